Background: an optimization exercise with open tools, aiming at small area and a short achievable clock period. Do not read the settings as production practice.
RTL that was checked went through simulation tests only; none was proved equivalent to the original.
The runs stand in the order in which they began. Some may have run side by side, so a run need not build on the results above it, and the first need not be the original design.
Not every run is shown, and edits may drop behaviour that the tests do not exercise.
No functional check of the RTL was part of run 6.
Power figures rest on the tool's default switching activity, not on a simulated workload.

==> flow/design.v <==
package cache_pkg;
  localparam int LINES  = 4;
  localparam int WORDS  = 4;
  localparam int TAG_W  = 4;
  localparam int IDX_W  = 2;
  localparam int OFF_W  = 2;
  localparam int WORD_W = 32;
  localparam int LINE_W = WORDS * WORD_W;
  localparam int BLK_W  = TAG_W + IDX_W;
  typedef struct packed {
    logic              valid;
    logic              dirty;
    logic [TAG_W-1:0]  tag;
    logic [LINE_W-1:0] data;
  } line_t;
  function automatic logic [WORD_W-1:0] word_of(input logic [LINE_W-1:0] d,
                                                input logic [OFF_W-1:0]  off);
    word_of = d[off*WORD_W +: WORD_W];
  endfunction
  function automatic logic [LINE_W-1:0] put_word(input logic [LINE_W-1:0] d,
                                                 input logic [OFF_W-1:0]  off,
                                                 input logic [WORD_W-1:0] w);
    logic [LINE_W-1:0] r;
    r = d;
    r[off*WORD_W +: WORD_W] = w;
    put_word = r;
  endfunction
endpackage
import cache_pkg::*;
module cache_unit (
  input  logic                clk,
  input  logic                reset,
  input  logic                update,
  input  logic [31:0]         addr,
  input  logic [WORD_W-1:0]   wdata,
  input  logic [LINE_W-1:0]   fill_data,
  input  logic                memwrite,
  input  logic [IDX_W-1:0]    dbg_line,
  input  logic [OFF_W-1:0]    dbg_word,
  output logic [WORD_W-1:0]   dbg_data,
  output logic                dbg_dirty,
  output logic [WORD_W-1:0]   rdata,
  output logic                miss,
  output logic                victim_dirty,
  output logic [LINE_W-1:0]   wb_data,
  output logic [BLK_W-1:0]    wb_addr
);
  logic [LINES-1:0]             valid_q, valid_d;
  logic [LINES-1:0]             dirty_q, dirty_d;
  logic [LINES-1:0][TAG_W-1:0]  tag_q,   tag_d;
  logic [LINES-1:0][LINE_W-1:0] data_q,  data_d;
  logic [OFF_W-1:0] off;
  logic [IDX_W-1:0] idx;
  logic [TAG_W-1:0] tag;
  logic              cur_valid;
  logic              cur_dirty;
  logic [TAG_W-1:0]  cur_tag;
  logic [LINE_W-1:0] cur_data;
  logic             unused_addr_hi;
  logic [LINE_W-1:0] dbg_line_data;
  assign off = addr[OFF_W-1:0];
  assign idx = addr[OFF_W +: IDX_W];
  assign tag = addr[OFF_W+IDX_W +: TAG_W];
  assign unused_addr_hi = ^addr[31:OFF_W+IDX_W+TAG_W];
  assign cur_valid    = valid_q[idx];
  assign cur_dirty    = dirty_q[idx];
  assign cur_tag      = tag_q[idx];
  assign cur_data     = data_q[idx];
  assign miss         = !cur_valid || (cur_tag != tag);
  assign rdata        = cur_data[off*WORD_W +: WORD_W];
  assign victim_dirty = cur_valid && cur_dirty;
  assign wb_data      = cur_data;
  assign wb_addr      = {cur_tag, idx};
  assign dbg_line_data = data_q[dbg_line];
  assign dbg_data  = dbg_line_data[dbg_word*WORD_W +: WORD_W];
  assign dbg_dirty = dirty_q[dbg_line];
  always_comb begin
    valid_d = valid_q;
    dirty_d = dirty_q;
    tag_d   = tag_q;
    data_d  = data_q;
    if (update) begin
      valid_d[idx] = 1'b1;
      dirty_d[idx] = 1'b0;
      tag_d[idx]   = tag;
      data_d[idx]  = fill_data;
    end else if (memwrite && !miss) begin
      dirty_d[idx] = 1'b1;
      data_d[idx][off*WORD_W +: WORD_W] = wdata;
    end
  end
  always_ff @(posedge clk or posedge reset) begin
    if (reset) begin
      valid_q <= '0;
      dirty_q <= '0;
      tag_q   <= '0;
      data_q  <= '0;
    end else begin
      valid_q <= valid_d;
      dirty_q <= dirty_d;
      tag_q   <= tag_d;
      data_q  <= data_d;
    end
  end
endmodule
==> flow/run.sh <==
#!/bin/bash
# synth_recipe.tcl (not shown) runs the flow's synth.tcl, then flattens the netlist and writes it again
# the make line also repeats each setting of config.mk as NAME=value (left out here)
make -C /OpenROAD-flow-scripts/flow DESIGN_CONFIG=/design/flow/config.mk WORK_HOME=/design/flow/orfs CLKGATE_MAP_FILE= SYNTH_SCRIPT=/design/flow/synth_recipe.tcl finish
==> flow/config.mk <==
export PLATFORM = sky130hd
export DESIGN_NAME = cache_unit
export DESIGN_NICKNAME = cache_unit
export VERILOG_FILES = /design/flow/design.v
export SDC_FILE = /design/flow/constraint.sdc
export NUM_CORES = 4
export LEC_CHECK = 0
export CAP_MARGIN = 20
export CORE_MARGIN = 2
export CORE_UTILIZATION = 40
export SLEW_MARGIN = 20
==> flow/constraint.sdc <==
create_clock -name core_clock -period 5.0 [get_ports {clk}]
set_input_delay 1.0000 -clock core_clock [delete_from_list [all_inputs] [get_ports {clk}]]
set_output_delay 1.0000 -clock core_clock [all_outputs]
set_load 0.01 [all_outputs]
==> results of run 1 <==
==> metal layers <==
layer	up-vias	GRT usage
li1	13590	-
met1	17500	0.4825
met2	2622	0.5230
met3	479	0.1459
met4	42	0.1615
met5	-	0.01217
==> flip-flops by register name (all words and copies together), names as in the netlist, named ones only <==
name     cells
valid_q      4
data_q     512
tag_q       16
==> final cells by class <==
type	count	area, µm²
Antenna cell	10	25.02
Clock buffer	100	2002
Clock inverter	10	90.09
Fill cell	7846	43810
Inverter	25	107.6
Multi-Input combinational cell	2293	20190
Sequential cell	536	13410
Tap cell	1155	1445
Timing Repair Buffer	564	5803
==> Yosys cell counts, drive strengths merged, types with 6 or more instances <==
library cell	count
o2bb2ai	157
o22a	17
a22oi	148
o21ai	339
a22o	44
nand2b	7
ha	11
xnor2	6
nand3	16
a2bb2oi	158
nand2	287
dfrtp	536
and3	6
and2	19
a222oi	50
a32o	14
inv	22
nor3	23
a221o	35
clkbuf	263
a221oi	91
buf	130
a32oi	77
mux4	327
a31oi	17
nor2b	8
a21oi	204
nor4	12
nor2	187
==> worst max-delay path, delay by kind of cell <==
kind / cells / cell delay (ps)
mux: 2 / 1170
buf+inv: 4 / 1200
==> cell families after synthesis <==
kind of cell	Yosys count	share of synthesized area
XOR/XNOR	7	0.002172
flip-flops	536	0.3817
buffers and inverters	418	0.04978
AND/OR/NAND/NOR	574	0.07036
multiplexers	331	0.2107
AO/OA/AOI/OAI	1370	0.2814
adder cells (fa/ha/maj)	11	0.003916
==> final timing paths <==
path,from,endpoint,slack [ps]
min,valid_q[1]$_DFFE_PP0P_,valid_q[1]$_DFFE_PP0P_,460
min in group asynchronous,reset,data_q[140]$_DFFE_PP0P_,920
max reg2reg,tag_q[2]$_DFFE_PP0P_,data_q[131]$_DFFE_PP0P_,1940
max,addr[3],rdata[20],540
min reg2reg,valid_q[1]$_DFFE_PP0P_,valid_q[1]$_DFFE_PP0P_,460
max in group asynchronous,reset,data_q[230]$_DFFE_PP0P_,2900
==> power groups by stage <==
stage / combinational [mW] / sequential, mW / clock (mW)
after floorplan: 2.38 / 5.26 / 0
after detailed placement: 4.30 / 5.41 / 0
after global placement: 4.25 / 5.37 / 0
final: 4.41 / 5.35 / 4.84
after CTS: 4.31 / 5.34 / 4.85
after global routing: 4.58 / 5.42 / 5.02
==> through the flow <==
step | worst slack (ps) | TNS, ps | power [mW]
floorplan | -3288 | -1762380 | 7.640
global placement | 200.0 | 0 | 9.624
detailed placement | 96.85 | 0 | 9.705
CTS | 553.7 | 0 | 14.49
global route | 466.2 | 0 | 15.03
finish | 540.3 | 0 | 14.60
==> results.yml, run 1 <==
synth:
  synth_area_per_cell_um2: 10.82
  ys_ff_latch: 536
  synth.area.top_cells: "sky130_fd_sc_hd__dfrtp_1 38%, sky130_fd_sc_hd__mux4_2 21%, sky130_fd_sc_hd__o21ai_0 4.1%, sky130_fd_sc_hd__a2bb2oi_1 3.9%, sky130_fd_sc_hd__o2bb2ai_1 3.9%"
  synth_sequential_area_ratio: 0.3817
  ys_async_sr_fraction: 1.000
  number_of_synthesized_flops_with_an_enable_pin: 0
  yosys.cell_types.count: 67
  mappedNetlistArea_mm2: 0.03514
  ys.warnings.count: 1
  postSynthCellCount: 3247
  synth.top_cell.area_share: 0.3817
  synthFlopType: "sky130_fd_sc_hd__dfrtp_1"
  synth_largest_area_cell: "sky130_fd_sc_hd__dfrtp_1"
  syn_nets: 3458
sta:
  rsz0062_at_grt: "false"
  slew-limit-headroom: 0.2141
  final-hold-violation-count: 0
  period_share: 0.8919
  period_minus_slack_ps: 4460
  max_freq_ghz: 0.2242
  final_max_slew_viol_count: 0
  pin_slew_with_the_least_headroom_to_its_limit_ps: 1179
  final-setup-viol-count: 0
  clock-skew-final_ps: 28.34
  holdWs_ps: 461.4
global_route:
  grt_antenna_before_repair: 28
  grt_remaining_overflow: 0
  groute.usage.overall: 0.3639
  grt_start_max_net_pins: 121
  via_count_of_the_first_global_routing_pass: 32850
  first_pass_grt_wire_length_um: 240500
die:
  placeableCoreArea_mm2: 0.08689
  core.rowCount: 108
  chipHeight_um: 300.4
  dieArea_mm2: 0.09024
  die_width_um: 300.4
  initial_standard_cell_utilization_of_the_core: 0.4044
  design.portCount: 401
cts:
  max_h_tree_level: 3
  cts_sinks: 536
  cts.clk_slew.worst_paths_ps: 60
  holdBufCountCts: 0
  cts_buffers: 66
  clock_insertion_delay_worst_skew_ps: 630
  cts.root.buffer_cell: "sky130_fd_sc_hd__clkbuf_16"
  postCtsResizedCells: 0
  max-clock-path-buffers: 3
  tritoncts: "done"
  post_cts_buffers: 0
layout:
  area_delta_synth_final_pct: 22.57
  design_area_mm2: 0.04307
  final_cell_count_no_fill: 4693
  layout.core_utilization: 0.4957
  drive_gt1_frac: 0.1925
  layout_commonest_cell: "sky130_fd_sc_hd__dfrtp_1"
  design.final.nets: 3697
  mostFrequentLayoutCells: "536 x sky130_fd_sc_hd__dfrtp_1, 367 x sky130_fd_sc_hd__clkdlybuf4s50_1, 327 x sky130_fd_sc_hd__mux4_2"
power:
  power_density_mw_per_mm2: 339.0
  p_sw_mw: 4.887
  clock_power_share: 0.331
  cellLeakagePower_nw: 15.56
  pwr-share-comb: 0.302
  swShare: 0.3347
  internal_power_mw: 9.716
  irDropWorstVdd_v: 0.0002145
  p_seq_frac: 0.367
drt:
  drt-met1-wl_um: 61460
  topRoutingLayerUsed: "met5"
  met3_wire_len_um: 24940
  routed_antenna_nets: 0
  drt_pre_antenna_iters: 8
  drt_drc_violations_left: 0
  detailed_route_wire_length_per_cell_um: 35.59
  drt_iter0_markers: 5019
  wire_length_on_met2_um: 72030
  via_per_inst: 7.294
  vias: 34230
  detail_route.wirelength_um: 167000
worst_setup_path:
  cpPeakStageDelay_ps: 660
  cp_required_ps: 4000
  critical_path_arrival_ps: 3460
  timing.setup.critical_path_class: "primary input to output port"
  critical_path.max_fanout: 33
  worst-r2r-cell-count: 8
  cp-start-kind: "primary input"
  crit_path_cell_trace: "clkbuf_8 > buf_12 > buf_12 > mux4_2 > mux4_2 > clkdlybuf4s50_1"
  critPathSlowestCell: "sky130_fd_sc_hd__mux4_2"
  endpoint_kind: "output port"
min_path:
  min_path_cells: 1
  worst_hold_path_class: "register to register"
place:
  hpwlAfterDp_um: 111600
  io_buffer_count: 376
  place_inst: 4573
  postPlaceCellArea_mm2: 0.04095
  globalplace.congestion: 0.9607
status:
  status: "no timing/DRC/antenna violations"
job:
  drv_cap: 0
==> run 2, diff against run 1 <==
--- a/flow/design.v
+++ b/flow/design.v
@@ -45,61 +45,84 @@
   output logic [LINE_W-1:0]   wb_data,
   output logic [BLK_W-1:0]    wb_addr
 );
-  logic [LINES-1:0]             valid_q, valid_d;
-  logic [LINES-1:0]             dirty_q, dirty_d;
-  logic [LINES-1:0][TAG_W-1:0]  tag_q,   tag_d;
-  logic [LINES-1:0][LINE_W-1:0] data_q,  data_d;
+  logic [LINES-1:0]                          valid_q;
+  logic [LINES-1:0]                          dirty_q;
+  logic [LINES-1:0][TAG_W-1:0]               tag_q;
+  logic [LINES*LINE_W-1:0]                   data_q;
   logic [OFF_W-1:0] off;
   logic [IDX_W-1:0] idx;
   logic [TAG_W-1:0] tag;
-  logic              cur_valid;
-  logic              cur_dirty;
-  logic [TAG_W-1:0]  cur_tag;
-  logic [LINE_W-1:0] cur_data;
   logic             unused_addr_hi;
-  logic [LINE_W-1:0] dbg_line_data;
   assign off = addr[OFF_W-1:0];
   assign idx = addr[OFF_W +: IDX_W];
   assign tag = addr[OFF_W+IDX_W +: TAG_W];
   assign unused_addr_hi = ^addr[31:OFF_W+IDX_W+TAG_W];
-  assign cur_valid    = valid_q[idx];
-  assign cur_dirty    = dirty_q[idx];
-  assign cur_tag      = tag_q[idx];
-  assign cur_data     = data_q[idx];
-  assign miss         = !cur_valid || (cur_tag != tag);
-  assign rdata        = cur_data[off*WORD_W +: WORD_W];
-  assign victim_dirty = cur_valid && cur_dirty;
+  logic [LINES-1:0] sel, dsel;
+  always_comb begin
+    for (int i = 0; i < LINES; i++) begin
+      sel[i]  = valid_q[i] && (idx == IDX_W'(i));
+      dsel[i] = valid_q[i] && (dbg_line == IDX_W'(i));
+    end
+  end
+  logic [TAG_W-1:0]  cur_tag;
+  logic              cur_dirty;
+  logic [LINE_W-1:0] cur_data;
+  always_comb begin
+    cur_tag   = '0;
+    cur_dirty = 1'b0;
+    cur_data  = '0;
+    for (int i = 0; i < LINES; i++) begin
+      cur_tag   = cur_tag   | ({TAG_W{sel[i]}} & tag_q[i]);
+      cur_dirty = cur_dirty | (sel[i] & dirty_q[i]);
+      cur_data  = cur_data  | ({LINE_W{sel[i]}} & data_q[i*LINE_W +: LINE_W]);
+    end
+  end
+  logic hit;
+  assign hit          = (|sel) && (cur_tag == tag);
+  assign miss         = !hit;
+  assign victim_dirty = cur_dirty;
   assign wb_data      = cur_data;
   assign wb_addr      = {cur_tag, idx};
-  assign dbg_line_data = data_q[dbg_line];
-  assign dbg_data  = dbg_line_data[dbg_word*WORD_W +: WORD_W];
-  assign dbg_dirty = dirty_q[dbg_line];
+  assign rdata        = cur_data[off*WORD_W +: WORD_W];
+  logic [WORD_W-1:0] dbg_acc;
+  logic              dbg_d;
   always_comb begin
-    valid_d = valid_q;
-    dirty_d = dirty_q;
-    tag_d   = tag_q;
-    data_d  = data_q;
-    if (update) begin
-      valid_d[idx] = 1'b1;
-      dirty_d[idx] = 1'b0;
-      tag_d[idx]   = tag;
-      data_d[idx]  = fill_data;
-    end else if (memwrite && !miss) begin
-      dirty_d[idx] = 1'b1;
-      data_d[idx][off*WORD_W +: WORD_W] = wdata;
+    dbg_acc = '0;
+    dbg_d   = 1'b0;
+    for (int i = 0; i < LINES; i++) begin
+      dbg_d = dbg_d | (dsel[i] & dirty_q[i]);
+      for (int w = 0; w < WORDS; w++)
+        dbg_acc = dbg_acc | ({WORD_W{dsel[i] && (dbg_word == OFF_W'(w))}} & data_q[(i*WORDS+w)*WORD_W +: WORD_W]);
     end
   end
+  assign dbg_data  = dbg_acc;
+  assign dbg_dirty = dbg_d;
+  logic store;
+  assign store = memwrite && hit;
+  logic [WORDS-1:0][WORD_W-1:0] src;
+  always_comb
+    for (int w = 0; w < WORDS; w++)
+      src[w] = update ? fill_data[w*WORD_W +: WORD_W] : wdata;
   always_ff @(posedge clk or posedge reset) begin
-    if (reset) begin
-      valid_q <= '0;
-      dirty_q <= '0;
-      tag_q   <= '0;
-      data_q  <= '0;
-    end else begin
-      valid_q <= valid_d;
-      dirty_q <= dirty_d;
-      tag_q   <= tag_d;
-      data_q  <= data_d;
+    if (reset) valid_q <= '0;
+    else begin
+      for (int i = 0; i < LINES; i++)
+        if (update && idx == IDX_W'(i)) valid_q[i] <= 1'b1;
+    end
+  end
+  always_ff @(posedge clk) begin
+    for (int i = 0; i < LINES; i++) begin
+      if (idx == IDX_W'(i)) begin
+        if (update) begin
+          dirty_q[i] <= 1'b0;
+          tag_q[i]   <= tag;
+        end else if (store) begin
+          dirty_q[i] <= 1'b1;
+        end
+      end
+      for (int w = 0; w < WORDS; w++)
+        if (idx == IDX_W'(i) && (update || (store && off == OFF_W'(w))))
+          data_q[(i*WORDS+w)*WORD_W +: WORD_W] <= src[w];
     end
   end
 endmodule
==> results.yml, run 2 <==
synth:
  ys_ff_latch: 536
  ys.warnings.count: 1
  postSynthCellCount: 1733
  number_of_synthesized_flops_with_an_enable_pin: 532
  syn_nets: 1933
  synth.area.top_cells: "sky130_fd_sc_hd__edfxtp_1 67%, sky130_fd_sc_hd__a22o_1 6.9%, sky130_fd_sc_hd__nand2_1 5.9%, sky130_fd_sc_hd__a221oi_1 4.7%, sky130_fd_sc_hd__a22oi_1 4.2%"
  post-synth-top-count-cell: "sky130_fd_sc_hd__edfxtp_1"
  synth_area_per_cell_um2: 13.85
  synthFlopType: "sky130_fd_sc_hd__edfxtp_1"
  synth_largest_area_cell: "sky130_fd_sc_hd__edfxtp_1"
  ys_async_sr_fraction: 0.007463
  synth_sequential_area_ratio: 0.6698
  synth.cells.most_frequent: "532 x sky130_fd_sc_hd__edfxtp_1, 378 x sky130_fd_sc_hd__nand2_1, 190 x sky130_fd_sc_hd__a22o_1, 135 x sky130_fd_sc_hd__a22oi_1, 128 x sky130_fd_sc_hd__a221oi_1"
  synth.top_cell.area_share: 0.6657
  yosys.cell_types.count: 38
  mappedNetlistArea_mm2: 0.02400
layout:
  largest_registers: "data_q x512, tag_q x16"
  area_delta_synth_final_pct: 31.06
  largest_reg_flops: 512
  largest_register: "data_q"
  layout_commonest_cell: "sky130_fd_sc_hd__edfxtp_1"
  design.final.nets: 2328
  drive_gt1_frac: 0.1214
  diodes_inserted: 0
  mostFrequentLayoutCells: "532 x sky130_fd_sc_hd__edfxtp_1, 378 x sky130_fd_sc_hd__nand2_1, 373 x sky130_fd_sc_hd__clkdlybuf4s50_1"
sta:
  final-hold-violation-count: 0
  pin_slew_with_the_least_headroom_to_its_limit_ps: 991.1
  max_freq_ghz: 0.2053
  period_minus_slack_ps: 4870
  clock-skew-final_ps: 24.46
  holdWs_ps: 600.5
  rsz0062_at_grt: "false"
  final_max_slew_viol_count: 0
  slew-limit-headroom: 0.3362
  setup-tns-final_ps: 0
  period_share: 0.9741
  final-setup-viol-count: 0
place:
  hpwlAfterDp_um: 60100
  io_buffer_count: 376
  globalplace.congestion: 0.8969
cts:
  holdBufCountCts: 0
  tritoncts: "done"
  max-clock-path-buffers: 3
  cts.root.buffer_cell: "sky130_fd_sc_hd__clkbuf_16"
  cts_sinks: 536
  cts_buffers: 56
  max_h_tree_level: 2
  clock_insertion_delay_worst_skew_ps: 620
  postCtsResizedCells: 0
  cts.clk_slew.worst_paths_ps: 50
  post_cts_buffers: 0
job:
  drv_cap: 0
worst_setup_path:
  timing.setup.critical_path_class: "primary input to output port"
  critPathSlowestCell: "sky130_fd_sc_hd__and2_4"
  cpPeakStageDelay_ps: 640
  worst-r2r-cell-count: 8
  timing.critical_path.buf_inv: 3
  endpoint_kind: "output port"
  critical_path.max_fanout: 39
  setup.reg_to_reg.worst_slack_ps: 1460
  cp_required_ps: 4000
  r2r_end: "data_q[54]$_DFFE_PP_"
  crit_path_cell_trace: "clkdlybuf4s50_1 > nor2b_1 > and2_4 > buf_12 > a221o_1 > mux4_2 > clkdlybuf4s50_1"
  cp-start-kind: "primary input"
  critical_path_arrival_ps: 3870
  worst_r2r_startpoint: "valid_q[2]$_DFFE_PP0P_"
  worst_path_dominant_cell_family: "buffers and inverters"
  timing.critical_path.mode_cell: "sky130_fd_sc_hd__clkdlybuf4s50_1"
drt:
  detailed_route_wire_length_per_cell_um: 31.62
  detail_route.wirelength_um: 93190
  drt_drc_violations_left: 0
  drt_iter0_markers: 2752
  drt_pre_antenna_iters: 6
  routed_antenna_nets: 0
  vias: 18980
  via_per_inst: 6.441
power:
  cellLeakagePower_nw: 10.94
  irDropWorstVdd_v: 0.0002812
  report.power.total_mw: 11.32
  power_density_mw_per_mm2: 359.8
global_route:
  grt_use_met2: 0.4834
  first_pass_grt_wire_length_um: 131800
  grt_start_max_net_pins: 65
  use_met1: 0.3732
  groute.usage.overall: 0.2928
  top_usage_layer: "met2"
  grt.met3_usage: 0.06437
  grt_antenna_before_repair: 0
  grt_remaining_overflow: 0
  via_count_of_the_first_global_routing_pass: 18900
die:
  dieArea_mm2: 0.06197
  chipHeight_um: 248.9
  placeableCoreArea_mm2: 0.05913
  design.portCount: 401
  initial_standard_cell_utilization_of_the_core: 0.4059
  core.rowCount: 89
  die_width_um: 248.9
status:
  status: "no timing/DRC/antenna violations"
min_path:
  worst_hold_path_class: "primary input to asynchronous set/reset pin"
run 2: how the worst max path moves through the flow:
stage	end	startpoint	slack (ps)	cells past startpoint
floorplan	data_q[0]$_DFFE_PP_	addr[3]	740	8
global placement	rdata[6]	addr[2]	240	7
detailed placement	rdata[1]	addr[2]	220	8
CTS	rdata[6]	addr[2]	200	7
global route	dbg_data[8]	dbg_word[0]	100	9
finish	rdata[6]	addr[2]	130	7
run 2: cells by family (layout without fill, tap and decap cells):
family / Yosys count / after routing / share of synthesized area
buffers and inverters: 147 / 588 / 0.02575
multiplexers: 34 / 34 / 0.03191
AND/OR/NAND/NOR: 481 / 481 / 0.08279
flip-flops: 536 / 536 / 0.6698
AO/OA/AOI/OAI: 534 / 534 / 0.1894
XOR/XNOR: 1 / 1 / 0.0003650
run 2: power breakdown:
group / internal, mW / total, mW / switching [mW]
registers: 5.24 / 5.36 / 0.122
logic: 0.897 / 1.93 / 1.03
clock network: 2.33 / 4.03 / 1.70
run 2: per-layer routing:
| metal | wire [µm] | vias up |
|---|---|---|
| met3 | 11050 | 262 |
| met5 | 0 | - |
| li1 | - | 7922 |
| met1 | 33710 | 9315 |
| met2 | 44310 | 1484 |
| met4 | 4116 | 0 |
run 2: metrics by stage:
stage	utilization	setup WS, ps	cells	cell area, µm²
2_1_floorplan	-	736.7	1733	24000
3_3_place_gp	0.5019	243.3	2843	29680
3_5_place_dp	0.5019	223.8	2843	29680
4_1_cts	0.5319	202.9	2947	31450
5_1_grt	0.5319	97.17	2947	31450
6_report	0.5319	129.5	2947	31450
run 2: area by class of cell:
cell class                 instances  area [µm²]
multi-input combinational       1050        7537
timing repair buffer             480        5085
tap                              773       967.2
clock buffer                      66        1460
inverter                           4       15.01
fill                            4916       27680
sequential                       536       16080
clock inverter                    38       314.1
==> run 3, diff against run 2 <==
==> flow/flow/run.sh (new file) <==
#!/bin/bash
set -euo pipefail
export BUFFER_PORTS_ARGS="-buffer_cell sky130_fd_sc_hd__buf_1"
bash standard.sh finish > flow_standard.log 2>&1
==> flow/standard.sh (new file) <==
#!/bin/bash
# synth_recipe.tcl (not shown) runs the flow's synth.tcl, then flattens the netlist and writes it again
# the make line also repeats each setting of config.mk as NAME=value (left out here)
make -C /OpenROAD-flow-scripts/flow DESIGN_CONFIG=/design/flow/config.mk WORK_HOME=/design/flow/orfs CLKGATE_MAP_FILE= SYNTH_SCRIPT=/design/flow/synth_recipe.tcl "${@:-finish}"
--- a/flow/config.mk
+++ b/flow/config.mk
@@ -8,4 +8,5 @@
 export CAP_MARGIN = 20
 export CORE_MARGIN = 2
 export CORE_UTILIZATION = 40
+export SETUP_SLACK_MARGIN = 1.5
 export SLEW_MARGIN = 20
removed: flow/run.sh
==> results.yml, run 3 <==
drt:
  routed_antenna_nets: 0
  drt_pre_antenna_iters: 6
  detailed_route_wire_length_per_cell_um: 34.33
  detail_route.wirelength_um: 107100
  vias: 20720
  drt_drc_violations_left: 0
  drt_iter0_markers: 2977
  via_per_inst: 6.638
synth:
  synth_largest_area_cell: "sky130_fd_sc_hd__edfxtp_1"
  synth.area.top_cells: "sky130_fd_sc_hd__edfxtp_1 67%, sky130_fd_sc_hd__a22o_1 6.9%, sky130_fd_sc_hd__nand2_1 5.9%, sky130_fd_sc_hd__a221oi_1 4.7%, sky130_fd_sc_hd__a22oi_1 4.2%"
  post-synth-top-count-cell: "sky130_fd_sc_hd__edfxtp_1"
  synth.cells.most_frequent: "532 x sky130_fd_sc_hd__edfxtp_1, 378 x sky130_fd_sc_hd__nand2_1, 190 x sky130_fd_sc_hd__a22o_1, 135 x sky130_fd_sc_hd__a22oi_1, 128 x sky130_fd_sc_hd__a221oi_1"
  synth_area_per_cell_um2: 13.85
  synthFlopType: "sky130_fd_sc_hd__edfxtp_1"
  number_of_synthesized_flops_with_an_enable_pin: 532
  synth_sequential_area_ratio: 0.6698
  yosys.cell_types.count: 38
  ys_ff_latch: 536
  mappedNetlistArea_mm2: 0.02400
  synth.top_cell.area_share: 0.6657
  ys.warnings.count: 1
  syn_nets: 1933
  postSynthCellCount: 1733
  ys_async_sr_fraction: 0.007463
status:
  status: "no timing/DRC/antenna violations"
die:
  dieArea_mm2: 0.06197
  core.rowCount: 89
  design.portCount: 401
  initial_standard_cell_utilization_of_the_core: 0.4059
  die_width_um: 248.9
  placeableCoreArea_mm2: 0.05913
  chipHeight_um: 248.9
worst_setup_path:
  crit_path_cell_trace: "buf_16 > nor2b_4 > and2_4 > buf_12 > a221o_1 > mux4_2 > buf_6"
  timing.setup.critical_path_class: "primary input to output port"
  cp.depth: 7
  critical_path_arrival_ps: 2850
  worst-r2r-cell-count: 11
  cpPeakStageDelay_ps: 530
  critical_path.max_fanout: 11
  cp_required_ps: 4000
  worst_path_dominant_cell_family: "multiplexers"
  critPathSlowestCell: "sky130_fd_sc_hd__mux4_2"
  cp-start-kind: "primary input"
  timing.critical_path.buf_inv: 3
  worst_setup_path_startpoint: "addr[2]"
  endpoint_kind: "output port"
  worst_r2r_startpoint: "valid_q[2]$_DFFE_PP0P_"
cts:
  max-clock-path-buffers: 3
  tritoncts: "done"
  clock_insertion_delay_worst_skew_ps: 630
  cts_buffers: 53
  cts.root.buffer_cell: "sky130_fd_sc_hd__clkbuf_16"
  max_h_tree_level: 2
  cts_sinks: 536
  cts.clk_slew.worst_paths_ps: 60
sta:
  clock-skew-final_ps: 29.92
  setup-tns-final_ps: 0
  finalWorstSetupSlack_ps: 1152
  pin_slew_with_the_least_headroom_to_its_limit_ps: 978.2
  final-setup-viol-count: 0
  slew-limit-headroom: 0.3479
  max_freq_ghz: 0.2598
  period_minus_slack_ps: 3848
  period_share: 0.7697
  final-hold-violation-count: 0
  final_max_slew_viol_count: 0
  rsz0062_at_grt: "true"
layout:
  final_cell_count_no_fill: 3121
  area_delta_synth_final_pct: 34.55
  layout_commonest_cell: "sky130_fd_sc_hd__edfxtp_1"
  largest_reg_flops: 512
  multi_input_comb_area_mm2: 0.008493
  seq_cell_area_mm2: 0.01608
  largest_register: "data_q"
  largest_registers: "data_q x512, tag_q x16"
  nFillCells: 4821
  design.final.nets: 2499
  mostFrequentLayoutCells: "532 x sky130_fd_sc_hd__edfxtp_1, 366 x sky130_fd_sc_hd__nand2_1, 308 x sky130_fd_sc_hd__buf_1"
  design_area_mm2: 0.03229
  drive_gt1_frac: 0.2671
job:
  drv_cap: 0
global_route:
  grt_start_max_net_pins: 58
  grt_antenna_before_repair: 4
  first_pass_grt_wire_length_um: 143200
  grt_remaining_overflow: 0
  groute.usage.overall: 0.3237
  via_count_of_the_first_global_routing_pass: 19660
power:
  power_density_mw_per_mm2: 349.1
  report.power.total_mw: 11.27
  cellLeakagePower_nw: 11.61
  irDropWorstVdd_v: 0.0002820
place:
  hpwlAfterDp_um: 56620
  io_buffer_count: 376
  globalplace.congestion: 0.8831
  postPlaceCellArea_mm2: 0.02690
  place_ws_ps: 576.5
  place_inst: 2821
min_path:
  worst_hold_path_class: "primary input to asynchronous set/reset pin"
==> run 3: cell counts after synthesis <==
Identical to the previous run, type by type.
==> run 3: routing by layer <==
metal / vias to the layer above / part of all wire / wire length [µm] / global-route usage
met5: - / 0.00012 / 13 / 0
met1: 10180 / 0.34 / 36800 / 0.3976
met3: 391 / 0.12 / 13230 / 0.07816
met4: 2 / 0.060 / 6464 / 0.1683
li1: 8329 / - / - / -
met2: 1810 / 0.47 / 50630 / 0.5321
==> run 3: report_power, final <==
group | internal [mW] | switching [mW] | total (mW)
clock network | 2.29 | 1.72 | 4.01
registers | 5.24 | 0.140 | 5.38
logic | 0.734 | 1.15 | 1.89
==> run 3: final cells by class <==
class | instances | share of cell area
Timing Repair Buffer | 639 | 0.1544
Tap cell | 773 | 0.02995
Clock inverter | 37 | 0.01093
Clock buffer | 63 | 0.04289
Sequential cell | 536 | 0.4980
Inverter | 4 | 0.0004650
Multi-Input combinational cell | 1065 | 0.2630
Antenna cell | 4 | 0.0003100
==> run 3: what timing repair did <==
| item | in CTS | in global routing |
|---|---|---|
| hold endpoints to repair | 0 | 0 |
| setup endpoints to repair | 701 | 103 |
| hold buffers | 0 | 0 |
| pin swaps | 59 | 70 |
| setup buffers | 90 | 57 |
| gates resized for setup | 250 | 105 |
| gates cloned | 33 | 16 |
==> run 3: stage by stage <==
stage          hold slack (ps)  utilization
3_5_place_dp             654.1       0.4549
5_1_grt                  259.2       0.5459
6_report                 251.0       0.5461
3_3_place_gp             646.4       0.4549
4_1_cts                  233.0       0.5262
2_1_floorplan            545.4            -
==> run 3: worst paths after layout <==
| check | slack [ps] | endpoint |
|---|---|---|
| max reg2reg | 1650 | data_q[151]$_DFFE_PP_ |
| min reg2reg | 690 | valid_q[3]$_DFFE_PP0P_ |
| max in group asynchronous | 4570 | valid_q[1]$_DFFE_PP0P_ |
| max | 1150 | rdata[4] |
| min in group core_clock | 690 | valid_q[3]$_DFFE_PP0P_ |
| min | 250 | valid_q[1]$_DFFE_PP0P_ |
==> run 3: kinds of logic (layout without fill, tap and decap cells) <==
group / after synthesis / after routing / share of synthesized area
other: 0 / 4 / 0
XOR/XNOR: 1 / 1 / 0.0003650
multiplexers: 34 / 34 / 0.03191
buffers and inverters: 147 / 743 / 0.02575
AND/OR/NAND/NOR: 481 / 496 / 0.08279
AO/OA/AOI/OAI: 534 / 534 / 0.1894
flip-flops: 536 / 536 / 0.6698
==> run 4, diff against run 3 <==
==> flow/run.sh (new file) <==
#!/bin/bash
# synth_recipe.tcl (not shown) runs the flow's synth.tcl, then flattens the netlist and writes it again
# the make line also repeats each setting of config.mk as NAME=value (left out here)
make -C /OpenROAD-flow-scripts/flow DESIGN_CONFIG=/design/flow/config.mk WORK_HOME=/design/flow/orfs CLKGATE_MAP_FILE= SYNTH_SCRIPT=/design/flow/synth_recipe.tcl finish
removed: flow/flow/run.sh
removed: flow/standard.sh
==> results.yml, run 4 <==
cts:
  max-clock-path-buffers: 3
  cts.root.buffer_cell: "sky130_fd_sc_hd__clkbuf_16"
  cts.clk_slew.worst_paths_ps: 60
  clock_insertion_delay_worst_skew_ps: 620
  cts_sinks: 536
  tritoncts: "done"
  max_h_tree_level: 2
  cts_buffers: 56
global_route:
  grt_start_max_net_pins: 98
  grt_remaining_overflow: 0
  grt_antenna_before_repair: 3
  via_count_of_the_first_global_routing_pass: 20780
  first_pass_grt_wire_length_um: 149400
  groute.usage.overall: 0.3367
worst_setup_path:
  setup.reg_to_reg.worst_slack_ps: 1590
  timing.setup.critical_path_class: "primary input to output port"
  worst-r2r-cell-count: 11
  critical_path_arrival_ps: 2920
  timing.critical_path.mode_cell: "sky130_fd_sc_hd__buf_12"
  timing.critical_path.buf_inv: 4
  cpPeakStageDelay_ps: 600
  endpoint_kind: "output port"
  cp_required_ps: 4000
  worst_r2r_startpoint: "valid_q[2]$_DFFE_PP0P_"
  cp-start-kind: "primary input"
  r2r_end: "data_q[476]$_DFFE_PP_"
  crit_end: "rdata[10]"
  critPathSlowestCell: "sky130_fd_sc_hd__mux4_2"
  cp.depth: 8
  worst_path_dominant_cell_family: "multiplexers"
  critical_path.max_fanout: 11
  worst_setup_path_startpoint: "addr[3]"
  crit_path_cell_trace: "buf_12 > buf_4 > buf_12 > and3_4 > a22o_1 > a221o_1 > mux4_2 > buf_6"
die:
  initial_standard_cell_utilization_of_the_core: 0.4059
  core.rowCount: 89
  design.portCount: 401
  chipHeight_um: 248.9
  placeableCoreArea_mm2: 0.05913
  die_width_um: 248.9
  dieArea_mm2: 0.06197
power:
  cellLeakagePower_nw: 13.83
  report.power.total_mw: 11.78
  irDropWorstVdd_v: 0.0002850
  power_density_mw_per_mm2: 323.5
place:
  hpwlAfterDp_um: 58570
  io_buffer_count: 376
  globalplace.congestion: 0.8944
drt:
  topRoutingLayerUsed: "met5"
  via_per_inst: 6.596
  detailed_route_wire_length_per_cell_um: 34.28
  drt_pre_antenna_iters: 6
  drt_drc_violations_left: 0
  routed_antenna_nets: 0
  drt-met1-wl_um: 39170
  wire_length_on_met2_um: 51330
  drt_iter0_markers: 3248
  met3_wire_len_um: 14190
  detail_route.wirelength_um: 111900
  vias: 21520
synth:
  ys_async_sr_fraction: 0.007463
  synthFlopType: "sky130_fd_sc_hd__edfxtp_1"
  ys.warnings.count: 1
  synth.top_cell.area_share: 0.6657
  synth.area.top_cells: "sky130_fd_sc_hd__edfxtp_1 67%, sky130_fd_sc_hd__a22o_1 6.9%, sky130_fd_sc_hd__nand2_1 5.9%, sky130_fd_sc_hd__a221oi_1 4.7%, sky130_fd_sc_hd__a22oi_1 4.2%"
  ys_ff_latch: 536
  synth_area_per_cell_um2: 13.85
  post-synth-top-count-cell: "sky130_fd_sc_hd__edfxtp_1"
  synth_largest_area_cell: "sky130_fd_sc_hd__edfxtp_1"
  number_of_synthesized_flops_with_an_enable_pin: 532
  postSynthCellCount: 1733
  mappedNetlistArea_mm2: 0.02400
  yosys.cell_types.count: 38
  synth_sequential_area_ratio: 0.6698
  synth.cells.most_frequent: "532 x sky130_fd_sc_hd__edfxtp_1, 378 x sky130_fd_sc_hd__nand2_1, 190 x sky130_fd_sc_hd__a22o_1, 135 x sky130_fd_sc_hd__a22oi_1, 128 x sky130_fd_sc_hd__a221oi_1"
  syn_nets: 1933
sta:
  clock-skew-final_ps: 17.58
  period_minus_slack_ps: 3918
  slew-limit-headroom: 0.3082
  final-setup-viol-count: 0
  final-hold-violation-count: 0
  period_share: 0.7837
  rsz0062_at_grt: "true"
  max_freq_ghz: 0.2552
  setup-tns-final_ps: 0
  pin_slew_with_the_least_headroom_to_its_limit_ps: 1038
  final_max_slew_viol_count: 0
layout:
  drive_gt1_frac: 0.3493
  area_delta_synth_final_pct: 51.74
  largest_reg_flops: 512
  layout_commonest_cell: "sky130_fd_sc_hd__edfxtp_1"
  design.final.nets: 2644
  mostFrequentLayoutCells: "532 x sky130_fd_sc_hd__edfxtp_1, 357 x sky130_fd_sc_hd__nand2_1, 193 x sky130_fd_sc_hd__buf_4"
  largest_registers: "data_q x512, tag_q x16"
  largest_register: "data_q"
job:
  drv_cap: 0
status:
  status: "no timing/DRC/antenna violations"
min_path:
  worst_hold_path_class: "primary input to asynchronous set/reset pin"
-- run 4: cell types whose count changed in the layout (fill, tap and decap cells not counted), sizes merged, moves of 8 or more --
cell           change
clkdlybuf4s50    +169
clkinv             -8
clkdlybuf4s15     +35
clkbuf            +16
dlygate4sd2       +56
buf              -127
-- run 4: layer usage --
| metal | vias to the layer above | GRT usage |
|---|---|---|
| met3 | 424 | 0.08004 |
| met5 | - | 0 |
| met1 | 10610 | 0.4208 |
| li1 | 8608 | - |
| met2 | 1883 | 0.5375 |
| met4 | 2 | 0.1934 |
-- run 4: cells by family after synthesis --
family                 after synthesis  share of synthesized area
AO/OA/AOI/OAI                      534                     0.1894
flip-flops                         536                     0.6698
multiplexers                        34                    0.03191
buffers and inverters              147                    0.02575
XOR/XNOR                             1                  0.0003650
AND/OR/NAND/NOR                    481                    0.08279
-- run 4: timing repair --
item | CTS | global route
gates resized for setup | 766 | 198
hold buffers | 0 | 0
cloned | 41 | 17
pin swaps | 108 | 117
endpoints found under the setup margin | 711 | 145
setup buffers | 158 | 91
-- run 4: worst min path at each step --
stage          cells after the start              startpoint                endpoint
3_3_place_gp                       1  valid_q[0]$_DFFE_PP0P_  valid_q[0]$_DFFE_PP0P_
5_1_grt                            2                   reset  valid_q[0]$_DFFE_PP0P_
4_1_cts                            2                   reset  valid_q[0]$_DFFE_PP0P_
6_report                           2                   reset  valid_q[0]$_DFFE_PP0P_
3_5_place_dp                       1  valid_q[2]$_DFFE_PP0P_  valid_q[2]$_DFFE_PP0P_
2_1_floorplan                      1  valid_q[2]$_DFFE_PP0P_  valid_q[2]$_DFFE_PP0P_
-- run 4: power by group --
group | total, mW | switching (mW) | internal, mW
sequential | 5.39 | 0.150 | 5.24
clock | 4.10 | 1.75 | 2.35
combinational | 2.29 | 1.22 | 1.08
total | 11.8 | 3.12 | 8.66
-- run 4: cell type report --
| type | count | area (µm²) |
|---|---|---|
| diodes | 2 | 5.005 |
| flip-flops and latches | 536 | 16080 |
| multi-input cells | 1063 | 8813 |
| inverters | 4 | 15.01 |
| fillers | 4329 | 22710 |
| clock buffers | 74 | 1490 |
| repair buffers | 783 | 8773 |
| well taps | 773 | 967.2 |
| clock inverters | 28 | 272.8 |
-- run 4: through the flow --
| stage | hold slack (ps) | instances | area (µm²) | utilization | setup slack, ps |
|---|---|---|---|---|---|
| after floorplan | 545.4 | 1733 | 24180 | - | 1343 |
| after global placement | 674.9 | 2852 | 29730 | 0.5027 | 133.0 |
| after detailed placement | 667.7 | 2852 | 29730 | 0.5027 | 127.4 |
| after CTS | 578.0 | 3153 | 34690 | 0.5867 | 1107 |
| after global routing | 602.2 | 3261 | 36410 | 0.6158 | 1064 |
| final | 589.6 | 3263 | 36420 | 0.6159 | 1082 |
==> run 5, diff against run 4 <==
==> flow/flow/run.sh (new file) <==
#!/bin/bash
set -euo pipefail
export BUFFER_PORTS_ARGS="-buffer_cell sky130_fd_sc_hd__buf_1"
bash standard.sh finish > flow_standard.log 2>&1
==> flow/standard.sh (new file) <==
#!/bin/bash
# synth_recipe.tcl (not shown) runs the flow's synth.tcl, then flattens the netlist and writes it again
# the make line also repeats each setting of config.mk as NAME=value (left out here)
make -C /OpenROAD-flow-scripts/flow DESIGN_CONFIG=/design/flow/config.mk WORK_HOME=/design/flow/orfs CLKGATE_MAP_FILE= SYNTH_SCRIPT=/design/flow/synth_recipe.tcl "${@:-finish}"
--- a/flow/config.mk
+++ b/flow/config.mk
@@ -7,6 +7,7 @@
 export LEC_CHECK = 0
 export CAP_MARGIN = 20
 export CORE_MARGIN = 2
-export CORE_UTILIZATION = 40
+export CORE_UTILIZATION = 60
+export CTS_BUF_LIST = sky130_fd_sc_hd__clkbuf_8
 export SETUP_SLACK_MARGIN = 1.5
 export SLEW_MARGIN = 20
removed: flow/run.sh
==> results.yml, run 5 <==
status:
  status: "no timing/DRC/antenna violations"
synth:
  synth_sequential_area_ratio: 0.6698
  number_of_synthesized_flops_with_an_enable_pin: 532
  post-synth-top-count-cell: "sky130_fd_sc_hd__edfxtp_1"
  ys_ff_latch: 536
  synth.top_cell.area_share: 0.6657
  ys_async_sr_fraction: 0.007463
  synth.area.top_cells: "sky130_fd_sc_hd__edfxtp_1 67%, sky130_fd_sc_hd__a22o_1 6.9%, sky130_fd_sc_hd__nand2_1 5.9%, sky130_fd_sc_hd__a221oi_1 4.7%, sky130_fd_sc_hd__a22oi_1 4.2%"
  synth_largest_area_cell: "sky130_fd_sc_hd__edfxtp_1"
  yosys.cell_types.count: 38
  syn_nets: 1933
  synth_area_per_cell_um2: 13.85
  synthFlopType: "sky130_fd_sc_hd__edfxtp_1"
  postSynthCellCount: 1733
  ys.warnings.count: 1
  mappedNetlistArea_mm2: 0.02400
  synth.cells.most_frequent: "532 x sky130_fd_sc_hd__edfxtp_1, 378 x sky130_fd_sc_hd__nand2_1, 190 x sky130_fd_sc_hd__a22o_1, 135 x sky130_fd_sc_hd__a22oi_1, 128 x sky130_fd_sc_hd__a221oi_1"
die:
  placeableCoreArea_mm2: 0.03964
  die_width_um: 204.0
  initial_standard_cell_utilization_of_the_core: 0.6054
  dieArea_mm2: 0.04161
  chipHeight_um: 204.0
  design.portCount: 401
  core.rowCount: 73
worst_setup_path:
  setup.reg_to_reg.worst_slack_ps: 1510
  cp_required_ps: 4000
  critical_path_arrival_ps: 2970
  critPathSlowestCell: "sky130_fd_sc_hd__dfrtp_2"
  cp-start-kind: "register"
  crit_path_cell_trace: "buf_4 > buf_12 > buf_8 > nand2_8 > nor4_4 > buf_4 > buf_16 > a22o_1 > a221oi_2 > nand4_1 > buf_2"
  worst_r2r_startpoint: "valid_q[2]$_DFFE_PP0P_"
  endpoint_kind: "output port"
  r2r_end: "data_q[461]$_DFFE_PP_"
  critical_path.max_fanout: 9
  cpPeakStageDelay_ps: 430
  worst-r2r-cell-count: 12
  timing.setup.critical_path_class: "register to output port"
  timing.critical_path.mode_cell: "sky130_fd_sc_hd__buf_4"
cts:
  holdBufCountCts: 0
  cts.clk_slew.worst_paths_ps: 60
  tritoncts: "done"
  cts.root.buffer_cell: "sky130_fd_sc_hd__clkbuf_8"
  max-clock-path-buffers: 3
  clock_insertion_delay_worst_skew_ps: 680
  cts_buffers: 87
  max_h_tree_level: 3
  cts_sinks: 536
power:
  irDropWorstVdd_v: 0.0002231
  swShare: 0.2831
  p_seq_frac: 0.501
  cellLeakagePower_nw: 11.48
  p_sw_mw: 3.043
  power_density_mw_per_mm2: 340.8
  internal_power_mw: 7.706
  pwr-share-comb: 0.177
  clock_power_share: 0.322
layout:
  drive_gt1_frac: 0.2599
  seq_cell_area_mm2: 0.01608
  area_delta_synth_final_pct: 31.43
  design_area_mm2: 0.03154
  mostFrequentLayoutCells: "532 x sky130_fd_sc_hd__edfxtp_1, 370 x sky130_fd_sc_hd__nand2_1, 294 x sky130_fd_sc_hd__buf_1"
  final_cell_count_no_fill: 2894
  multi_input_comb_area_mm2: 0.008337
  largest_registers: "data_q x512, tag_q x16"
  design.final.nets: 2502
  nFillCells: 2267
  largest_register: "data_q"
  largest_reg_flops: 512
  layout_commonest_cell: "sky130_fd_sc_hd__edfxtp_1"
place:
  io_buffer_count: 376
  hpwlAfterDp_um: 51190
  globalplace.congestion: 0.8878
  postPlaceCellArea_mm2: 0.02665
  place_inst: 2574
global_route:
  via_count_of_the_first_global_routing_pass: 20340
  grt_remaining_overflow: 0
  first_pass_grt_wire_length_um: 137000
  grt_start_max_net_pins: 76
  grt_antenna_before_repair: 4
  groute.usage.overall: 0.4692
sta:
  period_share: 0.7941
  clock-skew-final_ps: 21.71
  max_freq_ghz: 0.2519
  setup-tns-final_ps: 0
  pin_slew_with_the_least_headroom_to_its_limit_ps: 996.5
  final-setup-viol-count: 0
  final_max_slew_viol_count: 0
  rsz0062_at_grt: "true"
  final-hold-violation-count: 0
  slew-limit-headroom: 0.3325
  period_minus_slack_ps: 3971
drt:
  via_per_inst: 7.355
  drt_iter0_markers: 3659
  routed_antenna_nets: 0
  drt_drc_violations_left: 0
  detailed_route_wire_length_per_cell_um: 34.63
  drt_pre_antenna_iters: 7
  detail_route.wirelength_um: 100200
  vias: 21290
min_path:
  worst_hold_path_class: "primary input to asynchronous set/reset pin"
job:
  drv_cap: 0
[run 5: area by class of cell]
class | instances | area share
diodes | 3 | 0.0002380
clock buffers | 88 | 0.03840
clock inverters | 65 | 0.01008
inverters | 4 | 0.0004760
multi-input cells | 1059 | 0.2643
flip-flops and latches | 536 | 0.5098
well taps | 525 | 0.02083
repair buffers | 614 | 0.1559
[run 5: worst max-delay path: cells and delay by family (launching register included)]
family | cells | cell delay, ps
AOI/OAI and AO/OA | 2 | 480
buffers and inverters | 6 | 970
DFF | 1 | 430
and+or+nand+nor | 3 | 410
[run 5: logic make-up (layout without fill, tap and decap cells)]
family,after synthesis,count (layout),synth area share
AO/OA/AOI/OAI,534,534,0.1894
buffers and inverters,147,771,0.02575
flip-flops,536,536,0.6698
XOR/XNOR,1,1,0.0003650
other,0,3,0
multiplexers,34,34,0.03191
AND/OR/NAND/NOR,481,490,0.08279
[run 5: how the worst max path moves through the flow]
stage                                 startpoint                     to  slack (ps)  cells after the start
after floorplan                          addr[2]               rdata[0]        1340                      8
after global placement                   addr[3]  data_q[457]$_DFFE_PP_         700                      8
after detailed placement                 addr[3]  data_q[461]$_DFFE_PP_         630                      8
after CTS                 valid_q[2]$_DFFE_PP0P_              rdata[24]        1120                      7
after global routing      valid_q[2]$_DFFE_PP0P_           dbg_data[31]         960                     11
final                     valid_q[2]$_DFFE_PP0P_           dbg_data[31]        1030                     11
[run 5: through the flow]
| step | total power, mW | setup slack [ps] | utilization | hold slack (ps) |
|---|---|---|---|---|
| floorplan | 6.234 | 1343 | - | 545.4 |
| global placement | 6.850 | 701.1 | 0.6722 | 668.2 |
| detailed placement | 6.878 | 627.9 | 0.6722 | 683.8 |
| CTS | 10.52 | 1116 | 0.7762 | 140.3 |
| global route | 10.98 | 962.8 | 0.7955 | 166.1 |
| finish | 10.75 | 1029 | 0.7957 | 164.3 |
[run 5: per-layer routing]
layer  wire (µm)  GRT usage  vias to the layer above
met3       16120     0.1413                      641
met4        8966     0.3282                        2
met5          11          0                        -
met2       43480     0.7026                     2219
met1       31640     0.5892                    10100
li1            -          -                     8321
[run 5: power groups by stage]
stage	registers (mW)	clock network (mW)	logic (mW)
floorplan	5.40	0	0.831
global placement	5.44	0	1.41
detailed placement	5.45	0	1.43
CTS	5.37	3.43	1.72
global route	5.40	3.62	1.96
finish	5.38	3.46	1.91
[run 5: what timing repair did]
action	4_1_cts	5_1_grt
cloned	36	5
setup buffers	82	41
resized for setup	262	91
pin swaps	83	38
endpoints found under the hold margin	0	0
setup endpoints to repair	497	89
==> run 6, diff against run 5 <==
--- a/flow/design.v
+++ b/flow/design.v
@@ -83,7 +83,14 @@
   assign victim_dirty = cur_dirty;
   assign wb_data      = cur_data;
   assign wb_addr      = {cur_tag, idx};
-  assign rdata        = cur_data[off*WORD_W +: WORD_W];
+  logic [WORD_W-1:0] rd_acc;
+  always_comb begin
+    rd_acc = '0;
+    for (int i = 0; i < LINES; i++)
+      for (int w = 0; w < WORDS; w++)
+        rd_acc = rd_acc | ({WORD_W{sel[i] && (off == OFF_W'(w))}} & data_q[(i*WORDS+w)*WORD_W +: WORD_W]);
+  end
+  assign rdata = rd_acc;
   logic [WORD_W-1:0] dbg_acc;
   logic              dbg_d;
   always_comb begin
==> results.yml, run 6 <==
synth:
  number_of_synthesized_flops_with_an_enable_pin: 532
  syn_nets: 2237
  ys_async_sr_fraction: 0.007463
  synth_sequential_area_ratio: 0.6472
  synth.top_cell.area_share: 0.6432
  mappedNetlistArea_mm2: 0.02484
  synth_largest_area_cell: "sky130_fd_sc_hd__edfxtp_1"
  yosys.cell_types.count: 43
  synth.area.top_cells: "sky130_fd_sc_hd__edfxtp_1 64%, sky130_fd_sc_hd__a22oi_1 15%, sky130_fd_sc_hd__nand2_1 8.8%, sky130_fd_sc_hd__mux4_2 2.5%, sky130_fd_sc_hd__clkbuf_1 1.5%"
  post-synth-top-count-cell: "sky130_fd_sc_hd__nand2_1"
  ys_ff_latch: 536
  ys.warnings.count: 1
  postSynthCellCount: 2037
  synth.cells.most_frequent: "580 x sky130_fd_sc_hd__nand2_1, 532 x sky130_fd_sc_hd__edfxtp_1, 483 x sky130_fd_sc_hd__a22oi_1, 97 x sky130_fd_sc_hd__clkbuf_1, 39 x sky130_fd_sc_hd__o21ai_0"
  synthFlopType: "sky130_fd_sc_hd__edfxtp_1"
  synth_area_per_cell_um2: 12.19
worst_setup_path:
  worst-r2r-cell-count: 10
  crit_path_cell_trace: "clkbuf_16 > buf_4 > and3b_4 > buf_8 > buf_16 > a22oi_1 > nand2_1 > mux4_2 > buf_6"
  cpPeakStageDelay_ps: 510
  setup.reg_to_reg.worst_slack_ps: 1870
  cp_required_ps: 4000
  timing.setup.critical_path_class: "primary input to output port"
  endpoint_kind: "output port"
  r2r_end: "data_q[499]$_DFFE_PP_"
  critical_path_arrival_ps: 2890
  worst_r2r_startpoint: "valid_q[2]$_DFFE_PP0P_"
  critical_path.max_fanout: 13
  critPathSlowestCell: "sky130_fd_sc_hd__mux4_2"
  cp-start-kind: "primary input"
die:
  dieArea_mm2: 0.04304
  chipHeight_um: 207.5
  placeableCoreArea_mm2: 0.04083
  die_width_um: 207.5
  initial_standard_cell_utilization_of_the_core: 0.6083
  design.portCount: 401
  core.rowCount: 74
place:
  io_buffer_count: 376
  hpwlAfterDp_um: 52630
  globalplace.congestion: 0.9213
  postPlaceCellArea_mm2: 0.02745
sta:
  final_max_slew_viol_count: 0
  period_share: 0.7790
  holdWs_ps: 220.8
  clock-skew-final_ps: 30.01
  period_minus_slack_ps: 3895
  max_freq_ghz: 0.2568
  final-setup-viol-count: 0
  final-hold-violation-count: 0
  rsz0062_at_grt: "true"
  pin_slew_with_the_least_headroom_to_its_limit_ps: 1171
  slew-limit-headroom: 0.2183
  setup-tns-final_ps: 0
status:
  status: "no timing/DRC/antenna violations"
drt:
  topRoutingLayerUsed: "met5"
  met3_wire_len_um: 18300
  drt_drc_violations_left: 0
  vias: 23010
  wire_length_on_met2_um: 47240
  via_per_inst: 7.194
  routed_antenna_nets: 0
  drt_iter0_markers: 4273
  drt_pre_antenna_iters: 7
  drt-met1-wl_um: 33520
  detailed_route_wire_length_per_cell_um: 33.41
  detail_route.wirelength_um: 106900
global_route:
  groute.usage.overall: 0.4677
  grt_start_max_net_pins: 79
  grt_remaining_overflow: 0
  first_pass_grt_wire_length_um: 144800
  via_count_of_the_first_global_routing_pass: 21900
  grt_antenna_before_repair: 2
cts:
  cts.root.buffer_cell: "sky130_fd_sc_hd__clkbuf_8"
  cts.clk_slew.worst_paths_ps: 60
  cts_sinks: 536
  max_h_tree_level: 3
  clock_insertion_delay_worst_skew_ps: 670
  max-clock-path-buffers: 3
  cts_buffers: 86
  tritoncts: "done"
layout:
  mostFrequentLayoutCells: "533 x sky130_fd_sc_hd__nand2_1, 532 x sky130_fd_sc_hd__edfxtp_1, 281 x sky130_fd_sc_hd__a22oi_1"
  drive_gt1_frac: 0.3189
  design_area_mm2: 0.03372
  design.final.nets: 2797
  largest_registers: "data_q x512, tag_q x16"
  seq_cell_area_mm2: 0.01608
  multi_input_comb_area_mm2: 0.009657
  largest_reg_flops: 512
  largest_register: "data_q"
  nFillCells: 2188
  layout.core_utilization: 0.8258
  area_delta_synth_final_pct: 35.75
  layout_commonest_cell: "sky130_fd_sc_hd__nand2_1"
power:
  irDropWorstVdd_v: 0.0003621
  cellLeakagePower_nw: 12.67
  power_density_mw_per_mm2: 341.0
min_path:
  worst_hold_path_class: "primary input to asynchronous set/reset pin"
job:
  drv_cap: 0
==> run 6: cell count changes in the layout (fill, tap and decap cells not counted), sizes merged, moves of 8 or more <==
cell	previous run	this run
a22oi	136	483
nand2	378	580
a22o	190	8
a221oi	128	0
a221o	62	1
o21ai	2	42
nand3	5	37
or4	0	32
nand4	32	10
clkbuf	104	120
and3	3	15
a21oi	5	14
bufinv	1	9
mux2	0	8
==> run 6: worst max path at each step <==
stage               depth (start not counted)             endpoint                   start  slack (ps)
finish                                      9             rdata[5]                 addr[3]        1110
global route                                9            rdata[12]  valid_q[0]$_DFFE_PP0P_        1050
CTS                                         9         dbg_data[29]  valid_q[0]$_DFFE_PP0P_        1180
detailed placement                          8         dbg_data[12]             dbg_line[1]         690
global placement                            8         dbg_data[12]             dbg_line[1]         710
floorplan                                   7  data_q[0]$_DFFE_PP_                 addr[3]        1390
==> run 6: kinds of logic after synthesis <==
kind of cell | Yosys count | synth area share
AND/OR/NAND/NOR | 727 | 0.1231
multiplexers | 36 | 0.02902
XOR/XNOR | 3 | 0.001360
buffers and inverters | 165 | 0.03224
AO/OA/AOI/OAI | 570 | 0.1671
flip-flops | 536 | 0.6472
==> run 6: where the power goes <==
part | leakage, nW | switching [mW] | internal (mW) | total [mW]
combinational | 6.92 | 1.26 | 0.924 | 2.19
sequential | 4.80 | 0.158 | 5.24 | 5.40
clock | 0.950 | 1.82 | 2.09 | 3.91
==> run 6: final cells by class <==
type,instances,area share
Sequential cell,536,0.4768
Multi-Input combinational cell,1336,0.2864
Timing Repair Buffer,627,0.1644
Clock buffer,87,0.03551
Tap cell,532,0.01974
Clock inverter,69,0.01599
Inverter,10,0.001113
Antenna cell,1,0.00007422
==> run 6: worst max-delay path, delay by kind of cell <==
| family | cells | cell delay, ps |
|---|---|---|
| multiplexers | 1 | 510 |
| AO/OA/AOI/OAI | 1 | 210 |
| AND/OR/NAND/NOR | 2 | 420 |
| buffers and inverters | 5 | 750 |
==> run 6: what timing repair did <==
| item | in CTS | in global routing |
|---|---|---|
| gates resized for setup | 296 | 337 |
| setup buffers | 99 | 35 |
| endpoints found under the hold margin | 0 | 0 |
| hold buffers | 0 | 0 |
| cloned | 32 | 11 |
| endpoints found under the setup margin | 194 | 147 |
| pin swaps | 84 | 113 |
==> run 6: routing by layer <==
metal  vias to the layer above  global-route usage
met1                     10860              0.6027
li1                       9063                   -
met3                       574              0.1487
met4                         2              0.2786
met2                      2508              0.7000
met5                         -                   0
==> run 6: metrics by stage <==
stage | power, mW | instances | setup slack, ps
after detailed placement | 6.924 | 2864 | 687.7
after global placement | 6.893 | 2864 | 707.6
final | 11.50 | 3198 | 1105
after floorplan | 6.261 | 2037 | 1386
after CTS | 11.09 | 3151 | 1179
after global routing | 11.73 | 3198 | 1051
==> run 7, diff against run 6 <==
--- a/flow/design.v
+++ b/flow/design.v
@@ -83,14 +83,7 @@
   assign victim_dirty = cur_dirty;
   assign wb_data      = cur_data;
   assign wb_addr      = {cur_tag, idx};
-  logic [WORD_W-1:0] rd_acc;
-  always_comb begin
-    rd_acc = '0;
-    for (int i = 0; i < LINES; i++)
-      for (int w = 0; w < WORDS; w++)
-        rd_acc = rd_acc | ({WORD_W{sel[i] && (off == OFF_W'(w))}} & data_q[(i*WORDS+w)*WORD_W +: WORD_W]);
-  end
-  assign rdata = rd_acc;
+  assign rdata        = cur_data[off*WORD_W +: WORD_W];
   logic [WORD_W-1:0] dbg_acc;
   logic              dbg_d;
   always_comb begin
--- a/flow/config.mk
+++ b/flow/config.mk
@@ -5,9 +5,9 @@
 export SDC_FILE = /design/flow/constraint.sdc
 export NUM_CORES = 4
 export LEC_CHECK = 0
+export ABC_AREA = 1
 export CAP_MARGIN = 20
 export CORE_MARGIN = 2
 export CORE_UTILIZATION = 60
 export CTS_BUF_LIST = sky130_fd_sc_hd__clkbuf_8
-export SETUP_SLACK_MARGIN = 1.5
 export SLEW_MARGIN = 20
==> results.yml, run 7 <==
worst_setup_path:
  worst_setup_path_startpoint: "dbg_line[0]"
  r2r_end: "data_q[374]$_DFFE_PP_"
  worst_path_dominant_cell_family: "buffers and inverters"
  crit_path_cell_trace: "buf_1 > inv_1 > nand3_1 > nor2_1 > inv_1 > buf_4 > nor2_1 > a2111oi_0 > nand2_1 > buf_1"
  cp-start-kind: "primary input"
  critical_path.max_fanout: 11
  cpPeakStageDelay_ps: 570
  worst-r2r-cell-count: 11
  cp_required_ps: 4000
  timing.setup.critical_path_class: "primary input to output port"
  critical_path_arrival_ps: 3560
  critPathSlowestCell: "sky130_fd_sc_hd__a2111oi_0"
  worst_r2r_startpoint: "valid_q[3]$_DFFE_PP0P_"
  setup.reg_to_reg.worst_slack_ps: 1200
  endpoint_kind: "output port"
  timing.critical_path.buf_inv: 5
sta:
  max_freq_ghz: 0.2194
  slew-limit-headroom: 0.3026
  final_max_slew_viol_count: 0
  setup-tns-final_ps: 0
  finalWorstSetupSlack_ps: 442.7
  final-hold-violation-count: 0
  rsz0062_at_grt: "false"
  pin_slew_with_the_least_headroom_to_its_limit_ps: 1045
  period_share: 0.9115
  final-setup-viol-count: 0
  clock-skew-final_ps: 26.05
  holdWs_ps: 198.1
  period_minus_slack_ps: 4557
place:
  place_ws_ps: 405.8
  hpwlAfterDp_um: 64360
  globalplace.congestion: 0.9960
  io_buffer_count: 376
drt:
  drt_pre_antenna_iters: 9
  via_per_inst: 6.368
  detailed_route_wire_length_per_cell_um: 27.42
  drt_drc_violations_left: 0
  vias: 23160
  detail_route.wirelength_um: 99740
  drt_iter0_markers: 4043
  routed_antenna_nets: 0
layout:
  area_delta_synth_final_pct: 17.17
  largest_registers: "data_q x512, tag_q x16"
  largest_reg_flops: 512
  seq_cell_area_mm2: 0.01608
  design.final.nets: 3234
  drive_gt1_frac: 0.08266
  multi_input_comb_area_mm2: 0.007631
  layout.core_utilization: 0.7108
  layout_commonest_cell: "sky130_fd_sc_hd__nand2_1"
  nFillCells: 3228
  mostFrequentLayoutCells: "703 x sky130_fd_sc_hd__nand2_1, 532 x sky130_fd_sc_hd__edfxtp_1, 413 x sky130_fd_sc_hd__inv_1"
  largest_register: "data_q"
die:
  core.rowCount: 75
  design.portCount: 401
  dieArea_mm2: 0.04407
  die_width_um: 209.9
  placeableCoreArea_mm2: 0.04195
  initial_standard_cell_utilization_of_the_core: 0.6067
  chipHeight_um: 209.9
cts:
  cts.clk_slew.worst_paths_ps: 60
  cts.root.buffer_cell: "sky130_fd_sc_hd__clkbuf_8"
  max_h_tree_level: 3
  postCtsResizedCells: 0
  clock_insertion_delay_worst_skew_ps: 670
  cts_buffers: 84
  holdBufCountCts: 0
  post_cts_buffers: 0
  max-clock-path-buffers: 3
  tritoncts: "done"
  cts_sinks: 536
synth:
  synth.area.top_cells: "sky130_fd_sc_hd__edfxtp_1 63%, sky130_fd_sc_hd__nand2_1 10%, sky130_fd_sc_hd__inv_1 5.8%, sky130_fd_sc_hd__nor2_1 3.4%, sky130_fd_sc_hd__o22ai_1 2.5%"
  ys.warnings.count: 1
  post_synthesis_share_of_cell_area_spent_on_xor_and_xnor_gates: 0
  ys_ff_latch: 536
  synth_sequential_area_ratio: 0.6317
  syn_nets: 2793
  synth.cells.most_frequent: "704 x sky130_fd_sc_hd__nand2_1, 532 x sky130_fd_sc_hd__edfxtp_1, 390 x sky130_fd_sc_hd__inv_1, 229 x sky130_fd_sc_hd__nor2_1, 103 x sky130_fd_sc_hd__o22ai_1"
  postSynthCellCount: 2593
  synth_largest_area_cell: "sky130_fd_sc_hd__edfxtp_1"
  synthFlopType: "sky130_fd_sc_hd__edfxtp_1"
  ys_async_sr_fraction: 0.007463
  mappedNetlistArea_mm2: 0.02545
  synth.mux.area_fraction: 0
  yosys.cell_types.count: 31
  synth_compound_area_frac: 0.1183
  largest_family_of_logic_cells_by_synthesized_area: "simple AND/OR/NAND/NOR gates"
  post_synth_and_or_nand_nor_area_fraction: 0.1715
  synth_fa_ha_area_frac: 0
  synth.top_cell.area_share: 0.6278
  synth_area_per_cell_um2: 9.814
  post-synth-top-count-cell: "sky130_fd_sc_hd__nand2_1"
  number_of_synthesized_flops_with_an_enable_pin: 532
job:
  drv_cap: 0
global_route:
  first_pass_grt_wire_length_um: 141400
  groute.usage.overall: 0.4511
  grt_start_max_net_pins: 75
  via_count_of_the_first_global_routing_pass: 21880
  grt_remaining_overflow: 0
  grt_antenna_before_repair: 1
power:
  cellLeakagePower_nw: 12.03
  report.power.total_mw: 9.968
  irDropWorstVdd_v: 0.0003196
  power_density_mw_per_mm2: 334.3
min_path:
  worst_hold_path_class: "primary input to asynchronous set/reset pin"
status:
  status: "no timing/DRC/antenna violations"
[run 7: worst register-to-register path, delay by kind of cell, from the launching register on]
| family | cells | cell delay (ps) |
|---|---|---|
| compound gates | 1 | 680 |
| buf+inv | 5 | 1230 |
| flops | 1 | 370 |
| simple gates | 5 | 1180 |
[run 7: final cells by class]
cell class              instances  share of cell area
diodes                          1          0.00008392
inverters                     393             0.04956
multi-input cells            1535              0.2559
clock inverters                60            0.009567
repair buffers                484             0.08204
flip-flops and latches        536              0.5391
clock buffers                  89             0.04108
well taps                     539             0.02262
[run 7: worst max path at each step]
stage / slack [ps] / end / cells after the start
after detailed placement: 410 / data_q[360]$_DFFE_PP_ / 12
after floorplan: 790 / data_q[256]$_DFFE_PP_ / 10
after global routing: 400 / dbg_data[4] / 10
final: 440 / dbg_data[4] / 10
after CTS: 630 / dbg_data[4] / 10
after global placement: 480 / data_q[360]$_DFFE_PP_ / 12
[run 7: cell families (layout without fill, tap and decap cells)]
logic type      after synthesis  in the layout
simple gates               1086           1086
flops                       536            536
buf+inv                     522           1026
compound gates              449            449
other cells                   0              1
[run 7: per-layer routing]
metal  track usage  share of wire  wire length (µm)  up-vias
met5             0        0.00019                19        -
met4        0.2267          0.059              5930        2
met3        0.1211           0.16             16170      451
met2        0.6994           0.44             44160     2157
met1        0.5934           0.34             33460    10720
li1              -              -                 -     9833
[run 7: power by group]
| group | switching (mW) | leakage (nW) | internal (mW) | total, mW |
|---|---|---|---|---|
| Combinational | 0.993 | 6.17 | 0.352 | 1.34 |
| Clock | 1.73 | 0.891 | 1.70 | 3.43 |
| Sequential | 0.0516 | 4.97 | 5.14 | 5.20 |
| Total | 2.77 | 12.0 | 7.19 | 9.97 |
[run 7: through the flow]
step | cell area, µm² | cells
2_1_floorplan | 25450 | 2593
3_5_place_dp | 28300 | 3487
4_1_cts | 29810 | 3636
3_3_place_gp | 28280 | 3486
5_1_grt | 29810 | 3636
6_report | 29820 | 3637
==> run 8, diff against run 7 <==
--- a/flow/config.mk
+++ b/flow/config.mk
@@ -5,7 +5,6 @@
 export SDC_FILE = /design/flow/constraint.sdc
 export NUM_CORES = 4
 export LEC_CHECK = 0
-export ABC_AREA = 1
 export CAP_MARGIN = 20
 export CORE_MARGIN = 2
 export CORE_UTILIZATION = 60
==> results.yml, run 8 <==
layout:
  layout_commonest_cell: "sky130_fd_sc_hd__edfxtp_1"
  final_cell_count_no_fill: 2723
  design.final.nets: 2337
  area_delta_synth_final_pct: 17.31
  largest_register: "data_q"
  diodes_inserted: 0
  drive_gt1_frac: 0.1215
  largest_reg_flops: 512
  largest_registers: "data_q x512, tag_q x16"
  mostFrequentLayoutCells: "532 x sky130_fd_sc_hd__edfxtp_1, 378 x sky130_fd_sc_hd__nand2_1, 373 x sky130_fd_sc_hd__buf_1"
synth:
  post-synth-top-count-cell: "sky130_fd_sc_hd__edfxtp_1"
  synth_largest_area_cell: "sky130_fd_sc_hd__edfxtp_1"
  number_of_synthesized_flops_with_an_enable_pin: 532
  ys.warnings.count: 1
  yosys.cell_types.count: 38
  ys_async_sr_fraction: 0.007463
  mappedNetlistArea_mm2: 0.02400
  synthFlopType: "sky130_fd_sc_hd__edfxtp_1"
  synth.cells.most_frequent: "532 x sky130_fd_sc_hd__edfxtp_1, 378 x sky130_fd_sc_hd__nand2_1, 190 x sky130_fd_sc_hd__a22o_1, 135 x sky130_fd_sc_hd__a22oi_1, 128 x sky130_fd_sc_hd__a221oi_1"
  synth_sequential_area_ratio: 0.6698
  synth.area.top_cells: "sky130_fd_sc_hd__edfxtp_1 67%, sky130_fd_sc_hd__a22o_1 6.9%, sky130_fd_sc_hd__nand2_1 5.9%, sky130_fd_sc_hd__a221oi_1 4.7%, sky130_fd_sc_hd__a22oi_1 4.2%"
  synth_area_per_cell_um2: 13.85
  ys_ff_latch: 536
  synth.top_cell.area_share: 0.6657
  postSynthCellCount: 1733
  syn_nets: 1933
global_route:
  grt_antenna_before_repair: 0
  grt_remaining_overflow: 0
  grt_start_max_net_pins: 77
  first_pass_grt_wire_length_um: 120400
  via_count_of_the_first_global_routing_pass: 18690
  groute.usage.overall: 0.4047
power:
  swShare: 0.2713
  pwr-share-comb: 0.141
  clock_power_share: 0.342
  cellLeakagePower_nw: 9.784
  power_density_mw_per_mm2: 368.3
  irDropWorstVdd_v: 0.0002436
  p_sw_mw: 2.813
  p_seq_frac: 0.517
  internal_power_mw: 7.556
sta:
  slew-limit-headroom: 0.3553
  rsz0062_at_grt: "false"
  period_minus_slack_ps: 4433
  setup-tns-final_ps: 0
  period_share: 0.8865
  final_max_slew_viol_count: 0
  clock-skew-final_ps: 34.32
  pin_slew_with_the_least_headroom_to_its_limit_ps: 962.5
  final-setup-viol-count: 0
  max_freq_ghz: 0.2256
  final-hold-violation-count: 0
cts:
  cts.root.buffer_cell: "sky130_fd_sc_hd__clkbuf_8"
  holdBufCountCts: 0
  postCtsResizedCells: 0
  post_cts_buffers: 0
  cts_buffers: 86
  cts_sinks: 536
  clock_insertion_delay_worst_skew_ps: 670
  max-clock-path-buffers: 3
  max_h_tree_level: 3
  tritoncts: "done"
  cts.clk_slew.worst_paths_ps: 60
worst_setup_path:
  critical_path_arrival_ps: 3430
  worst-r2r-cell-count: 7
  worst_r2r_startpoint: "valid_q[2]$_DFFE_PP0P_"
  endpoint_kind: "output port"
  r2r_end: "data_q[431]$_DFFE_PP_"
  setup.reg_to_reg.worst_slack_ps: 1480
  critical_path.max_fanout: 38
  cp-start-kind: "primary input"
  cp_required_ps: 4000
  timing.setup.critical_path_class: "primary input to output port"
die:
  chipHeight_um: 204.0
  placeableCoreArea_mm2: 0.03964
  die_width_um: 204.0
  dieArea_mm2: 0.04161
  initial_standard_cell_utilization_of_the_core: 0.6054
  design.portCount: 401
  core.rowCount: 73
drt:
  drt_iter0_markers: 2727
  routed_antenna_nets: 0
  via_per_inst: 7.127
  drt_drc_violations_left: 0
  drt_pre_antenna_iters: 6
  detailed_route_wire_length_per_cell_um: 31.24
  detail_route.wirelength_um: 85060
  vias: 19410
status:
  status: "no timing/DRC/antenna violations"
place:
  globalplace.congestion: 0.8829
  hpwlAfterDp_um: 51480
  place_inst: 2574
  io_buffer_count: 376
min_path:
  worst_hold_path_class: "primary input to asynchronous set/reset pin"
job:
  drv_cap: 0
run 8: cell count changes in the layout (fill, tap and decap cells not counted), moves of 38 or more:
| cell | before | now |
|---|---|---|
| sky130_fd_sc_hd__a221o_1 | 0 | 62 |
| sky130_fd_sc_hd__a221oi_1 | 30 | 128 |
| sky130_fd_sc_hd__nor3_1 | 39 | 0 |
| sky130_fd_sc_hd__o2111ai_1 | 50 | 0 |
| sky130_fd_sc_hd__o21ai_0 | 99 | 2 |
| sky130_fd_sc_hd__a22oi_1 | 62 | 135 |
| sky130_fd_sc_hd__a22o_1 | 16 | 190 |
| sky130_fd_sc_hd__nand2_1 | 703 | 378 |
| sky130_fd_sc_hd__inv_1 | 413 | 28 |
| sky130_fd_sc_hd__o22ai_1 | 103 | 5 |
| sky130_fd_sc_hd__nor2_1 | 215 | 6 |
| sky130_fd_sc_hd__nor4_1 | 38 | 0 |
run 8: worst max-delay path by stage:
stage,startpoint,end,slack (ps)
detailed placement,addr[3],data_q[429]$_DFFE_PP_,560
CTS,addr[2],rdata[8],610
floorplan,addr[3],data_q[0]$_DFFE_PP_,740
global route,addr[2],rdata[18],510
global placement,addr[3],data_q[429]$_DFFE_PP_,620
finish,addr[2],rdata[8],570
run 8: cell type report:
class	instances	area (µm²)
flip-flops and latches	536	16080
fillers	2773	11490
multi-input cells	1050	7537
repair buffers	459	2293
clock buffers	87	1197
well taps	525	656.9
clock inverters	62	379.1
inverters	4	15.01
run 8: critical path, stage by stage:
cell and delay [ps]:
sky130_fd_sc_hd__buf_1 390, sky130_fd_sc_hd__and3b_4 440, sky130_fd_sc_hd__buf_4 340, sky130_fd_sc_hd__a22o_1 270, sky130_fd_sc_hd__a221o_1 320, sky130_fd_sc_hd__mux4_2 470
sky130_fd_sc_hd__buf_1 140
run 8: metrics by stage:
stage | setup slack, ps | total power [mW] | instance area [µm²] | util | hold slack, ps
2_1_floorplan | 736.7 | 6.222 | 24000 | - | 545.4
3_3_place_gp | 617.5 | 6.848 | 26580 | 0.6705 | 650.8
3_5_place_dp | 559.9 | 6.874 | 26580 | 0.6705 | 661.0
4_1_cts | 612.1 | 10.34 | 28150 | 0.7102 | 188.4
5_1_grt | 505.9 | 10.66 | 28150 | 0.7102 | 195.7
6_report | 567.4 | 10.37 | 28150 | 0.7102 | 205.5
run 8: cell families (layout without fill, tap and decap cells):
group / after synthesis / in the layout / synth area share
DFF: 536 / 536 / 0.6698
AOI/OAI and AO/OA: 534 / 534 / 0.1894
and+or+nand+nor: 481 / 481 / 0.08279
buffers and inverters: 147 / 612 / 0.02575
muxes: 34 / 34 / 0.03191
xor gates and xnor gates: 1 / 1 / 0.0003650
run 8: routing by layer:
metal | GRT usage | wire (µm) | up-vias
li1 | - | - | 7930
met1 | 0.5355 | 29380 | 9341
met2 | 0.6244 | 39100 | 1777
met3 | 0.1046 | 12150 | 358
met4 | 0.2081 | 4430 | 0
met5 | 0 | 0 | -
run 8: power groups by stage:
stage	combinational, mW	sequential [mW]	clock [mW]
finish	1.47	5.36	3.54
global route	1.54	5.38	3.75
CTS	1.43	5.35	3.55
detailed placement	1.43	5.44	0
global placement	1.41	5.44	0
floorplan	0.815	5.41	0
==> run 9, diff against run 8 <==
--- a/flow/config.mk
+++ b/flow/config.mk
@@ -5,8 +5,9 @@
 export SDC_FILE = /design/flow/constraint.sdc
 export NUM_CORES = 4
 export LEC_CHECK = 0
-export CAP_MARGIN = 20
+export CAP_MARGIN = 50
 export CORE_MARGIN = 2
 export CORE_UTILIZATION = 60
 export CTS_BUF_LIST = sky130_fd_sc_hd__clkbuf_8
-export SLEW_MARGIN = 20
+export PLACE_DENSITY = 0.75
+export SLEW_MARGIN = 70
==> results.yml, run 9 <==
synth:
  syn_nets: 1933
  synth.area.top_cells: "sky130_fd_sc_hd__edfxtp_1 67%, sky130_fd_sc_hd__a22o_1 6.9%, sky130_fd_sc_hd__nand2_1 5.9%, sky130_fd_sc_hd__a221oi_1 4.7%, sky130_fd_sc_hd__a22oi_1 4.2%"
  synth.cells.most_frequent: "532 x sky130_fd_sc_hd__edfxtp_1, 378 x sky130_fd_sc_hd__nand2_1, 190 x sky130_fd_sc_hd__a22o_1, 135 x sky130_fd_sc_hd__a22oi_1, 128 x sky130_fd_sc_hd__a221oi_1"
  mappedNetlistArea_mm2: 0.02400
  ys_async_sr_fraction: 0.007463
  synthFlopType: "sky130_fd_sc_hd__edfxtp_1"
  postSynthCellCount: 1733
  ys.warnings.count: 1
  post-synth-top-count-cell: "sky130_fd_sc_hd__edfxtp_1"
  yosys.cell_types.count: 38
  ys_ff_latch: 536
  synth_largest_area_cell: "sky130_fd_sc_hd__edfxtp_1"
  synth_area_per_cell_um2: 13.85
  synth_sequential_area_ratio: 0.6698
  synth.top_cell.area_share: 0.6657
  number_of_synthesized_flops_with_an_enable_pin: 532
sta:
  setup-tns-final_ps: 0
  final-setup-viol-count: 0
  max_freq_ghz: 0.2343
  rsz0062_at_grt: "false"
  period_share: 0.8537
  clock-skew-final_ps: 30.06
  pin_slew_with_the_least_headroom_to_its_limit_ps: 437.1
  final-hold-violation-count: 0
  final_max_slew_viol_count: 0
  period_minus_slack_ps: 4269
  finalWorstSetupSlack_ps: 731.4
  slew-limit-headroom: 0.7086
drt:
  via_per_inst: 7.178
  detailed_route_wire_length_per_cell_um: 31.26
  drt_pre_antenna_iters: 7
  drt-met1-wl_um: 28770
  detail_route.wirelength_um: 85850
  wire_length_on_met2_um: 39100
  met3_wire_len_um: 13560
  routed_antenna_nets: 0
  topRoutingLayerUsed: "met5"
  vias: 19710
  drt_drc_violations_left: 0
  drt_iter0_markers: 3267
global_route:
  first_pass_grt_wire_length_um: 122000
  grt_remaining_overflow: 0
  groute.usage.overall: 0.4082
  grt_start_max_net_pins: 75
  via_count_of_the_first_global_routing_pass: 19090
  grt_antenna_before_repair: 2
place:
  place_ws_ps: 800.2
  hpwlAfterDp_um: 53550
  globalplace.congestion: 0.9291
  io_buffer_count: 376
cts:
  max_h_tree_level: 3
  post_cts_buffers: 0
  tritoncts: "done"
  cts.root.buffer_cell: "sky130_fd_sc_hd__clkbuf_8"
  holdBufCountCts: 0
  postCtsResizedCells: 0
  cts_sinks: 536
  clock_insertion_delay_worst_skew_ps: 660
  cts.clk_slew.worst_paths_ps: 60
  max-clock-path-buffers: 3
  cts_buffers: 86
layout:
  largest_reg_flops: 512
  area_delta_synth_final_pct: 19.03
  layout.core_utilization: 0.7207
  largest_register: "data_q"
  largest_registers: "data_q x512, tag_q x16"
  mostFrequentLayoutCells: "532 x sky130_fd_sc_hd__edfxtp_1, 378 x sky130_fd_sc_hd__nand2_1, 369 x sky130_fd_sc_hd__buf_1"
  layout_commonest_cell: "sky130_fd_sc_hd__edfxtp_1"
  drive_gt1_frac: 0.1356
  design.final.nets: 2354
worst_setup_path:
  worst-r2r-cell-count: 9
  crit_path_cell_trace: "buf_2 > and3b_4 > buf_16 > buf_4 > a22o_1 > a221o_1 > mux4_2 > buf_1"
  critical_path.max_fanout: 23
  critPathSlowestCell: "sky130_fd_sc_hd__mux4_2"
  worst_r2r_startpoint: "valid_q[2]$_DFFE_PP0P_"
  worst_path_dominant_cell_family: "buffers and inverters"
  r2r_end: "data_q[388]$_DFFE_PP_"
  timing.critical_path.buf_inv: 4
  cp.depth: 8
  crit_end: "rdata[16]"
  cp-start-kind: "primary input"
  timing.setup.critical_path_class: "primary input to output port"
  setup.reg_to_reg.worst_slack_ps: 1870
  worst_setup_path_startpoint: "addr[2]"
  critical_path_arrival_ps: 3270
  cp_required_ps: 4000
  cpPeakStageDelay_ps: 490
  endpoint_kind: "output port"
min_path:
  worst_hold_path_class: "primary input to asynchronous set/reset pin"
die:
  design.portCount: 401
  dieArea_mm2: 0.04161
  initial_standard_cell_utilization_of_the_core: 0.6054
  core.rowCount: 73
  placeableCoreArea_mm2: 0.03964
  chipHeight_um: 204.0
  die_width_um: 204.0
job:
  drv_cap: 0
power:
  irDropWorstVdd_v: 0.0002985
  cellLeakagePower_nw: 9.941
  report.power.total_mw: 10.54
  power_density_mw_per_mm2: 369.0
status:
  status: "no timing/DRC/antenna violations"
[run 9: cell types whose count changed in the layout (fill, tap and decap cells not counted), sizes merged]
cell	delta
diode	+2
inv	-11
clkinvlp	+1
clkinv	+11
clkbuf	+2
buf	+16
bufinv	+2
[run 9: per-layer routing]
layer / vias up / GRT usage
met5: - / 0
met4: 2 / 0.2057
met3: 333 / 0.1092
met2: 1961 / 0.6294
met1: 9420 / 0.5402
li1: 7996 / -
[run 9: how the worst min path moves through the flow]
stage / start / endpoint / slack (ps)
floorplan: valid_q[2]$_DFFE_PP0P_ / valid_q[2]$_DFFE_PP0P_ / 550
global placement: valid_q[2]$_DFFE_PP0P_ / valid_q[2]$_DFFE_PP0P_ / 670
detailed placement: valid_q[2]$_DFFE_PP0P_ / valid_q[2]$_DFFE_PP0P_ / 670
CTS: reset / valid_q[1]$_DFFE_PP0P_ / 200
global route: reset / valid_q[1]$_DFFE_PP0P_ / 230
finish: reset / valid_q[1]$_DFFE_PP0P_ / 230
[run 9: power by group]
group	internal (mW)	switching (mW)
Clock	1.94	1.71
Sequential	5.24	0.125
Combinational	0.517	1.01
Total	7.70	2.84
[run 9: layout make-up]
class	count	area (µm²)
antenna	2	5.005
clock buffer	88	1211
clock inverter	65	431.7
fill	2655	11070
inverter	4	17.52
multi-input combinational	1050	7610
sequential	536	16080
tap	525	656.9
timing repair buffer	476	2560
[run 9: kinds of logic (layout without fill, tap and decap cells)]
kind of cell,count (synthesis),after routing,share of synthesized area
AO/OA/AOI/OAI,534,534,0.1894
XOR/XNOR,1,1,0.0003650
buffers and inverters,147,633,0.02575
flip-flops,536,536,0.6698
multiplexers,34,34,0.03191
other,0,2,0
AND/OR/NAND/NOR,481,481,0.08279
[run 9: worst reg2reg max path: cells and delay by family (launching register included)]
family	cells	cell delay (ps)
simple gates	3	1000
flops	1	480
buf+inv	3	700
compound gates	3	650
[run 9: through the flow]
step / hold WS (ps) / cells / instance area, µm²
final: 225.1 / 2746 / 28570
after global routing: 232.6 / 2744 / 28560
after CTS: 204.8 / 2743 / 28530
after detailed placement: 672.0 / 2590 / 26890
after global placement: 666.3 / 2575 / 26510
after floorplan: 545.4 / 1733 / 24000
==> run 10, diff against run 9 <==
--- a/flow/design.v
+++ b/flow/design.v
@@ -27,6 +27,44 @@
   endfunction
 endpackage
 import cache_pkg::*;
+module cu_nand2 (input logic a, b, output logic y);
+  assign y = ~(a & b);
+endmodule
+module cu_sel4 (input logic [3:0] s, input logic [3:0] d, output logic y);
+  assign y = ~(~((s[0] & d[0]) | (s[1] & d[1])) & ~((s[2] & d[2]) | (s[3] & d[3])));
+endmodule
+module cu_nor2 (input logic a, b, output logic y);
+  assign y = ~(a | b);
+endmodule
+module cu_sel16 (input logic [15:0] s, input logic [15:0] d, output logic y);
+  logic [3:0] p;
+  logic [1:0] q;
+  for (genvar k = 0; k < 4; k++) begin : g_q
+    cu_sel4 u_s (.s(s[4*k +: 4]), .d(d[4*k +: 4]), .y(p[k]));
+  end
+  cu_nor2  u_n0 (.a(p[0]), .b(p[1]), .y(q[0]));
+  cu_nor2  u_n1 (.a(p[2]), .b(p[3]), .y(q[1]));
+  cu_nand2 u_o  (.a(q[0]), .b(q[1]), .y(y));
+endmodule
+module cu_dec4v (input logic [1:0] a, input logic [3:0] v, output logic [3:0] s);
+  assign s[0] = v[0] & ~a[1] & ~a[0];
+  assign s[1] = v[1] & ~a[1] &  a[0];
+  assign s[2] = v[2] &  a[1] & ~a[0];
+  assign s[3] = v[3] &  a[1] &  a[0];
+endmodule
+module cu_dec4 (input logic [1:0] a, output logic [3:0] s);
+  assign s[0] = ~a[1] & ~a[0];
+  assign s[1] = ~a[1] &  a[0];
+  assign s[2] =  a[1] & ~a[0];
+  assign s[3] =  a[1] &  a[0];
+endmodule
+module cu_dec16v (input logic [1:0] l, input logic [1:0] wd, input logic [3:0] v,
+                  output logic [15:0] s);
+  always_comb
+    for (int i = 0; i < 4; i++)
+      for (int w = 0; w < 4; w++)
+        s[4*i+w] = v[i] & (l == 2'(i)) & (wd == 2'(w));
+endmodule
 module cache_unit (
   input  logic                clk,
   input  logic                reset,
@@ -45,10 +83,10 @@
   output logic [LINE_W-1:0]   wb_data,
   output logic [BLK_W-1:0]    wb_addr
 );
-  logic [LINES-1:0]                          valid_q;
-  logic [LINES-1:0]                          dirty_q;
-  logic [LINES-1:0][TAG_W-1:0]               tag_q;
-  logic [LINES*LINE_W-1:0]                   data_q;
+  logic [LINES-1:0]             valid_q;
+  logic [LINES-1:0]             dirty_q;
+  logic [LINES-1:0][TAG_W-1:0]  tag_q;
+  logic [LINES*LINE_W-1:0]      data_q;    
   logic [OFF_W-1:0] off;
   logic [IDX_W-1:0] idx;
   logic [TAG_W-1:0] tag;
@@ -57,48 +95,65 @@
   assign idx = addr[OFF_W +: IDX_W];
   assign tag = addr[OFF_W+IDX_W +: TAG_W];
   assign unused_addr_hi = ^addr[31:OFF_W+IDX_W+TAG_W];
-  logic [LINES-1:0] sel, dsel;
-  always_comb begin
-    for (int i = 0; i < LINES; i++) begin
-      sel[i]  = valid_q[i] && (idx == IDX_W'(i));
-      dsel[i] = valid_q[i] && (dbg_line == IDX_W'(i));
-    end
+  localparam int NSEL = 8;
+  localparam int NDBG = 2;
+  logic [LINES-1:0] sel;           
+  logic [NSEL-1:0][LINES-1:0] wsel;
+  logic [NDBG-1:0][WORDS-1:0] osel;
+  logic [NDBG-1:0][LINES*WORDS-1:0] dsel;
+  always_comb
+    for (int i = 0; i < LINES; i++)
+      sel[i] = valid_q[i] && (idx == IDX_W'(i));
+  for (genvar g = 0; g < NSEL; g++) begin : g_sel
+    cu_dec4v u_dec (.a(idx), .v(valid_q), .s(wsel[g]));
+  end
+  for (genvar g = 0; g < NDBG; g++) begin : g_dsel
+    cu_dec4  u_odec (.a(off), .s(osel[g]));
+    cu_dec16v u_ddec (.l(dbg_line), .wd(dbg_word), .v(valid_q), .s(dsel[g]));
   end
   logic [TAG_W-1:0]  cur_tag;
   logic              cur_dirty;
-  logic [LINE_W-1:0] cur_data;
+  logic              dbg_d;
   always_comb begin
     cur_tag   = '0;
     cur_dirty = 1'b0;
-    cur_data  = '0;
+    dbg_d     = 1'b0;
     for (int i = 0; i < LINES; i++) begin
       cur_tag   = cur_tag   | ({TAG_W{sel[i]}} & tag_q[i]);
       cur_dirty = cur_dirty | (sel[i] & dirty_q[i]);
-      cur_data  = cur_data  | ({LINE_W{sel[i]}} & data_q[i*LINE_W +: LINE_W]);
+      dbg_d     = dbg_d | (valid_q[i] && (dbg_line == IDX_W'(i)) && dirty_q[i]);
     end
   end
-  logic hit;
-  assign hit          = (|sel) && (cur_tag == tag);
+  logic [LINE_W-1:0] cur_data;
+  for (genvar b = 0; b < LINE_W; b++) begin : g_wb
+    cu_sel4 u_wb (.s(wsel[b/(LINE_W/NSEL)]),
+                  .d({data_q[3*LINE_W+b], data_q[2*LINE_W+b], data_q[LINE_W+b], data_q[b]}),
+                  .y(cur_data[b]));
+  end
+  for (genvar b = 0; b < WORD_W; b++) begin : g_rd
+    cu_sel4 u_rd (.s(osel[b/(WORD_W/NDBG)]),
+                  .d({cur_data[3*WORD_W+b], cur_data[2*WORD_W+b], cur_data[WORD_W+b], cur_data[b]}),
+                  .y(rdata[b]));
+    logic [LINES*WORDS-1:0] dcol;
+    for (genvar k = 0; k < LINES*WORDS; k++) begin : g_col
+      assign dcol[k] = data_q[k*WORD_W+b];
+    end
+    cu_sel16 u_dbg (.s(dsel[b/(WORD_W/NDBG)]), .d(dcol), .y(dbg_data[b]));
+  end
+  logic [LINES-1:0] lhit;
+  logic             hit;
+  always_comb begin
+    hit = 1'b0;
+    for (int i = 0; i < LINES; i++) begin
+      lhit[i] = valid_q[i] && (tag_q[i] == tag);
+      hit     = hit | (lhit[i] && (idx == IDX_W'(i)));
+    end
+  end
   assign miss         = !hit;
   assign victim_dirty = cur_dirty;
   assign wb_data      = cur_data;
   assign wb_addr      = {cur_tag, idx};
-  assign rdata        = cur_data[off*WORD_W +: WORD_W];
-  logic [WORD_W-1:0] dbg_acc;
-  logic              dbg_d;
-  always_comb begin
-    dbg_acc = '0;
-    dbg_d   = 1'b0;
-    for (int i = 0; i < LINES; i++) begin
-      dbg_d = dbg_d | (dsel[i] & dirty_q[i]);
-      for (int w = 0; w < WORDS; w++)
-        dbg_acc = dbg_acc | ({WORD_W{dsel[i] && (dbg_word == OFF_W'(w))}} & data_q[(i*WORDS+w)*WORD_W +: WORD_W]);
-    end
-  end
-  assign dbg_data  = dbg_acc;
-  assign dbg_dirty = dbg_d;
-  logic store;
-  assign store = memwrite && hit;
+  assign dbg_dirty    = dbg_d;
   logic [WORDS-1:0][WORD_W-1:0] src;
   always_comb
     for (int w = 0; w < WORDS; w++)
@@ -116,12 +171,12 @@
         if (update) begin
           dirty_q[i] <= 1'b0;
           tag_q[i]   <= tag;
-        end else if (store) begin
+        end else if (memwrite && lhit[i]) begin
           dirty_q[i] <= 1'b1;
         end
       end
       for (int w = 0; w < WORDS; w++)
-        if (idx == IDX_W'(i) && (update || (store && off == OFF_W'(w))))
+        if (idx == IDX_W'(i) && (update || (memwrite && lhit[i] && off == OFF_W'(w))))
           data_q[(i*WORDS+w)*WORD_W +: WORD_W] <= src[w];
     end
   end
--- a/flow/config.mk
+++ b/flow/config.mk
@@ -10,4 +10,6 @@
 export CORE_UTILIZATION = 60
 export CTS_BUF_LIST = sky130_fd_sc_hd__clkbuf_8
 export PLACE_DENSITY = 0.75
+export SETUP_SLACK_MARGIN = 1.3
 export SLEW_MARGIN = 70
+export SYNTH_HIERARCHICAL = 1
==> results.yml, run 10 <==
worst_setup_path:
  endpoint_kind: "output port"
  cp_required_ps: 4000
  setup.reg_to_reg.worst_slack_ps: 2490
  r2r_end: "data_q[164]$_DFFE_PP_"
  critical_path.max_fanout: 16
  timing.setup.critical_path_class: "register to output port"
  worst_setup_path_startpoint: "valid_q[0]$_DFFE_PP0P_"
  worst_r2r_startpoint: "valid_q[1]$_DFFE_PP0P_"
  critical_path_arrival_ps: 2770
  cp-start-kind: "register"
  crit_end: "rdata[29]"
  worst-r2r-cell-count: 7
layout:
  largest_reg_flops: 512
  largest_registers: "data_q x512, tag_q x16"
  largest_register: "data_q"
  area_delta_synth_final_pct: 25.17
  design.final.nets: 2841
  mostFrequentLayoutCells: "610 x sky130_fd_sc_hd__nand2_1, 532 x sky130_fd_sc_hd__edfxtp_1, 530 x sky130_fd_sc_hd__a22oi_1"
  layout_commonest_cell: "sky130_fd_sc_hd__nand2_1"
  drive_gt1_frac: 0.1797
global_route:
  first_pass_grt_wire_length_um: 136000
  grt_antenna_before_repair: 5
  via_count_of_the_first_global_routing_pass: 20130
  grt_start_max_net_pins: 57
  grt_remaining_overflow: 0
  groute.usage.overall: 0.4618
drt:
  detail_route.wirelength_um: 100500
  drt_drc_violations_left: 0
  routed_antenna_nets: 0
  drt_iter0_markers: 5041
  detailed_route_wire_length_per_cell_um: 31.11
  drt-met1-wl_um: 34530
  drt_pre_antenna_iters: 9
  met3_wire_len_um: 21640
  wire_length_on_met2_um: 40600
  vias: 22630
  topRoutingLayerUsed: "met5"
  via_per_inst: 7.007
die:
  placeableCoreArea_mm2: 0.03973
  die_width_um: 204.7
  initial_standard_cell_utilization_of_the_core: 0.6081
  core.rowCount: 73
  chipHeight_um: 204.7
  dieArea_mm2: 0.04189
  design.portCount: 401
sta:
  final-hold-violation-count: 0
  final_max_slew_viol_count: 0
  period_minus_slack_ps: 3773
  max_freq_ghz: 0.2651
  clock-skew-final_ps: 23.79
  slew-limit-headroom: 0.6327
  setup-tns-final_ps: 0
  period_share: 0.7545
  pin_slew_with_the_least_headroom_to_its_limit_ps: 550.9
  rsz0062_at_grt: "true"
  final-setup-viol-count: 0
place:
  io_buffer_count: 376
  hpwlAfterDp_um: 66220
  globalplace.congestion: 0.9669
power:
  irDropWorstVdd_v: 0.0002640
  report.power.total_mw: 10.67
  power_density_mw_per_mm2: 352.9
  cellLeakagePower_nw: 11.49
cts:
  tritoncts: "done"
  cts_sinks: 536
  max_h_tree_level: 3
  holdBufCountCts: 0
  clock_insertion_delay_worst_skew_ps: 670
  cts.root.buffer_cell: "sky130_fd_sc_hd__clkbuf_8"
  cts_buffers: 83
  cts.clk_slew.worst_paths_ps: 70
  max-clock-path-buffers: 3
synth:
  ys.warnings.count: 8
  synth.area.top_cells: "sky130_fd_sc_hd__edfxtp_1 66%, sky130_fd_sc_hd__a22oi_1 18%, sky130_fd_sc_hd__nand2_1 9.6%, sky130_fd_sc_hd__nor2_1 1.5%, sky130_fd_sc_hd__and3b_1 0.62%"
  ys_async_sr_fraction: 0.007463
  synth.top_cell.area_share: 0.6612
  postSynthCellCount: 1982
  synthFlopType: "sky130_fd_sc_hd__edfxtp_1"
  post-synth-top-count-cell: "sky130_fd_sc_hd__nand2_1"
  mappedNetlistArea_mm2: 0.02416
  yosys.cell_types.count: 36
  synth_sequential_area_ratio: 0.6654
  number_of_synthesized_flops_with_an_enable_pin: 532
  syn_nets: 2182
  ys_ff_latch: 536
  synth_area_per_cell_um2: 12.19
  synth_largest_area_cell: "sky130_fd_sc_hd__edfxtp_1"
  synth.cells.most_frequent: "617 x sky130_fd_sc_hd__nand2_1, 576 x sky130_fd_sc_hd__a22oi_1, 532 x sky130_fd_sc_hd__edfxtp_1, 96 x sky130_fd_sc_hd__nor2_1, 20 x sky130_fd_sc_hd__o21ai_0"
min_path:
  worst_hold_path_class: "primary input to asynchronous set/reset pin"
status:
  status: "no timing/DRC/antenna violations"
job:
  drv_cap: 0
-- run 10: stage by stage --
| stage | cells | hold WS [ps] | setup slack, ps | instance area (µm²) | utilization |
|---|---|---|---|---|---|
| after global routing | 3229 | 249.0 | 1214 | 30240 | 0.7611 |
| final | 3230 | 268.2 | 1227 | 30240 | 0.7612 |
| after floorplan | 1982 | 573.1 | 588.4 | 24160 | - |
| after CTS | 3124 | 237.7 | 1279 | 29200 | 0.7349 |
| after detailed placement | 2968 | 733.2 | 974.7 | 27410 | 0.6899 |
| after global placement | 2936 | 790.9 | 600.1 | 27010 | 0.6798 |
-- run 10: how the worst min path moves through the flow --
stage,start,end,slack [ps],cells after the start
finish,reset,valid_q[1]$_DFFE_PP0P_,270,2
floorplan,valid_q[0]$_DFFE_PP0P_,valid_q[0]$_DFFE_PP0P_,570,1
global placement,valid_q[0]$_DFFE_PP0P_,valid_q[0]$_DFFE_PP0P_,790,1
global route,reset,valid_q[1]$_DFFE_PP0P_,250,2
detailed placement,valid_q[1]$_DFFE_PP0P_,valid_q[1]$_DFFE_PP0P_,730,1
CTS,reset,valid_q[1]$_DFFE_PP0P_,240,2
-- run 10: cell type report --
class	count	area, µm²
flip-flops and latches	536	16080
fillers	2575	9489
multi-input cells	1417	8569
repair buffers	596	3304
clock buffers	92	1266
well taps	525	656.9
clock inverters	56	336.6
inverters	7	26.28
diodes	1	2.502
-- run 10: per-layer routing --
layer | vias up | global-route usage
li1 | 9147 | -
met5 | - | 0.01667
met3 | 367 | 0.2626
met4 | 10 | 0.1115
met1 | 10600 | 0.6448
met2 | 2505 | 0.6211
-- run 10: critical path, cell delays in order, from the launching register on --
cell and delay (ps):
sky130_fd_sc_hd__dfrtp_2 480, sky130_fd_sc_hd__buf_2 210, sky130_fd_sc_hd__nor3b_2 170, sky130_fd_sc_hd__buf_6 190, sky130_fd_sc_hd__a22oi_1 290, sky130_fd_sc_hd__nand2_1 110, sky130_fd_sc_hd__a22oi_1 240, sky130_fd_sc_hd__buf_2 220
sky130_fd_sc_hd__nand2_1 60, sky130_fd_sc_hd__buf_1 130
-- run 10: modules after synthesis, one instance, submodules excluded, excerpt --
| module | flops+latches | cell area [µm²] | times used |
|---|---|---|---|
| cache_unit | 536 | 17850 | 1 |
| cu_dec16v | 0 | 117.6 | 2 |
| cu_dec4v | 0 | 32.53 | 8 |
| cu_dec4 | 0 | 26.28 | 2 |
| cu_sel4 | 0 | 18.77 | 288 |
| cu_nand2 | 0 | 3.754 | 32 |
| cu_nor2 | 0 | 3.754 | 64 |
-- run 10: what timing repair did --
action | CTS | global route
gates cloned | 0 | 1
setup endpoints to repair | 64 | 51
pin swaps | 2 | 15
setup buffers | 8 | 43
resized for setup | 25 | 112
-- run 10: logic make-up (layout without fill, tap and decap cells) --
| logic type | Yosys count | after routing | synth area share |
|---|---|---|---|
| simple gates | 791 | 791 | 0.1351 |
| other cells | 0 | 1 | 0 |
| xor+xnor | 16 | 16 | 0.005800 |
| compound gates | 610 | 610 | 0.1879 |
| flops | 536 | 536 | 0.6654 |
| buf+inv | 29 | 751 | 0.005852 |
-- run 10: power by group --
part | switching [mW] | internal (mW) | total, mW
clock network | 1.74 | 1.89 | 3.63
logic | 1.17 | 0.504 | 1.67
registers | 0.133 | 5.24 | 5.37
total | 3.04 | 7.63 | 10.7
==> run 11, diff against run 10 <==
--- a/flow/config.mk
+++ b/flow/config.mk
@@ -10,6 +10,6 @@
 export CORE_UTILIZATION = 60
 export CTS_BUF_LIST = sky130_fd_sc_hd__clkbuf_8
 export PLACE_DENSITY = 0.75
-export SETUP_SLACK_MARGIN = 1.3
+export SETUP_SLACK_MARGIN = 0.8
 export SLEW_MARGIN = 70
 export SYNTH_HIERARCHICAL = 1
==> results.yml, run 11 <==
status:
  status: "no timing/DRC/antenna violations"
synth:
  ys_async_sr_fraction: 0.007463
  synthFlopType: "sky130_fd_sc_hd__edfxtp_1"
  synth_largest_area_cell: "sky130_fd_sc_hd__edfxtp_1"
  postSynthCellCount: 1982
  synth_area_per_cell_um2: 12.19
  synth.top_cell.area_share: 0.6612
  yosys.cell_types.count: 36
  mappedNetlistArea_mm2: 0.02416
  ys_ff_latch: 536
  synth.cells.most_frequent: "617 x sky130_fd_sc_hd__nand2_1, 576 x sky130_fd_sc_hd__a22oi_1, 532 x sky130_fd_sc_hd__edfxtp_1, 96 x sky130_fd_sc_hd__nor2_1, 20 x sky130_fd_sc_hd__o21ai_0"
  post-synth-top-count-cell: "sky130_fd_sc_hd__nand2_1"
  synth.area.top_cells: "sky130_fd_sc_hd__edfxtp_1 66%, sky130_fd_sc_hd__a22oi_1 18%, sky130_fd_sc_hd__nand2_1 9.6%, sky130_fd_sc_hd__nor2_1 1.5%, sky130_fd_sc_hd__and3b_1 0.62%"
  syn_nets: 2182
  number_of_synthesized_flops_with_an_enable_pin: 532
  synth_sequential_area_ratio: 0.6654
  ys.warnings.count: 8
power:
  p_sw_mw: 2.994
  irDropWorstVdd_v: 0.0002192
  swShare: 0.2826
  p_seq_frac: 0.506
  power_density_mw_per_mm2: 358.5
  internal_power_mw: 7.600
  cellLeakagePower_nw: 11.17
  clock_power_share: 0.341
  pwr-share-comb: 0.153
  report.power.total_mw: 10.59
cts:
  cts.clk_slew.worst_paths_ps: 70
  post_cts_buffers: 0
  cts_sinks: 536
  postCtsResizedCells: 0
  clock_insertion_delay_worst_skew_ps: 660
  max_h_tree_level: 3
  tritoncts: "done"
  holdBufCountCts: 0
  cts_buffers: 83
  max-clock-path-buffers: 3
  cts.root.buffer_cell: "sky130_fd_sc_hd__clkbuf_8"
sta:
  slew-limit-headroom: 0.6588
  rsz0062_at_grt: "false"
  finalWorstSetupSlack_ps: 906.6
  clock-skew-final_ps: 32.92
  period_minus_slack_ps: 4093
  final-hold-violation-count: 0
  max_freq_ghz: 0.2443
  period_share: 0.8187
  setup-tns-final_ps: 0
  final-setup-viol-count: 0
  pin_slew_with_the_least_headroom_to_its_limit_ps: 511.8
  final_max_slew_viol_count: 0
global_route:
  grt.met3_usage: 0.2537
  groute.usage.overall: 0.4618
  grt_use_met2: 0.6170
  first_pass_grt_wire_length_um: 135800
  grt_remaining_overflow: 0
  grt_antenna_before_repair: 7
  grt_start_max_net_pins: 57
  top_usage_layer: "met1"
  use_met1: 0.6577
  via_count_of_the_first_global_routing_pass: 19980
layout:
  design.final.nets: 2797
  largest_register: "data_q"
  largest_registers: "data_q x512, tag_q x16"
  design_area_mm2: 0.02955
  multi_input_comb_area_mm2: 0.008371
  drive_gt1_frac: 0.1436
  nFillCells: 2687
  largest_reg_flops: 512
  mostFrequentLayoutCells: "613 x sky130_fd_sc_hd__nand2_1, 562 x sky130_fd_sc_hd__a22oi_1, 532 x sky130_fd_sc_hd__edfxtp_1"
  seq_cell_area_mm2: 0.01608
  layout.core_utilization: 0.7439
  area_delta_synth_final_pct: 22.33
  layout_commonest_cell: "sky130_fd_sc_hd__nand2_1"
worst_setup_path:
  timing.setup.critical_path_class: "register to output port"
  endpoint_kind: "output port"
  critical_path.max_fanout: 13
  cp_required_ps: 4000
  cpPeakStageDelay_ps: 550
  critical_path_arrival_ps: 3090
  crit_path_cell_trace: "or3b_4 > nor3_4 > buf_4 > a22oi_1 > clkbuf_2 > nand2_1 > nor2_1 > nand2_1 > buf_1"
  critPathSlowestCell: "sky130_fd_sc_hd__dfrtp_2"
  cp-start-kind: "register"
  timing.critical_path.mode_cell: "sky130_fd_sc_hd__nand2_1"
die:
  placeableCoreArea_mm2: 0.03973
  dieArea_mm2: 0.04189
  chipHeight_um: 204.7
  initial_standard_cell_utilization_of_the_core: 0.6081
  die_width_um: 204.7
  design.portCount: 401
  core.rowCount: 73
place:
  hpwlAfterDp_um: 66220
  place_ws_ps: 974.7
  globalplace.congestion: 0.9669
  io_buffer_count: 376
  postPlaceCellArea_mm2: 0.02741
drt:
  vias: 22400
  detail_route.wirelength_um: 98790
  drt_pre_antenna_iters: 11
  drt_iter0_markers: 5147
  drt_drc_violations_left: 0
  via_per_inst: 7.022
  detailed_route_wire_length_per_cell_um: 30.97
  routed_antenna_nets: 0
min_path:
  worst_hold_path_class: "primary input to asynchronous set/reset pin"
job:
  drv_cap: 0
## run 11: cell count changes in the layout (fill, tap and decap cells not counted), sizes merged
cell | previous run | this run
diode | 1 | 5
dlymetal6s2s | 2 | 4
buf | 520 | 476
clkdlybuf4s15 | 0 | 5
clkbuf | 166 | 159
## run 11: per-module statistics from Yosys, one instance, submodules excluded, excerpt
| module | flip-flops and latches | area, µm² |
|---|---|---|
| cu_dec4v | 0 | 32.53 |
| cu_sel4 | 0 | 18.77 |
| cache_unit | 536 | 17850 |
| cu_dec16v | 0 | 117.6 |
| cu_dec4 | 0 | 26.28 |
| cu_nor2 | 0 | 3.754 |
| cu_nand2 | 0 | 3.754 |
## run 11: final timing paths
kind / from / to / slack [ps] / cells past startpoint
setup / recovery: valid_q[0]$_DFFE_PP0P_ / dbg_data[13] / 910 / 9
hold / removal: reset / valid_q[1]$_DFFE_PP0P_ / 270 / 2
setup reg to reg: tag_q[6]$_DFFE_PP_ / data_q[164]$_DFFE_PP_ / 2550 / 7
hold reg to reg: valid_q[0]$_DFFE_PP0P_ / valid_q[0]$_DFFE_PP0P_ / 730 / 1
max in group asynchronous: reset / valid_q[3]$_DFFE_PP0P_ / 4520 / 2
min in group core_clock: fill_data[3] / data_q[259]$_DFFE_PP_ / 690 / 3
## run 11: logic make-up (layout without fill, tap and decap cells)
kind of cell / after synthesis / in the layout / share of synthesized area
and+or+nand+nor: 791 / 791 / 0.1351
AOI/OAI and AO/OA: 610 / 610 / 0.1879
other: 0 / 5 / 0
DFF: 536 / 536 / 0.6654
xor gates and xnor gates: 16 / 16 / 0.005800
buffers and inverters: 29 / 707 / 0.005852
## run 11: layer usage
layer / share of wire / up-vias
li1: - / 9063
met1: 0.34 / 10410
met2: 0.40 / 2565
met3: 0.22 / 354
met4: 0.036 / 6
met5: 0.0012 / -
## run 11: area by class of cell
type,instances,share of cell area
Sequential cell,536,0.5441
Multi-Input combinational cell,1417,0.2832
Timing Repair Buffer,552,0.09492
Clock buffer,92,0.04284
Tap cell,525,0.02223
Clock inverter,56,0.01139
Inverter,7,0.0008890
Antenna cell,5,0.0004234
## run 11: critical path, delay by kind of cell, from the launching register on
kind	cells	cell delay (ps)
AOI/OAI and AO/OA	1	130
buffers and inverters	3	650
DFF	1	550
and+or+nand+nor	5	1090
## run 11: through the flow
step,std cells,hold WS [ps]
floorplan,1982,573.1
global placement,2936,790.9
detailed placement,2968,733.2
CTS,3116,237.6
global route,3185,253.5
finish,3190,268.0
## run 11: power by group through the flow
stage               Combinational [mW]  Sequential [mW]  Clock (mW)
CTS                               1.50             5.36        3.59
finish                            1.62             5.37        3.61
global route                      1.68             5.38        3.77
global placement                  1.43             5.43           0
floorplan                        0.769             5.42           0
detailed placement                1.49             5.45           0
==> run 12, diff against run 11 <==
==> flow/design.v: back to that of run 2 <==
==> flow/config.mk (replaced) <==
export PLATFORM = sky130hd
export DESIGN_NAME = cache_unit
export DESIGN_NICKNAME = cache_unit
export VERILOG_FILES = /design/flow/design.v
export SDC_FILE = /design/flow/constraint.sdc
export NUM_CORES = 4
export LEC_CHECK = 0
export CAP_MARGIN = 20
export CORE_MARGIN = 2
export CORE_UTILIZATION = 60
export CTS_BUF_LIST = sky130_fd_sc_hd__clkbuf_8
export SETUP_SLACK_MARGIN = 0.8
export SLEW_MARGIN = 20
==> results.yml, run 12 <==
status:
  status: "no timing/DRC/antenna violations"
worst_setup_path:
  timing.setup.critical_path_class: "primary input to output port"
  critical_path.max_fanout: 43
  critPathSlowestCell: "sky130_fd_sc_hd__nor2_2"
  endpoint_kind: "output port"
  cp-start-kind: "primary input"
  crit_path_cell_trace: "clkbuf_4 > nor2_2 > and2_4 > buf_12 > a221o_1 > mux4_2 > buf_1"
  cpPeakStageDelay_ps: 470
  setup.reg_to_reg.worst_slack_ps: 1580
  critical_path_arrival_ps: 3220
  cp_required_ps: 4000
layout:
  mostFrequentLayoutCells: "532 x sky130_fd_sc_hd__edfxtp_1, 378 x sky130_fd_sc_hd__nand2_1, 371 x sky130_fd_sc_hd__buf_1"
  area_delta_synth_final_pct: 18.18
  layout_commonest_cell: "sky130_fd_sc_hd__edfxtp_1"
  diodes_inserted: 0
  nFillCells: 2743
  largest_registers: "data_q x512, tag_q x16"
  largest_reg_flops: 512
  design.final.nets: 2347
  largest_register: "data_q"
  design_area_mm2: 0.02836
  layout.core_utilization: 0.7155
  drive_gt1_frac: 0.1281
die:
  chipHeight_um: 204.0
  design.portCount: 401
  dieArea_mm2: 0.04161
  placeableCoreArea_mm2: 0.03964
  die_width_um: 204.0
  initial_standard_cell_utilization_of_the_core: 0.6054
  core.rowCount: 73
global_route:
  via_count_of_the_first_global_routing_pass: 18540
  grt_antenna_before_repair: 0
  groute.usage.overall: 0.4101
  first_pass_grt_wire_length_um: 121700
  grt_remaining_overflow: 0
  grt_start_max_net_pins: 75
synth:
  synth_compound_area_frac: 0.1894
  ys_async_sr_fraction: 0.007463
  largest_family_of_logic_cells_by_synthesized_area: "compound AO/OA/AOI/OAI gates"
  ys.warnings.count: 1
  post_synthesis_share_of_cell_area_spent_on_xor_and_xnor_gates: 0.0003649
  synth.top_cell.area_share: 0.6657
  synth_largest_area_cell: "sky130_fd_sc_hd__edfxtp_1"
  synth_sequential_area_ratio: 0.6698
  synth.mux.area_fraction: 0.03191
  syn_nets: 1933
  post-synth-top-count-cell: "sky130_fd_sc_hd__edfxtp_1"
  synth_fa_ha_area_frac: 0
  number_of_synthesized_flops_with_an_enable_pin: 532
  synth.area.top_cells: "sky130_fd_sc_hd__edfxtp_1 67%, sky130_fd_sc_hd__a22o_1 6.9%, sky130_fd_sc_hd__nand2_1 5.9%, sky130_fd_sc_hd__a221oi_1 4.7%, sky130_fd_sc_hd__a22oi_1 4.2%"
  post_synth_and_or_nand_nor_area_fraction: 0.08279
  yosys.cell_types.count: 38
  synth.cells.most_frequent: "532 x sky130_fd_sc_hd__edfxtp_1, 378 x sky130_fd_sc_hd__nand2_1, 190 x sky130_fd_sc_hd__a22o_1, 135 x sky130_fd_sc_hd__a22oi_1, 128 x sky130_fd_sc_hd__a221oi_1"
  postSynthCellCount: 1733
  mappedNetlistArea_mm2: 0.02400
  ys_ff_latch: 536
  synth_area_per_cell_um2: 13.85
  synthFlopType: "sky130_fd_sc_hd__edfxtp_1"
power:
  irDropWorstVdd_v: 0.0002387
  power_density_mw_per_mm2: 362.5
  cellLeakagePower_nw: 9.857
drt:
  drt_pre_antenna_iters: 7
  detailed_route_wire_length_per_cell_um: 31.87
  via_per_inst: 7.195
  drt_iter0_markers: 2962
  vias: 19670
  routed_antenna_nets: 0
  detail_route.wirelength_um: 87140
  drt_drc_violations_left: 0
cts:
  cts_sinks: 536
  cts_buffers: 85
  tritoncts: "done"
  cts.clk_slew.worst_paths_ps: 60
  holdBufCountCts: 0
  max_h_tree_level: 3
  clock_insertion_delay_worst_skew_ps: 670
  cts.root.buffer_cell: "sky130_fd_sc_hd__clkbuf_8"
  max-clock-path-buffers: 3
sta:
  max_freq_ghz: 0.2370
  slew-limit-headroom: 0.2680
  final-setup-viol-count: 0
  clock-skew-final_ps: 42.06
  setup-tns-final_ps: 0
  period_minus_slack_ps: 4219
  final_max_slew_viol_count: 0
  rsz0062_at_grt: "false"
  final-hold-violation-count: 0
  pin_slew_with_the_least_headroom_to_its_limit_ps: 1098
  period_share: 0.8438
place:
  globalplace.congestion: 0.8982
  postPlaceCellArea_mm2: 0.02664
  io_buffer_count: 376
  hpwlAfterDp_um: 50850
job:
  drv_cap: 0
min_path:
  worst_hold_path_class: "primary input to asynchronous set/reset pin"
run 12: cell types whose count changed in the layout (fill, tap and decap cells not counted), moves of 25 or more:
cell,previous run,this run
sky130_fd_sc_hd__a221o_1,4,62
sky130_fd_sc_hd__a22oi_1,562,135
sky130_fd_sc_hd__buf_12,7,32
sky130_fd_sc_hd__a22o_1,4,190
sky130_fd_sc_hd__a221oi_1,0,128
sky130_fd_sc_hd__nand4_1,0,32
sky130_fd_sc_hd__nand2_1,613,378
sky130_fd_sc_hd__mux4_2,0,34
sky130_fd_sc_hd__nor2_1,95,5
sky130_fd_sc_hd__clkbuf_2,64,1
run 12: kinds of logic (layout without fill, tap and decap cells):
family / after synthesis / after routing
compound gates: 534 / 534
flops: 536 / 536
buf+inv: 147 / 617
xor+xnor: 1 / 1
mux: 34 / 34
simple gates: 481 / 487
run 12: power breakdown:
group	switching, mW	internal (mW)	total, mW
clock network	1.71	1.71	3.42
logic	0.996	0.507	1.50
registers	0.121	5.24	5.36
run 12: cell type report:
type                            instances  area [µm²]  area share
Sequential cell                       536       16080      0.5669
Multi-Input combinational cell       1056        7600      0.2679
Timing Repair Buffer                  464        2489     0.08774
Clock buffer                           86        1184     0.04173
Tap cell                              525       656.9     0.02316
Clock inverter                         63       339.1     0.01195
Inverter                                4       17.52   0.0006176
run 12: path summary, 6_finish.rpt:
kind / from / to / cells after the start
worst min register to register: valid_q[3]$_DFFE_PP0P_ / valid_q[3]$_DFFE_PP0P_ / 1
worst min-delay path: reset / valid_q[3]$_DFFE_PP0P_ / 2
worst max register to register: valid_q[2]$_DFFE_PP0P_ / data_q[446]$_DFFE_PP_ / 7
worst max-delay path: addr[2] / rdata[18] / 7
max in group asynchronous: reset / valid_q[2]$_DFFE_PP0P_ / 2
min in group core_clock: fill_data[45] / data_q[429]$_DFFE_PP_ / 3
run 12: layer usage:
layer  track usage  part of all wire  up-vias
met5             0                 0        -
met4        0.2068             0.055        0
met3        0.1001              0.15      343
met2        0.6265              0.45     1851
met1        0.5545              0.35     9510
li1              -                 -     7966
run 12: metrics by stage:
step                cells  total power [mW]  setup slack (ps)  hold slack, ps
floorplan            1733             6.223             736.7           545.4
global placement     2568             6.857             595.2           665.5
detailed placement   2568             6.882             564.4           665.9
CTS                  2722             10.23             693.8           196.0
global route         2734             10.55             803.4           228.0
finish               2734             10.28             780.9           218.5
run 12: what timing repair did:
| action | in CTS | in global routing |
|---|---|---|
| pin swaps | 3 | 3 |
| setup buffers | 0 | 11 |
| endpoints found under the setup margin | 42 | 45 |
| gates cloned | 5 | 1 |
| gates resized for setup | 3 | 9 |
run 12: worst max-delay path: cells and delay by family:
family | cells | cell delay (ps)
AO/OA/AOI/OAI | 1 | 310
buffers and inverters | 3 | 670
multiplexers | 1 | 270
AND/OR/NAND/NOR | 2 | 930
==> run 13, diff against run 12 <==
==> flow/design.v: back to that of run 10 <==
==> flow/config.mk (replaced) <==
export PLATFORM = sky130hd
export DESIGN_NAME = cache_unit
export DESIGN_NICKNAME = cache_unit
export VERILOG_FILES = /design/flow/design.v
export SDC_FILE = /design/flow/constraint.sdc
export NUM_CORES = 4
export LEC_CHECK = 0
export CAP_MARGIN = 50
export CORE_MARGIN = 2
export CORE_UTILIZATION = 60
export CTS_BUF_LIST = sky130_fd_sc_hd__clkbuf_8
export CTS_CLUSTER_DIAMETER = 70
export CTS_CLUSTER_SIZE = 14
export PLACE_DENSITY = 0.75
export SETUP_SLACK_MARGIN = 1.3
export SLEW_MARGIN = 70
export SYNTH_HIERARCHICAL = 1
==> results.yml, run 13 <==
status:
  status: "no timing/DRC/antenna violations"
die:
  design.portCount: 401
  dieArea_mm2: 0.04189
  die_width_um: 204.7
  placeableCoreArea_mm2: 0.03973
  chipHeight_um: 204.7
  initial_standard_cell_utilization_of_the_core: 0.6081
  core.rowCount: 73
worst_setup_path:
  endpoint_kind: "output port"
  critical_path_arrival_ps: 2800
  setup.reg_to_reg.worst_slack_ps: 2490
  cp_required_ps: 4000
  cp-start-kind: "register"
  timing.setup.critical_path_class: "register to output port"
  worst-r2r-cell-count: 7
  r2r_end: "data_q[163]$_DFFE_PP_"
  worst_r2r_startpoint: "valid_q[1]$_DFFE_PP0P_"
  critical_path.max_fanout: 16
synth:
  synth_compound_area_frac: 0.1879
  largest_family_of_logic_cells_by_synthesized_area: "compound AO/OA/AOI/OAI gates"
  syn_nets: 2182
  synth_fa_ha_area_frac: 0
  synth.mux.area_fraction: 0
  post-synth-top-count-cell: "sky130_fd_sc_hd__nand2_1"
  synthFlopType: "sky130_fd_sc_hd__edfxtp_1"
  postSynthCellCount: 1982
  synth_sequential_area_ratio: 0.6654
  ys_async_sr_fraction: 0.007463
  yosys.cell_types.count: 36
  synth_largest_area_cell: "sky130_fd_sc_hd__edfxtp_1"
  post_synth_and_or_nand_nor_area_fraction: 0.1351
  ys_ff_latch: 536
  synth_area_per_cell_um2: 12.19
  post_synthesis_share_of_cell_area_spent_on_xor_and_xnor_gates: 0.005800
  synth.area.top_cells: "sky130_fd_sc_hd__edfxtp_1 66%, sky130_fd_sc_hd__a22oi_1 18%, sky130_fd_sc_hd__nand2_1 9.6%, sky130_fd_sc_hd__nor2_1 1.5%, sky130_fd_sc_hd__and3b_1 0.62%"
  ys.warnings.count: 8
  synth.top_cell.area_share: 0.6612
  synth.cells.most_frequent: "617 x sky130_fd_sc_hd__nand2_1, 576 x sky130_fd_sc_hd__a22oi_1, 532 x sky130_fd_sc_hd__edfxtp_1, 96 x sky130_fd_sc_hd__nor2_1, 20 x sky130_fd_sc_hd__o21ai_0"
  number_of_synthesized_flops_with_an_enable_pin: 532
  mappedNetlistArea_mm2: 0.02416
sta:
  final-hold-violation-count: 0
  rsz0062_at_grt: "true"
  final_max_slew_viol_count: 0
  final-setup-viol-count: 0
  max_freq_ghz: 0.2634
  slew-limit-headroom: 0.6452
  clock-skew-final_ps: 20.97
  setup-tns-final_ps: 0
  period_share: 0.7594
  period_minus_slack_ps: 3797
  holdWs_ps: 277.0
  pin_slew_with_the_least_headroom_to_its_limit_ps: 532.1
layout:
  largest_register: "data_q"
  largest_reg_flops: 512
  mostFrequentLayoutCells: "612 x sky130_fd_sc_hd__nand2_1, 541 x sky130_fd_sc_hd__a22oi_1, 532 x sky130_fd_sc_hd__edfxtp_1"
  final_cell_count_no_fill: 3159
  design_area_mm2: 0.02938
  layout_commonest_cell: "sky130_fd_sc_hd__nand2_1"
  seq_cell_area_mm2: 0.01608
  largest_registers: "data_q x512, tag_q x16"
  multi_input_comb_area_mm2: 0.008527
  nFillCells: 2703
  drive_gt1_frac: 0.1543
  area_delta_synth_final_pct: 21.61
  design.final.nets: 2814
power:
  clock_power_share: 0.242
  power_density_mw_per_mm2: 315.7
  cellLeakagePower_nw: 11.05
  pwr-share-comb: 0.180
  swShare: 0.2928
  internal_power_mw: 6.559
  p_seq_frac: 0.578
  irDropWorstVdd_v: 0.0002181
  p_sw_mw: 2.716
place:
  postPlaceCellArea_mm2: 0.02741
  place_inst: 2968
  hpwlAfterDp_um: 66220
  io_buffer_count: 376
  globalplace.congestion: 0.9669
drt:
  topRoutingLayerUsed: "met5"
  routed_antenna_nets: 0
  via_per_inst: 7.090
  detailed_route_wire_length_per_cell_um: 31.54
  drt_drc_violations_left: 0
  wire_length_on_met2_um: 39840
  vias: 22400
  drt-met1-wl_um: 34120
  drt_iter0_markers: 5065
  met3_wire_len_um: 22080
  detail_route.wirelength_um: 99640
  drt_pre_antenna_iters: 10
cts:
  max-clock-path-buffers: 3
  max_h_tree_level: 2
  clock_insertion_delay_worst_skew_ps: 650
  cts_sinks: 536
  cts.root.buffer_cell: "sky130_fd_sc_hd__clkbuf_8"
  tritoncts: "done"
  holdBufCountCts: 0
  cts_buffers: 44
  cts.clk_slew.worst_paths_ps: 90
global_route:
  groute.usage.overall: 0.4558
  grt_antenna_before_repair: 3
  via_count_of_the_first_global_routing_pass: 19510
  grt_remaining_overflow: 0
  grt_start_max_net_pins: 57
  first_pass_grt_wire_length_um: 133900
job:
  drv_cap: 0
min_path:
  worst_hold_path_class: "primary input to asynchronous set/reset pin"
-- run 13: cell count changes after synthesis, sizes merged, moves of 15 or more --
cell and change:
clkbuf -107, nand4 -31, o21ai +18, nor2 +68, and3b +15, nand2 +239, a221oi -128, a22o -186
a221o -58, a22oi +440, mux4 -34
-- run 13: power by group through the flow --
stage	Clock [mW]	Combinational (mW)	Sequential, mW
final	2.25	1.67	5.36
after detailed placement	0	1.49	5.45
after global routing	2.37	1.73	5.38
after CTS	2.21	1.51	5.35
after global placement	0	1.43	5.43
after floorplan	0	0.769	5.42
-- run 13: final cells by class --
type | count | area share
inverters | 7 | 0.0008943
repair buffers | 607 | 0.1153
well taps | 525 | 0.02236
clock buffers | 45 | 0.02108
multi-input cells | 1418 | 0.2902
diodes | 2 | 0.0001703
clock inverters | 19 | 0.002598
flip-flops and latches | 536 | 0.5474
-- run 13: cell families (layout without fill, tap and decap cells) --
kind of cell           Yosys count  after routing
AO/OA/AOI/OAI                  610            610
XOR/XNOR                        16             16
buffers and inverters           29            678
flip-flops                     536            536
other                            0              2
AND/OR/NAND/NOR                791            792
-- run 13: critical path, cell delays in order (launching register included) --
cell and delay, ps:
sky130_fd_sc_hd__dfrtp_2 550, sky130_fd_sc_hd__and3b_2 450, sky130_fd_sc_hd__a22oi_1 310, sky130_fd_sc_hd__nand2_1 110
sky130_fd_sc_hd__a22oi_1 220, sky130_fd_sc_hd__clkdlybuf4s15_2 310, sky130_fd_sc_hd__nand2_1 70, sky130_fd_sc_hd__buf_1 130
-- run 13: how the worst max path moves through the flow --
stage                      startpoint              endpoint  slack (ps)
2_1_floorplan                 addr[2]  data_q[32]$_DFFE_PP_         590
3_3_place_gp                  addr[3]             rdata[16]         600
3_5_place_dp                  addr[2]             rdata[17]         970
4_1_cts                   dbg_line[0]           dbg_data[0]        1290
5_1_grt        valid_q[2]$_DFFE_PP0P_             rdata[29]        1190
6_report       valid_q[2]$_DFFE_PP0P_             rdata[29]        1200
-- run 13: what timing repair did --
item                                    CTS  global route
setup buffers                             6            52
gates resized for setup                  24            71
pin swaps                                 3             5
cloned                                    0             2
endpoints found under the setup margin   64            49
-- run 13: metrics by stage --
step	setup WS (ps)	utilization	power, mW
final	1203	0.7395	9.275
after global routing	1191	0.7393	9.480
after CTS	1288	0.7112	9.064
after detailed placement	974.7	0.6899	6.941
after global placement	600.1	0.6798	6.864
after floorplan	588.4	-	6.185
-- run 13: per-module statistics from Yosys (local to each module, per instance), a selection --
module      cell area, µm²  times used  cells inside
cu_nand2             3.754          32             1
cu_nor2              3.754          64             1
cu_dec16v            117.6           2            23
cache_unit           17850           1           936
cu_sel4              18.77         288             3
cu_dec4              26.28           2             4
cu_dec4v             32.53           8             4
-- run 13: routing by layer --
layer / track usage / up-vias
li1: - / 9042
met1: 0.6435 / 10440
met2: 0.6109 / 2568
met3: 0.2580 / 347
met4: 0.09964 / 4
met5: 0.01667 / -

what the ideal ports hide:
Ports are ideal in the flow. The routed layouts listed here were re-timed in OpenROAD. Step 1, drivers: a clkbuf_16 drives clk and a buf_2 each remaining input, both assumed. Step 2 moves the port delays by t, midway between the first and last clock arrival at a register: inputs arrive t later, outputs are due t later. That takes back most of the time a late clock gives input paths. Slacks: no drivers / after step 1 / after step 2; pairs: no drivers / after step 1.
run | t (ns) | slack for setup (ns) | worst setup path at the end | pins driven straight from the clock port
run 1 | 0.685 | 0.540 / 0.508 / -0.043 | input to register | 1
run 2 | 0.657 | 0.130 / 0.100 / 0.100 | input to output | 1
run 3 | 0.669 | 1.152 / 1.055 / 1.024 | input to register | 1
run 4 | 0.675 | 1.082 / 1.001 / 0.857 | input to register | 1
run 5 | 0.725 | 1.029 / 0.974 / 0.761 | input to register | 1
run 6 | 0.712 | 1.105 / 1.046 / 0.951 | input to register | 1
run 7 | 0.711 | 0.443 / 0.419 / 0.207 | input to register | 1
run 8 | 0.711 | 0.567 / 0.540 / 0.488 | input to register | 1
run 9 | 0.701 | 0.731 / 0.707 / 0.707 | input to output | 1
run 10 | 0.711 | 1.227 / 1.171 / 1.192 | input to output | 1
run 11 | 0.704 | 0.907 / 0.851 / 0.900 | input to output | 1
run 12 | 0.704 | 0.781 / 0.758 / 0.758 | input to output | 1
run 13 | 0.695 | 1.203 / 1.119 / 1.119 | input to output | 1
With both steps, setup timing fails in run 1, where it was met with ideal ports. For run 1, which loses most, drivers alone change the setup slack by -0.032 ns; drivers and shift together by -0.583 ns.
